Context: an optimization exercise on an open-source flow, tuned for small area and a short achievable clock period. The choices shown serve that exercise and are no tape-out recipe.
Where RTL was checked, it was by simulation tests only, not by an equivalence proof against the original.
Runs are listed by start time; runs that overlapped did not see each other's results, and the first one shown may already differ from the original design.
Not every run is shown, and edits may drop behaviour that the tests do not exercise.
Function not checked in run 2: the RTL went through the layout flow alone.
Power figures rest on the tool's default switching activity, not on a simulated workload.

File: run.sh
#!/bin/bash
# synth_recipe.tcl (not shown) runs the flow's synth.tcl, then flattens the netlist and writes it again
# the make line also repeats each setting of config.mk as NAME=value (left out here)
make -C /OpenROAD-flow-scripts/flow DESIGN_CONFIG=/design/flow/config.mk WORK_HOME=/design/flow/orfs CLKGATE_MAP_FILE= SYNTH_SCRIPT=/design/flow/synth_recipe.tcl finish
File: config.mk
export PLATFORM = sky130hd
export DESIGN_NAME = mem_responder
export DESIGN_NICKNAME = mem_responder
export VERILOG_FILES = /design/flow/design.v
export SDC_FILE = /design/flow/constraint.sdc
export NUM_CORES = 4
export LEC_CHECK = 0
export CAP_MARGIN = 20
export CORE_MARGIN = 2
export CORE_UTILIZATION = 40
export SLEW_MARGIN = 55
File: constraint.sdc
create_clock -name core_clock -period 10.0 [get_ports {clk}]
set_input_delay 2.0000 -clock core_clock [delete_from_list [all_inputs] [get_ports {clk}]]
set_output_delay 2.0000 -clock core_clock [all_outputs]
set_load 0.01 [all_outputs]
File: design.v
module mem_responder #(
    parameter int ADDR_WIDTH  = 16,
    parameter int DEPTH_WORDS = 256,
    parameter int LATENCY     = 3
) (
    input  logic                  clk,
    input  logic                  rst_n,
    input  logic                  mem_read,
    input  logic                  mem_write,
    input  logic [1:0]            mem_byte_enable,
    input  logic [ADDR_WIDTH-1:0] mem_address,
    input  logic [15:0]           mem_wdata,
    output logic [15:0]           mem_rdata,
    output logic                  mem_resp,
    output logic                  protocol_err
);
    localparam int IDX_W = $clog2(DEPTH_WORDS);
    localparam int CNT_W = (LATENCY > 1) ? $clog2(LATENCY) : 1;
    localparam logic [CNT_W-1:0] CNT_INIT = CNT_W'((LATENCY > 0) ? (LATENCY - 1) : 0);
    typedef enum logic [1:0] {IDLE, WAIT, RESP} state_t;
    state_t            state;
    logic [CNT_W-1:0]  cnt;
    logic              lat_read;
    logic              lat_write;
    logic [IDX_W-1:0]  lat_idx;
    logic [15:0]       lat_wdata;
    logic [1:0]        lat_be;
    logic              resp_prev;
    logic [15:0]       mem_array [DEPTH_WORDS];
    logic              req_any;
    logic [IDX_W-1:0]  req_idx;
    logic              retrigger;
    logic              acc_go;
    logic              acc_write;
    logic [IDX_W-1:0]  acc_idx;
    logic [15:0]       acc_wdata;
    logic [1:0]        acc_be;
    logic              unused_addr;
    assign unused_addr = ^mem_address;
    assign req_idx     = mem_address[IDX_W:1];
    assign req_any     = mem_read | mem_write;
    assign retrigger = resp_prev
                       && (mem_read == lat_read) && (mem_write == lat_write)
                       && (req_idx == lat_idx) && (mem_wdata == lat_wdata)
                       && (mem_byte_enable == lat_be);
    always_comb begin
        acc_go    = 1'b0;
        acc_write = lat_write;
        acc_idx   = lat_idx;
        acc_wdata = lat_wdata;
        acc_be    = lat_be;
        case (state)
            IDLE: begin
                if (LATENCY == 0 && req_any) begin
                    acc_go    = 1'b1;
                    acc_write = mem_write;
                    acc_idx   = req_idx;
                    acc_wdata = mem_wdata;
                    acc_be    = mem_byte_enable;
                end
            end
            WAIT: begin
                if (req_any && cnt == '0) begin
                    acc_go = 1'b1;
                end
            end
            default: ;
        endcase
        if (!rst_n) begin
            acc_go = 1'b0;
        end
    end
    always_ff @(posedge clk or negedge rst_n) begin
        if (!rst_n) begin
            state        <= IDLE;
            cnt          <= '0;
            lat_read     <= 1'b0;
            lat_write    <= 1'b0;
            lat_idx      <= '0;
            lat_wdata    <= '0;
            lat_be       <= '0;
            resp_prev    <= 1'b0;
            mem_resp     <= 1'b0;
            mem_rdata    <= '0;
            protocol_err <= 1'b0;
        end else begin
            resp_prev <= mem_resp;
            mem_resp  <= acc_go;
            if (acc_go && !acc_write) begin
                mem_rdata <= mem_array[acc_idx];
            end
            case (state)
                IDLE: begin
                    if (req_any) begin
                        lat_read  <= mem_read;
                        lat_write <= mem_write;
                        lat_idx   <= req_idx;
                        lat_wdata <= mem_wdata;
                        lat_be    <= mem_byte_enable;
                        if ((mem_read && mem_write) || retrigger) begin
                            protocol_err <= 1'b1;
                        end
                        if (LATENCY == 0) begin
                            state <= RESP;
                        end else begin
                            state <= WAIT;
                            cnt   <= CNT_INIT;
                        end
                    end
                end
                WAIT: begin
                    if (!req_any) begin
                        state <= IDLE;
                    end else if (cnt == '0) begin
                        state <= RESP;
                    end else begin
                        cnt <= cnt - 1'b1;
                    end
                end
                RESP: begin
                    state <= IDLE;
                end
                default: begin
                    state <= IDLE;
                end
            endcase
        end
    end
    always_ff @(posedge clk) begin
        if (acc_go && acc_write) begin
            if (acc_be[0]) begin
                mem_array[acc_idx][7:0] <= acc_wdata[7:0];
            end
            if (acc_be[1]) begin
                mem_array[acc_idx][15:8] <= acc_wdata[15:8];
            end
        end
    end
endmodule
==> out/results.ini, run 1 <==
[pwr]
power_w = 0.05500
cellLeakagePower_nw = 55.88
irDropWorstVdd_uv = 293.7
cellPowerDensity_mw_per_mm2 = 299.0

[grt]
grt_max_degree = 112
grt_pass1_wl_mm = 619.5
grt_pass1_vias = 80070
grt.overflow.total = 0
antenna_found_initial = 11
grtUsageTotal_pct = 21.40

[finish]
area_delta_synth_final_pct = 14.52
seqCellArea_mm2 = 0.1244
final_area_mm2 = 0.1840
fillers = 32820
final_nets = 7770
multi_input_area_mm2 = 0.03529
final_cells = 13350
postLayoutCoreUtil_pct = 46.05
drive_gt1_share_pct = 31.40

[detailed_routing]
avgViaCountPerCell = 5.954
drc = 0
num_vias = 79500
drt_iter0_markers = 10240
avgRoutedWirePerCell_um = 33.09
ant_nets = 0
dr.pass1.iters = 6
finalWirelength_mm = 441.9

[clock_network]
clock-sinks = 4147
cts_buffers = 419
path_clk_slew_ps = 60
cts_hold_buf = 0
post_cts_buffers = 0
cts_tree = built
cts_buffer_depth = 4
root_buffer = clkbuf_16
cts_resized = 0
htree_levels = 5
worstSkewPairLatency_ps = 960

[synth]
yosys_warnings = 1
synthDistinctLibCells = 74
async_flop_share_pct = 1.230
synth_top_area_cell = edfxtp_1
synth_seq_cells = 4147
syn_inst = 7468
synthTopCellsByArea = edfxtp_1, mux4_2, nor2_1, mux2i_1, dfrtp_1
synth_top_area_share_pct = 76.57
synthesis.nets = 7507
synth_ff_type = edfxtp_1
synthTopCellsByCount = edfxtp_1, mux4_2, nor2_1
synth_area_mm2 = 0.1606
yosysSeqAreaShare_pct = 77.37
synth_edf_count = 4096
yosysMostFrequentCell = edfxtp_1
synth.avg_cell_area_um2 = 21.51

[die]
dieArea_mm2 = 0.4067
die_height_um = 637.7
start_util_pct = 40.22
die_w_um = 637.7
core_mm2 = 0.3994
ios = 56
rows = 232

[worst_setup_path]
critical_path.cell_chain = clkdlybuf4s50_1 -> o21ai_1 -> nor2_1 -> nand3_1 -> nor2_1 -> nand2_1 -> buf_4 -> nor2_2
critPathKind = in2reg
critPathSlowestCell = nand3_1
path_delay_family = simple AND/OR/NAND/NOR gates
crit_arrival_ps = 5590
crit_required_ps = 10580
cp-start-kind = primary input
cp_num_buf_inv = 2
critPathMostFrequentCell = nor2_1
path_max_fanout = 11
cp-end-kind = flop
critical_path.max_stage_delay_ps = 570
reg2reg_slack_ps = 5230

[sta]
hold_violations = 0
fmax_mhz = 199.6
finClkSkew_ps = 63.81
finalCriticalPeriod_ps = 5009
grt_setup_unrepaired = no
setup-violations-final = 0
slew_headroom_pct = 51.52
setup_tns_ps = 0
period_share_pct = 50.09
worst_pin_slew_ps = 707.0
maxSlewViolCount = 0

[place]
dp_cells = 12560
gp_congestion = 0.8233
place_area_mm2 = 0.1698
place_hpwl_mm = 268.9
numPortBuffers = 47

[job]
max_cap_viol_count = 0

[min_path]
min_path_type = reg2reg

[run_status]
status = no timing/DRC/antenna violations

cell type report:
class	instances	area share [%]
inverter	14	0.02993
antenna	8	0.01088
timing repair buffer	304	2.218
sequential	4147	67.60
clock inverter	264	1.430
multi-input combinational	2845	19.19
clock buffer	506	5.941
tap	5265	3.581
cells by family (layout without fill, tap and decap cells):
group	count (synthesis)	after routing	synth area share, %
AOI/OAI and AO/OA	663	663	2.803
buffers and inverters	476	1088	1.760
adders and majority gates	1	1	0.007788
other	0	8	0
muxes	1262	1262	15.56
xor gates and xnor gates	28	28	0.1527
and+or+nand+nor	891	891	2.348
DFF	4147	4147	77.37
cells in the final DEF, fill, tap and decap left out, types with 47 or more instances in the layout:
cell,n
buf_12,54
clkbuf_1,81
nor2_2,513
clkinv_1,85
mux4_2,934
mux2i_1,191
clkbuf_16,424
a21oi_1,118
o22ai_1,148
a22oi_1,99
clkinv_2,79
buf_4,88
nand2_1,106
edfxtp_1,4096
o21ai_0,68
nor2_1,47
mux2_2,103
buf_6,57
per-stage QoR:
step / hold WS, ps / worst slack, ps
after floorplan: 416.0 / 5691
after global placement: 420.7 / 3407
after detailed placement: 409.2 / 4060
after CTS: 424.1 / 5067
after global routing: 433.6 / 4922
final: 428.5 / 4991
where the power goes:
| part | internal, W | switching (W) | total, W |
|---|---|---|---|
| combinational | 0.00596 | 0.0112 | 0.0171 |
| sequential | 0.0218 | 0.000478 | 0.0223 |
| clock | 0.00895 | 0.00663 | 0.0156 |
| total | 0.0367 | 0.0183 | 0.0550 |
final timing paths:
kind,start,end,cells after the start
setup / recovery,mem_write,mem_array[135][5],8
hold / removal,mem_resp,resp_prev,0
setup reg to reg,lat_idx[3],mem_rdata[0],10
hold reg to reg,mem_resp,resp_prev,0
max in group asynchronous,rst_n,lat_idx[3],3
min in group asynchronous,rst_n,mem_rdata[0],2
state kept, by name, summed over array words and instances (netlist names):
name          flops
lat_write         1
state             2
mem_array      4096
lat_wdata        16
lat_idx           8
protocol_err      1
mem_rdata        16
resp_prev         1
mem_resp          1
cnt               2
lat_read          1
lat_be            2
layer usage:
metal	global-route usage [%]	vias up	part of all wire [%]
met2	33.97	3844	47
met3	4.671	715	9.4
li1	-	31990	-
met1	29.50	42950	40
met5	0	-	0.0091
met4	7.010	6	3.6
==> run 2: changes to the inputs <==
==> design.v (replaced) <==
module mem_responder #(
    parameter int ADDR_WIDTH  = 16,
    parameter int DEPTH_WORDS = 256,
    parameter int LATENCY     = 3
) (
    input  logic                  clk,
    input  logic                  rst_n,
    input  logic                  mem_read,
    input  logic                  mem_write,
    input  logic [1:0]            mem_byte_enable,
    input  logic [ADDR_WIDTH-1:0] mem_address,
    input  logic [15:0]           mem_wdata,
    output logic [15:0]           mem_rdata,
    output logic                  mem_resp,
    output logic                  protocol_err
);
    localparam int RN = 4;      
    localparam int RL = 64;     
    localparam int NT = 22;     
    typedef enum logic [1:0] {IDLE, WAIT, RESP} state_t;
    state_t      state;
    logic [1:0]  cnt;
    logic        lat_read;
    logic        lat_write;
    logic [7:0]  lat_idx;
    logic [15:0] lat_wdata;
    logic [1:0]  lat_be;
    logic        resp_prev;
    logic [15:0] ring [RN][RL];
    logic [5:0]  phase;         
    logic [5:0]  rslot;         
    logic        p_valid;       
    logic [1:0]  p_ring;
    logic [5:0]  p_slot;        
    logic [15:0] p_data;
    logic [1:0]  p_be;
    logic [15:0] cap;           
    logic        req_any;
    logic [7:0]  req_idx;
    logic        retrigger;
    logic        acc_go;
    assign req_idx = mem_address[8:1];
    assign req_any = mem_read | mem_write;
    assign retrigger = resp_prev
                       && (mem_read == lat_read) && (mem_write == lat_write)
                       && (req_idx == lat_idx) && (mem_wdata == lat_wdata)
                       && (mem_byte_enable == lat_be);
    assign acc_go = rst_n && (state == WAIT) && req_any && (cnt == 2'd0);
    logic [RN-1:0] rsel;
    logic [NT-1:0] tsel;
    logic          at_tap;
    logic [15:0]   tapval;
    always_comb begin
        for (int r = 0; r < RN; r++) rsel[r] = (lat_idx[7:6] == r[1:0]);
        for (int j = 0; j < NT; j++) tsel[j] = (rslot == 6'(3 * j));
        at_tap = |tsel;
        tapval = '0;
        for (int r = 0; r < RN; r++)
            for (int j = 0; j < NT; j++)
                tapval = tapval | ({16{rsel[r] & tsel[j]}} & ring[r][3 * j]);
    end
    logic        byp;
    logic [15:0] rd_raw, rd_m;
    assign byp    = p_valid && (p_ring == lat_idx[7:6]) && (p_slot == rslot);
    assign rd_raw = at_tap ? tapval : cap;
    assign rd_m[7:0]  = (byp && p_be[0]) ? p_data[7:0]  : rd_raw[7:0];
    assign rd_m[15:8] = (byp && p_be[1]) ? p_data[15:8] : rd_raw[15:8];
    logic        p_commit;
    assign p_commit = p_valid && (p_slot[1:0] == 2'b11);
    always_ff @(posedge clk) begin
        for (int r = 0; r < RN; r++) begin
            for (int s = 0; s < RL; s++) begin
                if ((s % 4) == 0 && p_commit && p_ring == r[1:0]
                        && p_slot[5:2] == 4'(((s + RL - 1) % RL) / 4)) begin
                    ring[r][s][7:0]  <= p_be[0] ? p_data[7:0]  : ring[r][(s + RL - 1) % RL][7:0];
                    ring[r][s][15:8] <= p_be[1] ? p_data[15:8] : ring[r][(s + RL - 1) % RL][15:8];
                end else begin
                    ring[r][s] <= ring[r][(s + RL - 1) % RL];
                end
            end
        end
    end
    logic [5:0] rslot_next;
    assign rslot_next = rslot + 6'd1;
    always_ff @(posedge clk) begin
        phase <= phase + 6'd1;
        cap   <= rd_m;
        if (state == IDLE && req_any && rst_n)
            rslot <= mem_address[6:1] + phase + 6'd1;
        else
            rslot <= rslot_next;
        if (acc_go && lat_write) begin
            p_valid <= 1'b1;
            p_ring  <= lat_idx[7:6];
            p_slot  <= rslot_next;
            p_data  <= lat_wdata;
            p_be    <= lat_be;
        end else begin
            if (p_commit) p_valid <= 1'b0;
            p_slot <= p_slot + 6'd1;
        end
    end
    always_ff @(posedge clk or negedge rst_n) begin
        if (!rst_n) begin
            state        <= IDLE;
            cnt          <= '0;
            lat_read     <= 1'b0;
            lat_write    <= 1'b0;
            lat_idx      <= '0;
            lat_wdata    <= '0;
            lat_be       <= '0;
            resp_prev    <= 1'b0;
            mem_resp     <= 1'b0;
            mem_rdata    <= '0;
            protocol_err <= 1'b0;
        end else begin
            resp_prev <= mem_resp;
            mem_resp  <= acc_go;
            if (acc_go && !lat_write) begin
                mem_rdata <= rd_m;
            end
            case (state)
                IDLE: begin
                    if (req_any) begin
                        lat_read  <= mem_read;
                        lat_write <= mem_write;
                        lat_idx   <= req_idx;
                        lat_wdata <= mem_wdata;
                        lat_be    <= mem_byte_enable;
                        if ((mem_read && mem_write) || retrigger) begin
                            protocol_err <= 1'b1;
                        end
                        state <= WAIT;
                        cnt   <= 2'd2;
                    end
                end
                WAIT: begin
                    if (!req_any) begin
                        state <= IDLE;
                    end else if (cnt == '0) begin
                        state <= RESP;
                    end else begin
                        cnt <= cnt - 1'b1;
                    end
                end
                RESP: begin
                    state <= IDLE;
                end
                default: begin
                    state <= IDLE;
                end
            endcase
        end
    end
endmodule
==> run 2 against run 1 <==
Effect of this change: via count is 17% lower; count of clock-buffer cells in the layout is 28 higher; die area is 31% lower; utilization is 1.9 points higher; register-to-register slack worse by 570 ps; non-clock buffer count is 52 higher; first-iteration DRC count is 8.2% lower; still clean; synthesized cell count is 1.2% higher.
==> out/results.ini, run 2 <==
[sta]
worst_pin_slew_ps = 754.0
final.setup.worst_slack_ps = 4657
finClkSkew_ps = 67.80
setup-violations-final = 0
maxSlewViolCount = 0
period_share_pct = 53.43
setup_tns_ps = 0
grt_setup_unrepaired = no
worst_hold_slack_ps = 297.8
finalCriticalPeriod_ps = 5343
fmax_mhz = 187.2
slew_headroom_pct = 49.50
hold_violations = 0

[grt]
grt_max_degree = 66
grt_pass1_wl_mm = 562.3
grt.overflow.total = 0
grtUsageTotal_pct = 29.86
grt_pass1_vias = 62630
antenna_found_initial = 55

[die]
ios = 56
dieArea_mm2 = 0.2804
die_height_um = 529.5
start_util_pct = 40.31
core_mm2 = 0.2741
die_w_um = 529.5
rows = 192

[finish]
fillers = 23560
final_area_mm2 = 0.1315
final_common_cell = dfxtp_1
area_delta_synth_final_pct = 19.00
seqCellArea_mm2 = 0.08459
drive_gt1_share_pct = 27.50
largest_reg_flops = 4096
final_nets = 7989
regMostFlops = ring
multi_input_area_mm2 = 0.02563
most-common-layout-cells = dfxtp_1, mux2_2, clkbuf_16, a22oi_1, buf_4

[clock_network]
cts_resized = 0
cts_hold_buf = 0
post_cts_buffers = 0
worstSkewPairLatency_ps = 930
clock-sinks = 4202
htree_levels = 5
root_buffer = clkbuf_16
cts_buffers = 385
path_clk_slew_ps = 60
cts_buffer_depth = 4
cts_tree = built

[synth]
synth.avg_cell_area_um2 = 14.62
synthDistinctLibCells = 92
synthesis.nets = 7607
yosysSeqAreaShare_pct = 76.55
synth_top_area_cell = dfxtp_1
synth_top_area_share_pct = 74.86
synthTopCellsByArea = dfxtp_1, mux2_2, a22oi_1, dfrtp_1, nor2_1
synth_ff_type = dfxtp_1
synth_edf_count = 20
synth_seq_cells = 4202
yosys_warnings = 2
syn_inst = 7556
synth_area_mm2 = 0.1105
synthTopCellsByCount = dfxtp_1, mux2_2, a22oi_1, nor2_1, clkbuf_1
async_flop_share_pct = 1.214
yosysMostFrequentCell = dfxtp_1

[detailed_routing]
finalWirelength_mm = 430.2
avgViaCountPerCell = 5.550
drc = 0
num_vias = 66350
drt_iter0_markers = 9401
ant_nets = 0
dr.pass1.iters = 9
avgRoutedWirePerCell_um = 35.98

[worst_setup_path]
r2r_end = mem_rdata[0]
timing.rr.start = rslot[3]
critPathKind = reg2reg
crit_end = mem_rdata[0]
cp-start-kind = flop
setup.worst_path.start = rslot[3]
cp-end-kind = flop
path_max_fanout = 30
crit_arrival_ps = 6170
crit_required_ps = 10830
reg2reg_depth = 14
reg2reg_slack_ps = 4660

[pwr]
cellLeakagePower_nw = 51.33
pwr-share-clk_pct = 40.6
irDropWorstVdd_uv = 265.1
power_w = 0.03803
p_int_w = 0.02728
cellPowerDensity_mw_per_mm2 = 289.3
p_comb_share_pct = 13.5
swShare_pct = 28.28
switching_power_w = 0.01076
seqPwrFrac_pct = 45.8

[place]
gp_congestion = 1.061
numPortBuffers = 47
dp_slack_ps = 5013
place_area_mm2 = 0.1178
place_hpwl_mm = 304.6

[min_path]
min_path_type = reg2reg

[run_status]
status = no timing/DRC/antenna violations

[job]
max_cap_viol_count = 0

run 2: worst min-delay path by stage:
stage	from	endpoint	slack, ps	cells after the start
after floorplan	ring[101][0]	ring[102][0]	310	0
after global placement	ring[180][0]	ring[181][0]	310	0
after detailed placement	ring[125][1]	ring[126][1]	310	0
after CTS	ring[101][15]	ring[102][15]	300	0
after global routing	ring[101][15]	ring[102][15]	300	0
final	ring[34][0]	ring[35][0]	300	0
run 2: final cells by class:
cell class	instances	area share, %
sequential	4202	64.35
timing repair buffer	356	2.323
clock inverter	167	1.730
antenna	18	0.03426
inverter	16	0.04568
tap	3686	3.508
clock buffer	534	8.514
multi-input combinational	2977	19.50
run 2: worst max-delay path, cell delays in order (launching register included):
cell and delay [ps]:
dfxtp_2 510, buf_4 400, buf_4 450, nand2_1 190
buf_4 310, nor2_4 490, buf_4 450, buf_4 560
a22oi_1 210, a21oi_2 490, a21oi_1 190, o2111ai_1 150
nor4_2 120, or3_1 370, a31oi_1 140
run 2: cells by family (layout without fill, tap and decap cells):
| group | Yosys count | in the layout | share of synthesized area, % |
|---|---|---|---|
| other | 0 | 18 | 0 |
| xor gates and xnor gates | 54 | 54 | 0.4281 |
| muxes | 1069 | 1069 | 10.90 |
| adders and majority gates | 13 | 13 | 0.1540 |
| and+or+nand+nor | 885 | 885 | 3.975 |
| AOI/OAI and AO/OA | 956 | 956 | 6.503 |
| buffers and inverters | 377 | 1073 | 1.489 |
| DFF | 4202 | 4202 | 76.55 |
run 2: routing by layer:
layer  global-route usage, %  share of wire [%]  up-vias
met1                   42.05                 43    34030
met5                       0              0.015        -
met3                   8.584                 11      953
met2                   41.52                 40     4050
met4                   14.86                5.6       10
li1                        -                  -    27310
run 2: per-stage QoR:
| step | utilization, % | cells |
|---|---|---|
| final | 47.96 | 11960 |
| after global routing | 47.95 | 11940 |
| after CTS | 47.91 | 11930 |
| after detailed placement | 42.99 | 11230 |
| after global placement | 42.42 | 11180 |
| after floorplan | - | 7556 |
run 2: power by group through the flow:
stage,Clock (W),Sequential [W],Combinational [W]
2_1_floorplan,0,0.0176,0.00198
3_3_place_gp,0,0.0178,0.00464
3_5_place_dp,0,0.0178,0.00485
4_1_cts,0.0155,0.0174,0.00486
5_1_grt,0.0162,0.0174,0.00502
6_report,0.0155,0.0174,0.00514
==> run 3: changes to the inputs <==
--- a/design.v
+++ b/design.v
@@ -45,19 +45,18 @@
                        && (mem_read == lat_read) && (mem_write == lat_write)
                        && (req_idx == lat_idx) && (mem_wdata == lat_wdata)
                        && (mem_byte_enable == lat_be);
-    assign acc_go = rst_n && (state == WAIT) && req_any && (cnt == 2'd0);
+    logic at_end;
+    assign at_end = (state == WAIT) && (cnt == 2'd0);
+    assign acc_go = at_end && req_any;
     logic [RN-1:0] rsel;
     logic [NT-1:0] tsel;
     logic          at_tap;
     logic [15:0]   tapval;
     always_comb begin
-        for (int r = 0; r < RN; r++) rsel[r] = (lat_idx[7:6] == r[1:0]);
-        for (int j = 0; j < NT; j++) tsel[j] = (rslot == 6'(3 * j));
-        at_tap = |tsel;
         tapval = '0;
         for (int r = 0; r < RN; r++)
             for (int j = 0; j < NT; j++)
-                tapval = tapval | ({16{rsel[r] & tsel[j]}} & ring[r][3 * j]);
+                tapval = tapval | ({16{rsel[r] & tsel[j]}} & (ring[r][3 * j] ^ {16{1'((3 * j) >> 2)}}));
     end
     logic        byp;
     logic [15:0] rd_raw, rd_m;
@@ -70,33 +69,60 @@
     always_ff @(posedge clk) begin
         for (int r = 0; r < RN; r++) begin
             for (int s = 0; s < RL; s++) begin
-                if ((s % 4) == 0 && p_commit && p_ring == r[1:0]
-                        && p_slot[5:2] == 4'(((s + RL - 1) % RL) / 4)) begin
-                    ring[r][s][7:0]  <= p_be[0] ? p_data[7:0]  : ring[r][(s + RL - 1) % RL][7:0];
-                    ring[r][s][15:8] <= p_be[1] ? p_data[15:8] : ring[r][(s + RL - 1) % RL][15:8];
+                if ((s % 4) == 0) begin
+                    if (p_commit && p_ring == r[1:0]
+                            && p_slot[5:2] == 4'(((s + RL - 1) % RL) / 4)) begin
+                        ring[r][s][7:0]  <= ~(p_be[0] ? (p_data[7:0]  ^ {8{1'(((s + RL - 1) % RL) >> 2)}})
+                                                      : ring[r][(s + RL - 1) % RL][7:0]);
+                        ring[r][s][15:8] <= ~(p_be[1] ? (p_data[15:8] ^ {8{1'(((s + RL - 1) % RL) >> 2)}})
+                                                      : ring[r][(s + RL - 1) % RL][15:8]);
+                    end else begin
+                        ring[r][s] <= ~ring[r][(s + RL - 1) % RL];
+                    end
                 end else begin
                     ring[r][s] <= ring[r][(s + RL - 1) % RL];
                 end
             end
         end
     end
+    logic       accept;
     logic [5:0] rslot_next;
-    assign rslot_next = rslot + 6'd1;
+    assign accept     = (state == IDLE);
+    assign rslot_next = accept ? (mem_address[6:1] + phase) : (rslot + 6'd1);
+    logic [2:0]    a_hi, a_lo;
+    logic [7:0]    lo_hit, hi_hit;
+    logic          lo_carry;
+    logic [NT-1:0] tsel_next;
+    logic          tsel_any;
+    assign a_hi = mem_address[6:4];
+    assign a_lo = mem_address[3:1];
+    always_comb begin
+        lo_carry = ({1'b0, a_lo} + {1'b0, phase[2:0]}) > 4'd7;
+        for (int k = 0; k < 8; k++) begin
+            lo_hit[k] = (a_lo == 3'(k - phase[2:0]));
+            hi_hit[k] = lo_carry ? (a_hi == 3'(k - phase[5:3] - 1)) : (a_hi == 3'(k - phase[5:3]));
+        end
+        for (int j = 0; j < NT; j++) begin
+            if (accept) tsel_next[j] = lo_hit[(3 * j) % 8] & hi_hit[(3 * j) / 8];
+            else        tsel_next[j] = (rslot + 6'd1) == 6'(3 * j);
+        end
+        tsel_any = |tsel_next;
+    end
     always_ff @(posedge clk) begin
         phase <= phase + 6'd1;
         cap   <= rd_m;
-        if (state == IDLE && req_any && rst_n)
-            rslot <= mem_address[6:1] + phase + 6'd1;
-        else
-            rslot <= rslot_next;
-        if (acc_go && lat_write) begin
-            p_valid <= 1'b1;
+        rslot <= rslot_next;
+        tsel  <= tsel_next;
+        at_tap <= tsel_any;
+        if (accept)
+            for (int r = 0; r < RN; r++) rsel[r] <= (mem_address[8:7] == r[1:0]);
+        p_valid <= (acc_go && lat_write) || (p_valid && !p_commit);
+        if (at_end) begin
             p_ring  <= lat_idx[7:6];
-            p_slot  <= rslot_next;
+            p_slot  <= rslot + 6'd1;
             p_data  <= lat_wdata;
             p_be    <= lat_be;
         end else begin
-            if (p_commit) p_valid <= 1'b0;
             p_slot <= p_slot + 6'd1;
         end
     end
@@ -121,17 +147,17 @@
             end
             case (state)
                 IDLE: begin
+                    lat_read  <= mem_read;
+                    lat_write <= mem_write;
+                    lat_idx   <= req_idx;
+                    lat_wdata <= mem_wdata;
+                    lat_be    <= mem_byte_enable;
+                    cnt       <= 2'd2;
                     if (req_any) begin
-                        lat_read  <= mem_read;
-                        lat_write <= mem_write;
-                        lat_idx   <= req_idx;
-                        lat_wdata <= mem_wdata;
-                        lat_be    <= mem_byte_enable;
                         if ((mem_read && mem_write) || retrigger) begin
                             protocol_err <= 1'b1;
                         end
                         state <= WAIT;
-                        cnt   <= 2'd2;
                     end
                 end
                 WAIT: begin
==> flow/run.sh (new file) <==
#!/bin/bash
set -euo pipefail
bash standard.sh SETUP_SLACK_MARGIN=6.8 finish > standard.log 2>&1
==> standard.sh (new file) <==
#!/bin/bash
# synth_recipe.tcl (not shown) runs the flow's synth.tcl, then flattens the netlist and writes it again
# the make line also repeats each setting of config.mk as NAME=value (left out here)
make -C /OpenROAD-flow-scripts/flow DESIGN_CONFIG=/design/flow/config.mk WORK_HOME=/design/flow/orfs CLKGATE_MAP_FILE= SYNTH_SCRIPT=/design/flow/synth_recipe.tcl "${@:-finish}"
--- a/config.mk
+++ b/config.mk
@@ -7,5 +7,7 @@
 export LEC_CHECK = 0
 export CAP_MARGIN = 20
 export CORE_MARGIN = 2
-export CORE_UTILIZATION = 40
+export CORE_UTILIZATION = 60
+export CTS_CLUSTER_DIAMETER = 100
+export CTS_CLUSTER_SIZE = 25
 export SLEW_MARGIN = 55
removed: run.sh
==> run 3 against run 2 <==
Effect of this change: still clean; via count fell by 2.4%; synthesized cell count is 8.5% higher; clock skew decreased by 32 ps; area after synthesis decreased by 2.1%; non-clock buffer count rose by 81; sequential power is 2% higher; setup slack improved by 1800 ps; final area down 7.1%; critical path depth shrank 1.
==> out/results.ini, run 3 <==
[synth]
synthTopCellsByCount = dfxtp_1, nor2_1, a21oi_1
synth-compound-area-share_pct = 8.257
synth_ff_type = dfxtp_1
synth_comb_area_leader = compound AO/OA/AOI/OAI gates
async_flop_share_pct = 1.206
synth_top_area_share_pct = 76.87
synth.area.mux_share_pct = 4.932
yosys.area_share.simple_pct = 5.722
synth_top_area_cell = dfxtp_1
synth_area_mm2 = 0.1082
synthesis.nets = 8255
synth_edf_count = 24
synth.avg_cell_area_um2 = 13.20
synth_xor_area_share_pct = 0.5575
synth_seq_cells = 4229
yosys_warnings = 2
yosysMostFrequentCell = dfxtp_1
syn_inst = 8198
yosysSeqAreaShare_pct = 78.72
synth_fa_ha_area_share_pct = 0.2359
synthTopCellsByArea = dfxtp_1, mux2i_1, a21oi_1, nor2_1, nand2_1
synthDistinctLibCells = 85

[sta]
setup-violations-final = 0
grt_setup_unrepaired = yes
finClkSkew_ps = 36.29
setup_tns_ps = 0
finalCriticalPeriod_ps = 3566
period_share_pct = 35.66
worst_hold_slack_ps = 312.6
hold_violations = 0
worst_pin_slew_ps = 710.4
maxSlewViolCount = 0
fmax_mhz = 280.4
slew_headroom_pct = 52.64

[worst_setup_path]
cp-start-kind = flop
cp-end-kind = flop
r2r_end = mem_rdata[15]
path_max_fanout = 7
crit_required_ps = 10780
timing.rr.start = tsel[10]
critPathKind = reg2reg
reg2reg_slack_ps = 6430
crit_arrival_ps = 4340
reg2reg_depth = 13

[clock_network]
cts_buffer_depth = 3
path_clk_slew_ps = 100
clock-sinks = 4229
root_buffer = clkbuf_16
cts_buffers = 187
htree_levels = 4
cts_tree = built
worstSkewPairLatency_ps = 900

[min_path]
hold_depth = 0
min_path_type = reg2reg
worstHoldStart = ring[26][3]
hold_end = ring[27][3]

[detailed_routing]
dr.pass1.iters = 9
drc = 0
route.met3.wl_mm = 43.62
ant_nets = 0
avgRoutedWirePerCell_um = 32.64
route.top_layer_used = met5
drt_iter0_markers = 9476
met1Wirelength_mm = 150.7
finalWirelength_mm = 353.3
dr_wl_met2_mm = 146.1
avgViaCountPerCell = 5.983
num_vias = 64760

[pwr]
p_comb_share_pct = 14.0
irDropWorstVdd_uv = 214.9
swShare_pct = 27.30
p_int_w = 0.02221
cellPowerDensity_mw_per_mm2 = 250.3
cellLeakagePower_nw = 47.00
pwr-share-clk_pct = 27.9
switching_power_w = 0.008340
seqPwrFrac_pct = 58.1

[job]
max_cap_viol_count = 0

[grt]
grtUsageTotal_pct = 37.35
grt_pass1_wl_mm = 475.3
grt_max_degree = 66
grt.overflow.total = 0
antenna_found_initial = 36
grt_pass1_vias = 59480

[place]
place_area_mm2 = 0.1124
gp_congestion = 0.9586
dp_cells = 10370
numPortBuffers = 47
place_hpwl_mm = 218.7

[die]
dieArea_mm2 = 0.1837
rows = 155
die_height_um = 428.6
core_mm2 = 0.1788
start_util_pct = 60.50
ios = 56
die_w_um = 428.6

[finish]
drive_gt1_share_pct = 11.73
most-common-layout-cells = dfxtp_1, nor2_1, a21oi_1, mux2i_1, nand2_1
final_area_mm2 = 0.1221
reg_top3 = ring x4096, tsel x22
final_common_cell = dfxtp_1
fillers = 12960
final_nets = 8488
regMostFlops = ring
area_delta_synth_final_pct = 12.84
final_cells = 10820
largest_reg_flops = 4096

[run_status]
status = no timing/DRC/antenna violations

==> run 3: cell families (layout without fill, tap and decap cells) <==
kind of cell / after synthesis / in the layout
flops: 4229 / 4229
simple gates: 1481 / 1481
compound gates: 1440 / 1440
mux: 531 / 531
buf+inv: 429 / 688
xor+xnor: 68 / 68
fa+ha+maj: 20 / 20
other cells: 0 / 12
==> run 3: power groups by stage <==
stage                     Sequential, W  Clock (W)  Combinational, W
after floorplan                  0.0179          0           0.00161
after global placement           0.0182          0           0.00309
after detailed placement         0.0182          0           0.00327
after CTS                        0.0177    0.00853           0.00372
after global routing             0.0178    0.00915           0.00435
final                            0.0178    0.00851           0.00428
==> run 3: critical path: stages (launching register included) <==
cell       delay (ps)
dfxtp_2           350
buf_12            140
clkinv_8           60
buf_12            110
buf_16            140
buf_16            160
buf_12            150
o22ai_4            80
a2111oi_4         380
o2111ai_4         220
a22oi_2           370
nand4_1           550
a22o_1            410
mux2_4            260
==> run 3: metrics by stage <==
step / power (W) / setup slack, ps / utilization [%]
2_1_floorplan: 0.01954 / 5900 / -
3_3_place_gp: 0.02126 / 4714 / 62.28
3_5_place_dp: 0.02143 / 4715 / 62.88
4_1_cts: 0.02999 / 6459 / 67.01
5_1_grt: 0.03130 / 6482 / 68.25
6_report: 0.03055 / 6434 / 68.27
==> run 3: layer usage <==
layer,up-vias,track usage [%]
li1,28110,-
met5,-,0.5204
met2,3573,52.29
met1,32440,55.68
met4,18,13.23
met3,608,9.813
==> run 3: how the worst max path moves through the flow <==
stage	start	end	slack, ps	depth (start not counted)
2_1_floorplan	mem_address[3]	at_tap	5900	10
3_3_place_gp	mem_address[3]	at_tap	4710	10
3_5_place_dp	mem_address[3]	at_tap	4720	10
4_1_cts	mem_rdata[1]	mem_rdata[1]	6460	1
5_1_grt	mem_rdata[1]	mem_rdata[1]	6480	1
6_report	tsel[10]	mem_rdata[15]	6430	13
==> run 3: timing repair <==
item / 4_1_cts / 5_1_grt
endpoints found under the setup margin: 75 / 39
setup buffers: 101 / 92
resized for setup: 364 / 203
pin swaps: 57 / 83
hold buffers: 0 / 0
gates cloned: 15 / 8
==> run 3: cell type report <==
type	count	area, um^2	share of cell area [%]
diodes	12	30.03	0.02460
clock inverters	13	205.2	0.1681
clock buffers	202	4800	3.932
repair buffers	437	5363	4.393
well taps	2355	2947	2.414
inverters	34	291.5	0.2388
multi-input cells	3540	23180	18.99
repair inverters	2	25.02	0.02050
flip-flops and latches	4229	85220	69.82
==> run 4: changes to the inputs <==
==> run.sh (new file) <==
#!/bin/bash
# synth_recipe.tcl (not shown) runs the flow's synth.tcl, then flattens the netlist and writes it again
# the make line also repeats each setting of config.mk as NAME=value (left out here)
make -C /OpenROAD-flow-scripts/flow DESIGN_CONFIG=/design/flow/config.mk WORK_HOME=/design/flow/orfs CLKGATE_MAP_FILE= SYNTH_SCRIPT=/design/flow/synth_recipe.tcl finish
removed: flow/run.sh
removed: standard.sh
==> run 4 against run 3 <==
Effect of this change: routed wire length down 4.4%; still clean on timing, DRC and antenna; first-iteration DRC count shrank 4.3%; largest power group unchanged; highest routed layer unchanged; worst hold slack improved by 5.9 ps; fmax shrank 25%; utilization decreased by 2.5 points; global-route usage decreased by 1.3 points.
==> out/results.ini, run 4 <==
[run_status]
status = no timing/DRC/antenna violations

[synth]
synthTopCellsByArea = dfxtp_1, mux2i_1, a21oi_1, nor2_1, nand2_1
synth_top_area_share_pct = 76.87
synth_ff_type = dfxtp_1
yosys_warnings = 2
synthDistinctLibCells = 85
async_flop_share_pct = 1.206
synth_area_mm2 = 0.1082
synth_seq_cells = 4229
synthesis.nets = 8255
synth.avg_cell_area_um2 = 13.20
yosysMostFrequentCell = dfxtp_1
syn_inst = 8198
yosysSeqAreaShare_pct = 78.72
synth_edf_count = 24
synthTopCellsByCount = dfxtp_1, nor2_1, a21oi_1
synth_top_area_cell = dfxtp_1

[worst_setup_path]
timing.rr.start = tsel[5]
r2r_end = mem_rdata[6]
critPathKind = reg2reg
reg2reg_slack_ps = 5230
path_max_fanout = 16
crit_required_ps = 10750
cp-start-kind = flop
cp-end-kind = flop
crit_arrival_ps = 5520
reg2reg_depth = 11

[finish]
regMostFlops = ring
drive_gt1_share_pct = 7.173
reg_top3 = ring x4096, tsel x22
final_cells = 10600
most-common-layout-cells = dfxtp_1, nor2_1, a21oi_1, mux2i_1, nand2_1
multi_input_area_mm2 = 0.02209
final_nets = 8268
final_common_cell = dfxtp_1
area_delta_synth_final_pct = 8.769
fillers = 13270
final_area_mm2 = 0.1177
seqCellArea_mm2 = 0.08521
largest_reg_flops = 4096
postLayoutCoreUtil_pct = 65.81

[min_path]
hold_end = ring[17][0]
min_path_type = reg2reg
hold_depth = 0
worstHoldStart = ring[16][0]

[die]
start_util_pct = 60.50
die_w_um = 428.6
rows = 155
die_height_um = 428.6
core_mm2 = 0.1788
ios = 56
dieArea_mm2 = 0.1837

[job]
max_cap_viol_count = 0

[sta]
grt_setup_unrepaired = no
finClkSkew_ps = 25.27
worst_pin_slew_ps = 765.6
setup_tns_ps = 0
period_share_pct = 47.71
setup-violations-final = 0
maxSlewViolCount = 0
slew_headroom_pct = 48.62
fmax_mhz = 209.6
finalCriticalPeriod_ps = 4771
hold_violations = 0

[grt]
grt_pass1_vias = 58420
antenna_found_initial = 26
grtUsageTotal_pct = 36.05
grt.overflow.total = 0
grt_pass1_wl_mm = 461.0
grt_max_degree = 67

[detailed_routing]
ant_nets = 0
dr.pass1.iters = 7
finalWirelength_mm = 337.8
drt_iter0_markers = 9073
drc = 0
num_vias = 63130
avgViaCountPerCell = 5.955
avgRoutedWirePerCell_um = 31.86

[clock_network]
clock-sinks = 4229
cts_buffers = 187
cts_tree = built
post_cts_buffers = 0
cts_resized = 0
path_clk_slew_ps = 100
cts_hold_buf = 0
worstSkewPairLatency_ps = 860
root_buffer = clkbuf_16
htree_levels = 4
cts_buffer_depth = 3

[place]
place_hpwl_mm = 217.9
place_area_mm2 = 0.1123
dp_cells = 10360
numPortBuffers = 47
gp_congestion = 0.9505

[pwr]
irDropWorstVdd_uv = 206.7
cellPowerDensity_mw_per_mm2 = 253.1
cellLeakagePower_nw = 44.86

## run 4: cell counts after synthesis
No cell type changed its count.
## run 4: per-layer routing
metal,vias up,routed length (um),GRT usage (%)
met4,4,10870,10.73
met2,3384,139300,51.13
li1,27630,-,-
met1,31620,150700,55.13
met5,-,26,0
met3,487,36930,7.844
## run 4: worst max path at each step
stage / cells past startpoint / slack [ps] / start / end
final: 11 / 5230 / tsel[5] / mem_rdata[6]
after floorplan: 10 / 5690 / mem_address[3] / at_tap
after CTS: 10 / 5380 / mem_address[3] / at_tap
after global routing: 10 / 5120 / mem_address[3] / at_tap
after global placement: 9 / 4400 / mem_address[3] / at_tap
after detailed placement: 10 / 4470 / mem_address[3] / at_tap
## run 4: cell families (layout without fill, tap and decap cells)
family / Yosys count / in the layout / share of synthesized area [%]
fa+ha+maj: 20 / 20 / 0.2360
mux: 531 / 531 / 4.932
buf+inv: 429 / 470 / 1.578
flops: 4229 / 4229 / 78.72
other cells: 0 / 7 / 0
xor+xnor: 68 / 68 / 0.5575
compound gates: 1440 / 1440 / 8.257
simple gates: 1481 / 1481 / 5.722
## run 4: cell type report
class	instances	share of cell area [%]
well taps	2355	2.504
repair buffers	219	1.900
flip-flops and latches	4229	72.41
diodes	7	0.01489
inverters	34	0.1255
clock inverters	8	0.07763
clock buffers	209	4.192
multi-input cells	3540	18.77
## run 4: critical path, stage by stage, from the launching register on
cell and delay (ps):
dfxtp_1 330, buf_4 210, inv_2 370, buf_4 430
buf_4 610, o22ai_1 160, nor2_1 130, nand4_1 500
a22oi_1 760, nand4_1 460, a22o_1 340, mux2_2 260
## run 4: report_power, final
| group | leakage, nW | internal [W] | switching (W) |
|---|---|---|---|
| Sequential | 35.5 | 0.0174 | 0.000430 |
| Combinational | 6.89 | 0.000930 | 0.00256 |
| Clock | 2.46 | 0.00352 | 0.00498 |
## run 4: through the flow
stage	worst slack (ps)	hold slack, ps	total power [W]
4_1_cts	5384	323.3	0.02964
3_3_place_gp	4399	309.5	0.02128
6_report	5229	318.5	0.02978
2_1_floorplan	5690	309.6	0.01954
3_5_place_dp	4474	312.1	0.02145
5_1_grt	5116	325.5	0.03053
==> run 5: changes to the inputs <==
==> flow/run.sh (new file) <==
#!/bin/bash
set -euo pipefail
bash standard.sh SETUP_SLACK_MARGIN=6.5 finish > standard.log 2>&1
==> standard.sh (new file) <==
#!/bin/bash
# synth_recipe.tcl (not shown) runs the flow's synth.tcl, then flattens the netlist and writes it again
# the make line also repeats each setting of config.mk as NAME=value (left out here)
make -C /OpenROAD-flow-scripts/flow DESIGN_CONFIG=/design/flow/config.mk WORK_HOME=/design/flow/orfs CLKGATE_MAP_FILE= SYNTH_SCRIPT=/design/flow/synth_recipe.tcl "${@:-finish}"
--- a/config.mk
+++ b/config.mk
@@ -5,9 +5,9 @@
 export SDC_FILE = /design/flow/constraint.sdc
 export NUM_CORES = 4
 export LEC_CHECK = 0
-export CAP_MARGIN = 20
+export CAP_MARGIN = 10
 export CORE_MARGIN = 2
 export CORE_UTILIZATION = 60
 export CTS_CLUSTER_DIAMETER = 100
 export CTS_CLUSTER_SIZE = 25
-export SLEW_MARGIN = 55
+export SLEW_MARGIN = 15
removed: run.sh
==> run 5 against run 4 <==
Effect of this change: still clean; area after synthesis is the same; sequential share of layout area shrank 0.35 points; clock power is essentially flat; die area is the same; sequential power is essentially flat; worst hold slack lost 10 ps; register-to-register slack gained 1200 ps; synthesized cell count is the same; global-route usage grew 1.0 points; total power grew 0.16%; clock skew grew 5.1 ps; critical path type unchanged; largest cell class unchanged.
==> out/results.ini, run 5 <==
[finish]
fillers = 13460
regMostFlops = ring
final_nets = 8314
most-common-layout-cells = dfxtp_1, nor2_1, a21oi_1, mux2i_1, nand2_1
final_common_cell = dfxtp_1
final_cells = 10650
final_area_mm2 = 0.1182
largest_reg_flops = 4096
area_delta_synth_final_pct = 9.297
reg_top3 = ring x4096, tsel x22
drive_gt1_share_pct = 7.658

[place]
place_hpwl_mm = 216.7
gp_congestion = 0.9408
dp_cells = 10330
place_area_mm2 = 0.1113
numPortBuffers = 47

[sta]
setup_tns_ps = 0
finalCriticalPeriod_ps = 3618
hold_violations = 0
worst_pin_slew_ps = 1318
slew_headroom_pct = 12.02
setup-violations-final = 0
fmax_mhz = 276.4
maxSlewViolCount = 0
grt_setup_unrepaired = yes
period_share_pct = 36.18
finClkSkew_ps = 30.34

[synth]
synth_edf_count = 24
synthDistinctLibCells = 85
synth_seq_cells = 4229
async_flop_share_pct = 1.206
synthTopCellsByCount = dfxtp_1, nor2_1, a21oi_1
synthesis.nets = 8255
syn_inst = 8198
yosysSeqAreaShare_pct = 78.72
synth_ff_type = dfxtp_1
yosysMostFrequentCell = dfxtp_1
synth_area_mm2 = 0.1082
synth.avg_cell_area_um2 = 13.20
synth_top_area_cell = dfxtp_1
yosys_warnings = 2
synthTopCellsByArea = dfxtp_1, mux2i_1, a21oi_1, nor2_1, nand2_1
synth_top_area_share_pct = 76.87

[pwr]
irDropWorstVdd_uv = 264.9
cellLeakagePower_nw = 45.28
cellPowerDensity_mw_per_mm2 = 252.3

[worst_setup_path]
crit_required_ps = 10760
crit_arrival_ps = 4380
reg2reg_slack_ps = 6380
critPathKind = reg2reg
setup.worst_path.start = rsel[1]
reg2reg_depth = 9
crit_end = mem_rdata[15]
r2r_end = mem_rdata[15]
cp-end-kind = flop
path_max_fanout = 84
cp-start-kind = flop
timing.rr.start = rsel[1]

[job]
max_cap_viol_count = 0

[detailed_routing]
avgViaCountPerCell = 6.014
avgRoutedWirePerCell_um = 32.74
num_vias = 64020
dr.pass1.iters = 7
drt_iter0_markers = 9399
drc = 0
finalWirelength_mm = 348.6
ant_nets = 0

[die]
start_util_pct = 60.50
die_w_um = 428.6
die_height_um = 428.6
dieArea_mm2 = 0.1837
rows = 155
core_mm2 = 0.1788
ios = 56

[grt]
grtUsageTotal_pct = 37.08
grt_max_degree = 89
grt.overflow.total = 0
grt_pass1_vias = 59250
antenna_found_initial = 45
grt_pass1_wl_mm = 471.5

[run_status]
status = no timing/DRC/antenna violations

[clock_network]
cts_buffer_depth = 3
root_buffer = clkbuf_16
cts_tree = built
path_clk_slew_ps = 100
clock-sinks = 4229
cts_buffers = 187
worstSkewPairLatency_ps = 890
htree_levels = 4

[min_path]
min_path_type = reg2reg
hold_depth = 0

==> run 5: final cells by class <==
| cell class | count | area (um^2) | area share (%) |
|---|---|---|---|
| Timing Repair inverter | 1 | 8.758 | 0.007408 |
| Tap cell | 2355 | 2947 | 2.492 |
| Multi-Input combinational cell | 3540 | 22040 | 18.64 |
| Sequential cell | 4229 | 85210 | 72.07 |
| Timing Repair Buffer | 264 | 2771 | 2.344 |
| Antenna cell | 11 | 27.53 | 0.02328 |
| Clock inverter | 8 | 106.4 | 0.08995 |
| Inverter | 34 | 259.0 | 0.2191 |
| Clock buffer | 203 | 4867 | 4.116 |
==> run 5: power breakdown <==
part	internal, W	switching (W)	leakage, nW	total [W]
logic	0.000943	0.00263	7.33	0.00358
registers	0.0174	0.000414	35.5	0.0178
clock network	0.00348	0.00499	2.44	0.00848
total	0.0218	0.00804	45.3	0.0298
==> run 5: critical path: stages (launching register included) <==
cell	delay [ps]
edfxtp_1	420
buf_12	240
nand2_2	560
o21ai_0	140
or4_1	510
nor3_1	210
o2111a_1	240
nand4_1	400
a22o_1	360
mux2_2	260
==> run 5: repair_timing <==
action / 4_1_cts / 5_1_grt
resized for setup: 255 / 89
gates cloned: 7 / 2
setup buffers: 37 / 43
pin swaps: 20 / 37
endpoints found under the setup margin: 71 / 23
hold buffers: 0 / 0
==> run 5: cell families (layout without fill, tap and decap cells) <==
kind of cell / after synthesis / after routing / synth area share [%]
flip-flops: 4229 / 4229 / 78.72
AND/OR/NAND/NOR: 1481 / 1481 / 5.722
AO/OA/AOI/OAI: 1440 / 1440 / 8.257
multiplexers: 531 / 531 / 4.932
buffers and inverters: 429 / 510 / 1.578
XOR/XNOR: 68 / 68 / 0.5575
adder cells (fa/ha/maj): 20 / 20 / 0.2360
other: 0 / 11 / 0
==> run 5: per-layer routing <==
metal | GRT usage (%) | part of all wire, % | vias to the layer above
li1 | - | - | 27730
met4 | 12.76 | 3.8 | 12
met1 | 55.31 | 44 | 32100
met3 | 9.820 | 12 | 637
met5 | 0.2082 | 0.034 | -
met2 | 52.02 | 41 | 3546
==> run 5: stage by stage <==
stage                     util (%)  worst slack (ps)  hold WS (ps)  total power, W
final                        66.12              6382         308.5         0.02983
after global routing         66.11              6359         317.1         0.03057
after CTS                    65.66              6501         314.9         0.02960
after detailed placement     62.23              4750         312.1         0.02131
after global placement       62.23              4747         309.6         0.02128
after floorplan                  -              5890         309.6         0.01954
==> run 5: how the worst min path moves through the flow <==
stage / end / slack (ps) / startpoint
6_report: ring[133][4] / 310 / ring[132][4]
3_5_place_dp: ring[167][1] / 310 / ring[166][1]
3_3_place_gp: ring[185][0] / 310 / ring[184][0]
4_1_cts: ring[133][4] / 310 / ring[132][4]
2_1_floorplan: ring[102][0] / 310 / ring[101][0]
5_1_grt: ring[133][4] / 320 / ring[132][4]
==> run 6: changes to the inputs <==
--- a/config.mk
+++ b/config.mk
@@ -7,7 +7,7 @@
 export LEC_CHECK = 0
 export CAP_MARGIN = 10
 export CORE_MARGIN = 2
-export CORE_UTILIZATION = 60
+export CORE_UTILIZATION = 70
 export CTS_CLUSTER_DIAMETER = 100
 export CTS_CLUSTER_SIZE = 25
 export SLEW_MARGIN = 15
==> run 6 against run 5 <==
Effect of this change: the layout now fails its checks (capacitance limit); total power hardly changed; final area is 0.28% lower; non-clock buffer count is 21 lower; sequential cell count stayed put; sequential share of layout area is 0.20 points higher; utilization is 11 points higher; clock power is 0.5% lower; synthesized cell count stayed put; critical endpoint is now mem_rdata[8]; highest routed layer unchanged.
==> out/results.ini, run 6 <==
[run_status]
status = complete, but fails checks
violatedChecks = capacitance limit

[finish]
fillers = 9514
area_delta_synth_final_pct = 8.987
final_area_mm2 = 0.1179
most-common-layout-cells = dfxtp_1, nor2_1, a21oi_1, mux2i_1, nand2_1
drive_gt1_share_pct = 7.492
multi_input_area_mm2 = 0.02210
largest_reg_flops = 4096
final_common_cell = dfxtp_1
reg_top3 = ring x4096, tsel x22
seqCellArea_mm2 = 0.08520
regMostFlops = ring
final_nets = 8292

[grt]
use_met3_pct = 13.32
grt_max_degree = 90
antenna_found_initial = 32
gr-max-usage-layer = met2
use_met1_pct = 59.17
grt_pass1_wl_mm = 457.1
grtUsageMet2_pct = 59.27
grtUsageTotal_pct = 41.84
grt.overflow.total = 0
grt_pass1_vias = 60920

[detailed_routing]
num_vias = 65310
dr.pass1.iters = 9
drt_iter0_markers = 10020
avgViaCountPerCell = 6.328
finalWirelength_mm = 340.8
drc = 0
ant_nets = 0
avgRoutedWirePerCell_um = 33.02

[die]
die_w_um = 397.1
dieArea_mm2 = 0.1577
start_util_pct = 70.39
die_height_um = 397.1
ios = 56
rows = 144
core_mm2 = 0.1537

[synth]
synth_top_area_cell = dfxtp_1
yosysMostFrequentCell = dfxtp_1
synth_xor_area_share_pct = 0.5575
synthDistinctLibCells = 85
synth_edf_count = 24
synthTopCellsByArea = dfxtp_1, mux2i_1, a21oi_1, nor2_1, nand2_1
synth_top_area_share_pct = 76.87
yosysSeqAreaShare_pct = 78.72
synth_ff_type = dfxtp_1
synth_seq_cells = 4229
yosys.area_share.simple_pct = 5.722
synth.area.mux_share_pct = 4.932
syn_inst = 8198
synthesis.nets = 8255
synthTopCellsByCount = dfxtp_1, nor2_1, a21oi_1
synth_area_mm2 = 0.1082
synth-compound-area-share_pct = 8.257
synth_comb_area_leader = compound AO/OA/AOI/OAI gates
synth_fa_ha_area_share_pct = 0.2359
async_flop_share_pct = 1.206
yosys_warnings = 2
synth.avg_cell_area_um2 = 13.20

[min_path]
hold_end = ring[187][2]
hold_depth = 0
min_path_type = reg2reg
worstHoldStart = ring[186][2]

[sta]
finalCriticalPeriod_ps = 3754
worst_pin_slew_ps = 1485
slew_headroom_pct = 0.7377
setup_tns_ps = 0
hold_violations = 0
setup-violations-final = 0
maxSlewViolCount = 0
fmax_mhz = 266.4
grt_setup_unrepaired = yes
worst_hold_slack_ps = 312.0
period_share_pct = 37.54
finClkSkew_ps = 31.84

[place]
place_area_mm2 = 0.1108
gp_congestion = 0.9902
place_hpwl_mm = 208.8
numPortBuffers = 47

[worst_setup_path]
crit_required_ps = 10760
critical_path.max_stage_delay_ps = 710
timing.rr.start = rsel[3]
critPathSlowestCell = nor4_4
cp_num_buf_inv = 3
cp-end-kind = flop
critPathKind = reg2reg
path_max_fanout = 89
reg2reg_slack_ps = 6250
r2r_end = mem_rdata[8]
path_delay_family = simple AND/OR/NAND/NOR gates
critical_path.cell_chain = buf_12 -> inv_2 -> buf_8 -> o22ai_1 -> a211oi_1 -> nand4_1 -> nor4_4 -> o31ai_1 -> mux2_2
cp-start-kind = flop
crit_arrival_ps = 4510
reg2reg_depth = 9

[pwr]
cellPowerDensity_mw_per_mm2 = 252.8
irDropWorstVdd_uv = 240.7
power_w = 0.02981
cellLeakagePower_nw = 45.26

[clock_network]
cts_buffer_depth = 3
cts_buffers = 187
worstSkewPairLatency_ps = 860
root_buffer = clkbuf_16
clock-sinks = 4229
path_clk_slew_ps = 100
cts_tree = built
htree_levels = 4
cts_hold_buf = 0

[job]
max_cap_viol_count = 1

run 6: cell counts after synthesis:
No cell type changed its count.
run 6: area by class of cell:
type / instances / area share [%]
clock buffers: 202 / 4.071
well taps: 2044 / 2.169
diodes: 15 / 0.03184
multi-input cells: 3540 / 18.75
flip-flops and latches: 4229 / 72.27
inverters: 34 / 0.1740
repair buffers: 243 / 2.368
clock inverters: 14 / 0.1730
run 6: per-stage QoR:
step	utilization, %	worst slack, ps	instances
floorplan	-	5890	8198
global placement	72.12	4823	10020
detailed placement	72.12	4857	10020
CTS	76.01	6501	10260
global route	76.69	6314	10310
finish	76.71	6246	10320
run 6: worst max-delay path by stage:
stage	from	end	cells after the start
3_5_place_dp	mem_address[2]	at_tap	9
2_1_floorplan	mem_address[3]	at_tap	10
5_1_grt	mem_address[3]	at_tap	11
3_3_place_gp	mem_address[2]	at_tap	9
6_report	rsel[3]	mem_rdata[8]	9
4_1_cts	tsel[20]	mem_rdata[6]	10
run 6: routing by layer:
metal  part of all wire, %  routed length, um
met5                 0.043                148
met4                   5.1              17330
met3                    14              48080
met2                    42             141500
met1                    39             133800
run 6: power by group:
group,internal (W),switching [W],total (W)
logic,0.000964,0.00264,0.00360
clock network,0.00346,0.00499,0.00844
registers,0.0174,0.000395,0.0178
total,0.0218,0.00803,0.0298
run 6: cell families (layout without fill, tap and decap cells):
group / Yosys count / after routing
AO/OA/AOI/OAI: 1440 / 1440
XOR/XNOR: 68 / 68
adder cells (fa/ha/maj): 20 / 20
buffers and inverters: 429 / 493
flip-flops: 4229 / 4229
multiplexers: 531 / 531
other: 0 / 15
AND/OR/NAND/NOR: 1481 / 1481
run 6: worst register-to-register path: stages, from the launching register on:
cell	delay, ps
edfxtp_1	430
buf_12	220
inv_2	460
buf_8	350
o22ai_1	220
a211oi_1	290
nand4_1	480
nor4_4	720
o31ai_1	190
mux2_2	290
run 6: what timing repair did:
action / CTS / global route
setup buffers: 20 / 37
endpoints found under the setup margin: 69 / 108
gates resized for setup: 258 / 116
pin swaps: 23 / 36
gates cloned: 4 / 8
==> run 7: changes to the inputs <==
==> flow/run.sh (replaced) <==
#!/bin/bash
set -euo pipefail
bash standard.sh SETUP_SLACK_MARGIN=6.6 finish > standard.log 2>&1
--- a/config.mk
+++ b/config.mk
@@ -7,7 +7,7 @@
 export LEC_CHECK = 0
 export CAP_MARGIN = 10
 export CORE_MARGIN = 2
-export CORE_UTILIZATION = 70
+export CORE_UTILIZATION = 60
 export CTS_CLUSTER_DIAMETER = 100
 export CTS_CLUSTER_SIZE = 25
-export SLEW_MARGIN = 15
+export SLEW_MARGIN = 10
==> run 7 against run 6 <==
Effect of this change: now clean on timing, DRC and antenna; critical path type unchanged; largest cell class unchanged; via count is 1.9% lower; combinational power is 6.4% higher; count of clock-buffer cells in the layout is 1 higher; die area is 16% higher; first-iteration DRC count is 6.3% lower; sequential share of layout area is 0.64 points lower.
==> out/results.ini, run 7 <==
[clock_network]
clock-sinks = 4229
root_buffer = clkbuf_16
cts_buffer_depth = 3
cts_tree = built
cts_hold_buf = 0
cts_buffers = 187
htree_levels = 4
worstSkewPairLatency_ps = 870
path_clk_slew_ps = 100

[grt]
antenna_found_initial = 34
grtUsageMet2_pct = 51.27
use_met3_pct = 9.214
gr-max-usage-layer = met1
grt_pass1_vias = 58290
grt_max_degree = 85
grt_pass1_wl_mm = 466.7
grtUsageTotal_pct = 36.70
grt.overflow.total = 0
use_met1_pct = 55.34

[worst_setup_path]
crit_end = mem_rdata[3]
cp-end-kind = flop
path_max_fanout = 18
cp-start-kind = flop
setup.worst_path.start = tsel[0]
crit_arrival_ps = 4350
timing.rr.start = tsel[0]
reg2reg_slack_ps = 6400
crit_required_ps = 10750
r2r_end = mem_rdata[3]
critPathKind = reg2reg
reg2reg_depth = 9

[detailed_routing]
avgViaCountPerCell = 5.996
dr.pass1.iters = 6
drt_iter0_markers = 9386
drc = 0
avgRoutedWirePerCell_um = 32.62
num_vias = 64050
ant_nets = 0
finalWirelength_mm = 348.4

[sta]
finalCriticalPeriod_ps = 3599
finClkSkew_ps = 35.48
maxSlewViolCount = 0
fmax_mhz = 277.9
setup-violations-final = 0
worst_hold_slack_ps = 305.5
grt_setup_unrepaired = yes
period_share_pct = 35.99
hold_violations = 0
setup_tns_ps = 0
slew_headroom_pct = 14.44
worst_pin_slew_ps = 1282
final.setup.worst_slack_ps = 6401

[job]
max_cap_viol_count = 0

[pwr]
p_comb_share_pct = 12.8
cellPowerDensity_mw_per_mm2 = 252.5
switching_power_w = 0.008126
irDropWorstVdd_uv = 189.6
cellLeakagePower_nw = 45.62
pwr-share-clk_pct = 28.1
p_int_w = 0.02191
seqPwrFrac_pct = 59.1
swShare_pct = 27.06

[finish]
area_delta_synth_final_pct = 9.973
final_common_cell = dfxtp_1
regMostFlops = ring
most-common-layout-cells = dfxtp_1, nor2_1, a21oi_1, mux2i_1, nand2_1
largest_reg_flops = 4096
reg_top3 = ring x4096, tsel x22
drive_gt1_share_pct = 8.142
final_nets = 8348

[die]
ios = 56
die_height_um = 428.6
dieArea_mm2 = 0.1837
start_util_pct = 60.50
rows = 155
die_w_um = 428.6
core_mm2 = 0.1788

[synth]
async_flop_share_pct = 1.206
synth_seq_cells = 4229
synthesis.nets = 8255
synthDistinctLibCells = 85
synth_ff_type = dfxtp_1
synth_top_area_share_pct = 76.87
synth_edf_count = 24
synth.avg_cell_area_um2 = 13.20
synthTopCellsByCount = dfxtp_1, nor2_1, a21oi_1
synth_top_area_cell = dfxtp_1
yosysSeqAreaShare_pct = 78.72
synthTopCellsByArea = dfxtp_1, mux2i_1, a21oi_1, nor2_1, nand2_1
synth_area_mm2 = 0.1082
syn_inst = 8198
yosysMostFrequentCell = dfxtp_1
yosys_warnings = 2

[place]
gp_congestion = 0.9603
place_hpwl_mm = 214.2
dp_slack_ps = 4701
numPortBuffers = 47

[min_path]
hold_depth = 0
min_path_type = reg2reg

[run_status]
status = no timing/DRC/antenna violations

==> run 7: repair_timing <==
item	4_1_cts	5_1_grt
endpoints found under the setup margin	82	38
setup buffers	53	39
resized for setup	333	95
gates cloned	10	9
pin swaps	33	42
==> run 7: worst min path at each step <==
stage                        from             to  slack, ps
global route          ring[28][1]    ring[29][1]        320
global placement     ring[169][2]   ring[170][2]        310
detailed placement  ring[126][12]  ring[127][12]        310
floorplan            ring[101][0]   ring[102][0]        310
finish               ring[162][1]   ring[163][1]        310
CTS                 ring[172][12]  ring[173][12]        320
==> run 7: cell families (layout without fill, tap and decap cells) <==
kind of cell / after synthesis / in the layout / synth area share [%]
DFF: 4229 / 4229 / 78.72
AOI/OAI and AO/OA: 1440 / 1440 / 8.257
adders and majority gates: 20 / 20 / 0.2360
and+or+nand+nor: 1481 / 1481 / 5.722
muxes: 531 / 531 / 4.932
xor gates and xnor gates: 68 / 68 / 0.5575
buffers and inverters: 429 / 546 / 1.578
other: 0 / 11 / 0
==> run 7: cell type report <==
cell class                      instances  area (um^2)
Antenna cell                           11        27.53
Clock buffer                          203         4825
Clock inverter                         10        110.1
Fill cell                           13190        59840
Inverter                               34        301.5
Multi-Input combinational cell       3540        22170
Sequential cell                      4229        85210
Tap cell                             2355         2947
Timing Repair Buffer                  299         3376
==> run 7: per-layer routing <==
layer	wire, um	vias to the layer above
met1	152300	31980
met4	13740	8
li1	-	27800
met3	41030	620
met2	141300	3643
met5	41	-
==> run 7: worst max-delay path, stage by stage (launching register included) <==
cell and delay [ps]:
dfxtp_4 550, buf_4 390, and2_1 370, buf_4 260, a32oi_1 190, o2111ai_1 160
nor4_1 340, nand4_1 550, a22o_1 380, mux2_2 260
==> run 7: power by group through the flow <==
stage	clock network [W]	registers, W	logic, W
6_report	0.00844	0.0178	0.00383
5_1_grt	0.00908	0.0178	0.00387
4_1_cts	0.00847	0.0177	0.00346
3_5_place_dp	0	0.0182	0.00310
3_3_place_gp	0	0.0181	0.00310
2_1_floorplan	0	0.0179	0.00161
==> run 7: per-stage QoR <==
step | power, W | std cells | util, % | cell area (um^2)
floorplan | 0.01954 | 8198 | - | 108200
global placement | 0.02124 | 10350 | 62.28 | 111400
detailed placement | 0.02126 | 10350 | 62.28 | 111400
CTS | 0.02968 | 10620 | 65.99 | 118000
global route | 0.03076 | 10670 | 66.52 | 118900
finish | 0.03003 | 10680 | 66.53 | 119000
==> run 8: changes to the inputs <==
==> flow/run.sh (replaced) <==
#!/bin/bash
set -euo pipefail
bash standard.sh SETUP_SLACK_MARGIN=6.5 finish > standard.log 2>&1
--- a/config.mk
+++ b/config.mk
@@ -5,9 +5,9 @@
 export SDC_FILE = /design/flow/constraint.sdc
 export NUM_CORES = 4
 export LEC_CHECK = 0
-export CAP_MARGIN = 10
+export CAP_MARGIN = 20
 export CORE_MARGIN = 2
-export CORE_UTILIZATION = 60
+export CORE_UTILIZATION = 65
 export CTS_CLUSTER_DIAMETER = 100
 export CTS_CLUSTER_SIZE = 25
-export SLEW_MARGIN = 10
+export SLEW_MARGIN = 15
==> run 8 against run 7 <==
Effect of this change: still clean on timing, DRC and antenna; first-iteration DRC count fell by 0.17%; routed wire length fell by 2.8%; final cell count fell by 2.2%; via count fell by 0.17%; utilization rose by 4.9 points; register-to-register slack got worse by 97 ps; setup slack got worse by 97 ps; sequential share of layout area rose by 0.62 points; critical endpoint is now ring[188][8].
==> out/results.ini, run 8 <==
[run_status]
status = no timing/DRC/antenna violations

[sta]
period_share_pct = 36.96
hold_violations = 0
setup_tns_ps = 0
grt_setup_unrepaired = yes
worst_pin_slew_ps = 1244
slew_headroom_pct = 16.64
finalCriticalPeriod_ps = 3696
fmax_mhz = 270.6
setup-violations-final = 0
maxSlewViolCount = 0
finClkSkew_ps = 33.03

[worst_setup_path]
cp-end-kind = flop
path_max_fanout = 13
cp_num_buf_inv = 0
critPathSlowestCell = nor2_2
cp-start-kind = flop
path_delay_family = simple AND/OR/NAND/NOR gates
critPathKind = reg2reg
critical_path.max_stage_delay_ps = 1270
critical_path.cell_chain = nand3_1 -> nor2_2 -> mux2i_1
crit_required_ps = 10760
crit_arrival_ps = 4460

[clock_network]
htree_levels = 4
worstSkewPairLatency_ps = 870
cts_tree = built
cts_hold_buf = 0
cts_buffers = 187
path_clk_slew_ps = 100
clock-sinks = 4229
root_buffer = clkbuf_16
cts_buffer_depth = 3

[detailed_routing]
avgViaCountPerCell = 6.120
finalWirelength_mm = 338.7
num_vias = 63940
avgRoutedWirePerCell_um = 32.42
ant_nets = 0
drt_iter0_markers = 9370
drc = 0
dr.pass1.iters = 10

[finish]
postLayoutCoreUtil_pct = 71.41
final_nets = 8286
final_cells = 10450
largest_reg_flops = 4096
drive_gt1_share_pct = 7.308
final_common_cell = dfxtp_1
reg_top3 = ring x4096, tsel x22
regMostFlops = ring
area_delta_synth_final_pct = 9.030
most-common-layout-cells = dfxtp_1, nor2_1, a21oi_1, mux2i_1, nand2_1

[synth]
synth_ff_type = dfxtp_1
yosys_warnings = 2
async_flop_share_pct = 1.206
synth_seq_cells = 4229
synth_top_area_share_pct = 76.87
synth_edf_count = 24
yosysMostFrequentCell = dfxtp_1
synthTopCellsByArea = dfxtp_1, mux2i_1, a21oi_1, nor2_1, nand2_1
yosysSeqAreaShare_pct = 78.72
synthDistinctLibCells = 85
synth_top_area_cell = dfxtp_1
synth.avg_cell_area_um2 = 13.20
syn_inst = 8198
synthesis.nets = 8255
synth_area_mm2 = 0.1082
synthTopCellsByCount = dfxtp_1, nor2_1, a21oi_1

[pwr]
power_w = 0.02982
p_int_w = 0.02182
cellPowerDensity_mw_per_mm2 = 252.8
p_comb_share_pct = 11.8
switching_power_w = 0.008002
cellLeakagePower_nw = 45.14
pwr-share-clk_pct = 28.6
irDropWorstVdd_uv = 227.0
swShare_pct = 26.83
seqPwrFrac_pct = 59.6

[grt]
grt_pass1_vias = 59170
grt_pass1_wl_mm = 453.0
antenna_found_initial = 25
grt.overflow.total = 0
grtUsageTotal_pct = 38.52
grt_max_degree = 85

[die]
rows = 149
start_util_pct = 65.49
die_height_um = 412.0
core_mm2 = 0.1652
die_w_um = 412.0
ios = 56
dieArea_mm2 = 0.1697

[min_path]
min_path_type = reg2reg

[place]
numPortBuffers = 47
place_hpwl_mm = 211.1
dp_cells = 10170
gp_congestion = 0.9827

[job]
max_cap_viol_count = 0

run 8: cell counts after synthesis:
No cell type changed its count.
run 8: final timing paths:
check	startpoint	slack, ps	cells past startpoint	end
worst min-delay path	ring[108][14]	310	0	ring[109][14]
max in group asynchronous	rst_n	8310	2	lat_idx[2]
worst max-delay path	p_slot[4]	6300	3	ring[188][8]
min in group asynchronous	rst_n	1220	2	mem_rdata[11]
worst min register to register	ring[108][14]	310	0	ring[109][14]
worst max register to register	p_slot[4]	6300	3	ring[188][8]
run 8: cell type report:
type | instances | area, um^2
flip-flops and latches | 4229 | 85210
repair buffers | 237 | 2616
clock buffers | 206 | 4942
clock inverters | 5 | 95.09
inverters | 34 | 247.7
multi-input cells | 3540 | 22080
diodes | 7 | 17.52
fillers | 11490 | 47230
well taps | 2189 | 2739
run 8: routing by layer:
| metal | track usage [%] | part of all wire, % |
|---|---|---|
| met5 | 0.4522 | 0.083 |
| met4 | 12.81 | 3.6 |
| met3 | 10.81 | 13 |
| met2 | 54.94 | 41 |
| met1 | 56.60 | 42 |
run 8: power by group through the flow:
stage,Clock [W],Combinational (W),Sequential [W]
6_report,0.00854,0.00351,0.0178
5_1_grt,0.00909,0.00356,0.0178
4_1_cts,0.00852,0.00317,0.0178
3_5_place_dp,0,0.00303,0.0182
3_3_place_gp,0,0.00302,0.0182
2_1_floorplan,0,0.00161,0.0179
run 8: repair_timing:
| action | in CTS | in global routing |
|---|---|---|
| setup buffers | 15 | 34 |
| resized for setup | 264 | 112 |
| hold endpoints to repair | 0 | 0 |
| gates cloned | 2 | 7 |
| endpoints found under the setup margin | 71 | 20 |
| pin swaps | 25 | 45 |
run 8: logic make-up after synthesis:
| family | synth area share [%] |
|---|---|
| buffers and inverters | 1.578 |
| AND/OR/NAND/NOR | 5.722 |
| XOR/XNOR | 0.5575 |
| multiplexers | 4.932 |
| adder cells (fa/ha/maj) | 0.2360 |
| flip-flops | 78.72 |
| AO/OA/AOI/OAI | 8.257 |
run 8: stage by stage:
stage | hold WS [ps] | cell area (um^2) | setup WS (ps)
after floorplan | 309.6 | 108200 | 5890
after global placement | 309.5 | 111000 | 4811
after detailed placement | 312.1 | 111100 | 4829
after CTS | 305.8 | 117000 | 6501
after global routing | 306.3 | 117900 | 6422
final | 308.3 | 117900 | 6304

==> what the ideal ports hide <==
No port has a modelled driver above. Below, the same layouts with a new extraction and two added sets of constraints.
Step 1 (the two cells are an assumption about what drives the block):
set clk [get_ports {clk}]
set_driving_cell -lib_cell sky130_fd_sc_hd__clkbuf_16 $clk
set_driving_cell -lib_cell sky130_fd_sc_hd__buf_2 [delete_from_list [all_inputs] $clk]
Step 2 moves the port delays by t, midway between the first and last clock arrival at a register: inputs arrive t later, outputs are due t later. That takes back most of the time a late clock gives input paths.
a / b / c = ideal / step 1 / step 2; a / b = the first two.
run	t, ns	slack for setup (ns)	pins driven straight from the clock port
run 1	1.038	4.991 / 5.057 / 4.019	1
run 2	0.996	4.657 / 4.657 / 4.657	1
run 3	0.976	6.434 / 6.434 / 5.680	1
run 4	0.942	5.229 / 5.229 / 4.490	1
run 5	0.968	6.382 / 6.382 / 5.571	1
run 6	0.935	6.246 / 6.246 / 5.508	1
run 7	0.943	6.401 / 6.401 / 5.648	1
run 8	0.943	6.304 / 6.304 / 5.583	1
For run 1, which loses most, drivers alone change the setup slack by +0.066 ns; drivers and shift together by -0.972 ns.
